From an optimization exercise on the open Yosys and OpenROAD flow, aimed at small area; shortcuts taken in it are not production practice.
RTL that was checked went through simulation tests only; none was proved equivalent to the original.
The runs stand in the order in which they began. Some may have run side by side, so a run need not build on the results above it, and the first need not be the original design.
Not every run is shown, and edits may drop behaviour that the tests do not exercise.
Only the layout flow was run in runs 2 and 3; the RTL was not checked for function there.
Power figures rest on the tool's default switching activity, not on a simulated workload.

## run.sh

```bash
#!/bin/bash
# synth_recipe.tcl (not shown) runs the flow's synth.tcl, then flattens the netlist and writes it again
# the make line also repeats each setting of config.mk as NAME=value (left out here)
make -C /OpenROAD-flow-scripts/flow DESIGN_CONFIG=/design/flow/config.mk WORK_HOME=/design/flow/orfs CLKGATE_MAP_FILE= SYNTH_SCRIPT=/design/flow/synth_recipe.tcl finish
```

## config.mk

```make
export PLATFORM = sky130hd
export DESIGN_NAME = regfile_scoreboard
export DESIGN_NICKNAME = regfile_scoreboard
export VERILOG_FILES = /design/flow/design.v
export SDC_FILE = /design/flow/constraint.sdc
export NUM_CORES = 4
export LEC_CHECK = 0
export CAP_MARGIN = 20
export CORE_MARGIN = 2
export CORE_UTILIZATION = 30
export SLEW_MARGIN = 20
```

## constraint.sdc

```tcl
create_clock -name core_clock -period 7.0 [get_ports {clock}]
set_input_delay 1.4000 -clock core_clock [delete_from_list [all_inputs] [get_ports {clock}]]
set_output_delay 1.4000 -clock core_clock [all_outputs]
set_load 0.01 [all_outputs]
```

## design.v

```verilog
module regfile_scoreboard #(
  parameter int          DATA_W     = 32,
  parameter int          ADDR_W     = 5,
  parameter logic [31:0] RESET_BASE = 32'h100
) (
  input  logic              clock,
  input  logic              reset,
  input  logic [ADDR_W-1:0] rs_addr,
  input  logic [ADDR_W-1:0] rt_addr,
  output logic [DATA_W-1:0] rs_data,
  output logic [DATA_W-1:0] rt_data,
  input  logic              wb_en,
  input  logic [ADDR_W-1:0] wb_addr,
  input  logic [DATA_W-1:0] wb_data,
  input  logic              issue_en,
  input  logic [ADDR_W-1:0] issue_dst,
  output logic              stall,
  output logic [ADDR_W:0]   pending_count
);
  localparam int NREGS = 2**ADDR_W;
  logic [DATA_W-1:0] regs_q [NREGS];
  logic [NREGS-1:0] pend_q, pend_d, wb_mask, set_mask, eff;
  logic [ADDR_W:0] count_q, count_d;
  logic wb_hit, accept, set_new, clr_old;
  assign wb_hit = wb_en && wb_addr != '0;
  assign wb_mask = wb_hit ? NREGS'(1) << wb_addr : '0;
  assign eff = pend_q & ~wb_mask;
  assign stall = issue_en && (eff[rs_addr] || eff[rt_addr] || eff[issue_dst]);
  assign accept = issue_en && !stall && issue_dst != '0;
  assign set_mask = accept ? NREGS'(1) << issue_dst : '0;
  assign pend_d = (pend_q & ~wb_mask) | set_mask;
  assign set_new = accept && !pend_q[issue_dst];
  assign clr_old = wb_hit && pend_q[wb_addr] && !(accept && issue_dst == wb_addr);
  assign count_d = count_q + (ADDR_W+1)'(set_new) - (ADDR_W+1)'(clr_old);
  assign pending_count = count_q;
  assign rs_data = rs_addr == '0 ? '0 : (wb_en && wb_addr == rs_addr) ? wb_data : regs_q[rs_addr];
  assign rt_data = rt_addr == '0 ? '0 : (wb_en && wb_addr == rt_addr) ? wb_data : regs_q[rt_addr];
  always_ff @(posedge clock or posedge reset) begin
    if (reset) begin
      pend_q  <= '0;
      count_q <= '0;
    end else begin
      pend_q  <= pend_d;
      count_q <= count_d;
    end
  end
  for (genvar r = 0; r < NREGS; r++) begin : g_reg
    always_ff @(posedge clock or posedge reset) begin
      if (reset)
        regs_q[r] <= r == 0 ? '0 : DATA_W'(RESET_BASE + r);
      else if (wb_hit && wb_addr == ADDR_W'(r))
        regs_q[r] <= wb_data;
    end
  end
endmodule
```

==> results.json, run 1 <==
{
  "status": "complete, no violations",
  "ios": 127,
  "clkSlewWorstSetupHoldPaths_ns": 0.06,
  "setup_viol": 0,
  "ir_drop_uv": 201,
  "yosysSeqAreaShare_pct": 49.2,
  "cts_sinks": 1030,
  "seq_power_share_pct": 48.4,
  "cts_tree": "done",
  "nets": 4809,
  "placed_cells": 6955,
  "cts-resized-gates": 0,
  "ys_types": 77,
  "maxSlewViolCount": 0,
  "area_growth_syn_to_layout_pct": 18.1,
  "slew_headroom_pct": 15.9,
  "antenna_found_initial": 20,
  "syn-cell-area_um2": 52700,
  "cts_root_buf": "clkbuf_16",
  "hp-class": "flip-flop to flip-flop",
  "grt_max_degree": 181,
  "synth-seq-cells": 1030,
  "p_sw_share_pct": 30.2,
  "hold_ws_ns": 0.383,
  "vias": 48323,
  "postCtsHoldBufs": 0,
  "grt_pass1_vias": 46029,
  "worstPathRequired_ns": 5.60,
  "worst_pin_slew_ns": 1.26,
  "instances_no_fill": 7175,
  "place.gp.congestion": 0.964,
  "synth_nets": 4749,
  "cap_violations": 0,
  "dieWidth_um": 423,
  "tns_ns": 0,
  "die_h_um": 423,
  "skew_ns": 0.0146,
  "clockBufferDepth": 3,
  "core_um2": 174000,
  "post_cts_buffers": 0,
  "avgSynthCellArea_um2": 11.2,
  "ctsHtreeMaxLevel": 3,
  "powerDensity_nw_per_um2": 278,
  "rsz0062_at_grt": "no",
  "grt_pass1_wl_mm": 364,
  "layout-drive-gt1-share_pct": 34.7,
  "place_hpwl_mm": 151,
  "drt_iter0_drc": 10165,
  "start_kind": "input port",
  "total_power_mw": 17.3,
  "layout_setup_ws_ns": 0.132,
  "numPortBuffers": 126,
  "start_util_pct": 30.2,
  "p_clk_share_pct": 34.9,
  "drtPass1Iterations": 14,
  "grt_util_all_layers_pct": 28.3,
  "ys_async_sr_fraction_pct": 100,
  "insertion_delay_ns": 0.75,
  "netlist_instances": 4686,
  "numCtsBuffers": 111,
  "period_share_pct": 98.1,
  "fmax_ghz": 0.146,
  "period_needed_ns": 6.87,
  "post-place-ws_ns": 0.358,
  "switching_power_mw": 5.24,
  "power.internal_mw": 12.1,
  "yosys_warnings": 2,
  "final-hold-violation-count": 0,
  "cp_data_arrival_time_ns": 5.47,
  "synth-edff-count": 0,
  "layout_common_cells": "mux2_2, dfrtp_1, a22oi_1",
  "final_common_cell": "mux2_2",
  "totalWireLength_mm": 262,
  "worstSetupPathType": "input port to output pin",
  "pwr-share-comb_pct": 16.7,
  "drc_errors": 0,
  "leakage_nw": 26.0,
  "worstPathMaxFanout": 10,
  "dieArea_um2": 179000,
  "drt-vias-per-instance": 6.73,
  "antenna_left": 0,
  "wire_per_inst_um": 36.5,
  "cp-end-kind": "output pin",
  "grt_overflow": 0,
  "rows": 153,
  "synthFlopType": "dfrtp_1"
}
==> power by group through the flow <==
| stage | sequential [mW] | clock, mW | combinational (mW) |
|---|---|---|---|
| floorplan | 8.00 | 0 | 1.89 |
| global placement | 8.35 | 0 | 2.77 |
| detailed placement | 8.38 | 0 | 2.85 |
| CTS | 8.29 | 6.08 | 2.86 |
| global route | 8.47 | 6.32 | 3.09 |
| finish | 8.38 | 6.06 | 2.89 |
==> layer usage <==
metal | vias up | share of wire, % | track usage, %
met1 | 24139 | 36 | 36.4
met5 | - | 0.077 | 0.215
met4 | 26 | 7.5 | 16.1
li1 | 18087 | - | -
met3 | 1367 | 16 | 11.4
met2 | 4704 | 40 | 39.8
==> per-stage QoR <==
| step | utilization, % | area [um^2] |
|---|---|---|
| finish | 35.7 | 62300 |
| floorplan | - | 52700 |
| detailed placement | 33.6 | 58600 |
| global placement | 33.6 | 58500 |
| CTS | 35.7 | 62200 |
| global route | 35.7 | 62200 |
==> sequential cells by signal (all words and copies together) (netlist names) <==
| register | count |
|---|---|
| regs_q | 992 |
| pend_q | 32 |
| count_q | 6 |
==> cells in the mapped netlist, types with 5 or more instances <==
library cell / count / area, um^2
mux4_2: 22 / 495
a21oi_1: 100 / 500
o31ai_1: 13 / 97.6
ha_1: 6 / 75.1
a211oi_1: 7 / 52.6
a222oi_1: 57 / 571
nor4_1: 28 / 175
nor2_1: 158 / 593
buf_1: 63 / 236
and3_1: 8 / 50.1
or3b_2: 6 / 52.6
buf_2: 34 / 170
a22o_1: 5 / 43.8
dfstp_2: 111 / 2920
xor2_1: 9 / 78.8
nand2_1: 360 / 1350
a221oi_1: 45 / 394
xnor2_1: 10 / 87.6
nand2b_1: 17 / 106
dfrtp_1: 919 / 23000
nand4_1: 161 / 1010
a22oi_1: 826 / 6200
and4_1: 18 / 158
o22ai_1: 8 / 50.1
nor3_1: 53 / 265
a31oi_1: 7 / 43.8
nand3b_1: 9 / 67.6
nor2b_1: 5 / 31.3
or2_2: 9 / 56.3
clkbuf_1: 367 / 1380
nand3_1: 88 / 440
mux2i_1: 5 / 50.1
o21ai_0: 130 / 651
inv_1: 17 / 63.8
mux2_2: 931 / 10500
==> worst max-delay path: stages <==
cell and delay, ns:
clkdlybuf4s50_1 0.68, nand3b_1 0.53, nor2_4 0.69, buf_4 0.42
a22oi_1 0.12, nand3_1 0.17, nor2_1 0.06, nand3_1 0.15
o21ai_0 0.15, a21oi_1 0.44, clkdlybuf4s50_1 0.65
==> final timing paths <==
| kind | depth (start not counted) | start | slack (ns) | end |
|---|---|---|---|---|
| worst min register to register | 0 | pend_q[0] | 0.38 | pend_q[0] |
| worst max register to register | 14 | pend_q[16] | 3.08 | count_q[4] |
| worst min-delay path | 0 | pend_q[0] | 0.38 | pend_q[0] |
| max in group asynchronous | 4 | reset | 4.10 | regs_q[29][14] |
| worst max-delay path | 11 | rs_addr[1] | 0.13 | rs_data[2] |
| min in group asynchronous | 2 | reset | 1.26 | regs_q[12][4] |
==> layout make-up <==
type | count | area [um^2]
Sequential cell | 1030 | 25900
Clock inverter | 49 | 482
Timing Repair Buffer | 417 | 4140
Tap cell | 2325 | 2910
Multi-Input combinational cell | 3169 | 25500
Clock buffer | 159 | 3200
Fill cell | 17106 | 112000
Inverter | 17 | 67.6
Antenna cell | 9 | 22.5
==> cell families after synthesis <==
logic type | after synthesis | share of synthesized area [%]
buf+inv | 487 | 3.61
flops | 1030 | 49.2
mux | 958 | 20.9
compound gates | 1239 | 17.0
fa+ha+maj | 7 | 0.180
xor+xnor | 19 | 0.316
simple gates | 946 | 8.81
==> run 2: changes to the inputs <==
==> design.v (replaced) <==
module regfile_scoreboard #(
  parameter int          DATA_W     = 32,
  parameter int          ADDR_W     = 5,
  parameter logic [31:0] RESET_BASE = 32'h100
) (
  input  logic              clock,
  input  logic              reset,
  input  logic [ADDR_W-1:0] rs_addr,
  input  logic [ADDR_W-1:0] rt_addr,
  output logic [DATA_W-1:0] rs_data,
  output logic [DATA_W-1:0] rt_data,
  input  logic              wb_en,
  input  logic [ADDR_W-1:0] wb_addr,
  input  logic [DATA_W-1:0] wb_data,
  input  logic              issue_en,
  input  logic [ADDR_W-1:0] issue_dst,
  output logic              stall,
  output logic [ADDR_W:0]   pending_count
);
  localparam int NREGS = 2**ADDR_W;
  logic [DATA_W-1:0] data_q [NREGS];
  logic [NREGS-1:0] valid_q;
  logic [NREGS-1:0] pend_q, wb_mask, set_mask, eff;
  logic [ADDR_W:0] count_q, count_d;
  logic wb_hit, accept, set_new, clr_old;
  assign wb_hit = wb_en && wb_addr != '0;
  for (genvar r = 0; r < NREGS; r++) begin : g_wdec
    assign wb_mask[r] = wb_hit && wb_addr == ADDR_W'(r);
  end
  assign eff = pend_q & ~wb_mask;
  assign stall = issue_en && (eff[rs_addr] || eff[rt_addr] || eff[issue_dst]);
  assign accept = issue_en && !stall && issue_dst != '0;
  assign set_mask = accept ? NREGS'(1) << issue_dst : '0;
  assign set_new = accept && !pend_q[issue_dst];
  assign clr_old = wb_hit && pend_q[wb_addr] && !(accept && issue_dst == wb_addr);
  assign count_d = count_q + (ADDR_W+1)'(set_new) - (ADDR_W+1)'(clr_old);
  assign pending_count = count_q;
  always_ff @(posedge clock or posedge reset) begin
    if (reset) begin
      pend_q  <= '0;
      count_q <= '0;
    end else begin
      pend_q  <= (pend_q & ~wb_mask) | set_mask;
      count_q <= count_d;
    end
  end
  always_ff @(posedge clock or posedge reset) begin
    if (reset) valid_q <= '0;
    else       valid_q <= valid_q | wb_mask;
  end
  logic [NREGS-1:0] wb_keep;
  assign wb_keep = ~wb_mask;
  for (genvar r = 1; r < NREGS; r++) begin : g_reg
    logic [DATA_W-1:0] d;
    for (genvar b = 0; b < DATA_W; b++) begin : g_bit
      rf_ao22 u (.a0(data_q[r][b]), .b0(wb_keep[r]), .a1(wb_data[b]), .b1(wb_mask[r]), .y(d[b]));
    end
    always_ff @(posedge clock)
      data_q[r] <= d;
  end
  logic [ADDR_W-1:0] rd_addr [2];
  logic [DATA_W-1:0] rd_data [2];
  assign rd_addr[0] = rs_addr;
  assign rd_addr[1] = rt_addr;
  for (genvar p = 0; p < 2; p++) begin : g_rd
    logic [NREGS-1:0] sel, hit;
    logic byp, nz, rv;
    assign nz  = rd_addr[p] != '0;
    assign byp = wb_en && wb_addr == rd_addr[p] && nz;
    for (genvar r = 0; r < NREGS; r++) begin : g_sel
      assign sel[r] = rd_addr[p] == ADDR_W'(r) && valid_q[r] && r != 0;
    end
    assign hit = byp ? 1 : sel;
    assign rv  = nz && !byp && sel == '0;
    for (genvar b = 0; b < DATA_W; b++) begin : g_bit
      localparam logic [DATA_W-1:0] RV = RESET_BASE;
      logic [10:0] n;
      rf_aoi222 u0 (.a0(hit[0]), .b0(wb_data[b]), .a1(hit[1]), .b1(data_q[1][b]),
                    .a2(hit[2]), .b2(data_q[2][b]), .y(n[0]));
      for (genvar g = 1; g < 10; g++) begin : g_aoi
        rf_aoi222 u (.a0(hit[3*g]), .b0(data_q[3*g][b]), .a1(hit[3*g+1]), .b1(data_q[3*g+1][b]),
                     .a2(hit[3*g+2]), .b2(data_q[3*g+2][b]), .y(n[g]));
      end
      if (b < ADDR_W) begin : g_rva
        rf_aoi222 u (.a0(hit[30]), .b0(data_q[30][b]), .a1(hit[31]), .b1(data_q[31][b]),
                     .a2(rv), .b2(rd_addr[p][b]), .y(n[10]));
      end else if (RV[b]) begin : g_rv1
        rf_aoi221 u (.a0(hit[30]), .b0(data_q[30][b]), .a1(hit[31]), .b1(data_q[31][b]),
                     .c(rv), .y(n[10]));
      end else begin : g_rv0
        rf_aoi22 u (.a0(hit[30]), .b0(data_q[30][b]), .a1(hit[31]), .b1(data_q[31][b]),
                    .y(n[10]));
      end
      assign rd_data[p][b] = ~&n;
    end
  end
  assign rs_data = rd_data[0];
  assign rt_data = rd_data[1];
endmodule
module rf_aoi222 (
  input  logic a0, b0, a1, b1, a2, b2,
  output logic y
);
  assign y = !((a0 && b0) || (a1 && b1) || (a2 && b2));
endmodule
module rf_aoi221 (
  input  logic a0, b0, a1, b1, c,
  output logic y
);
  assign y = !((a0 && b0) || (a1 && b1) || c);
endmodule
module rf_aoi22 (
  input  logic a0, b0, a1, b1,
  output logic y
);
  assign y = !((a0 && b0) || (a1 && b1));
endmodule
module rf_ao22 (
  input  logic a0, b0, a1, b1,
  output logic y
);
  assign y = (a0 && b0) || (a1 && b1);
endmodule
--- a/config.mk
+++ b/config.mk
@@ -10,2 +10,4 @@
 export CORE_UTILIZATION = 30
 export SLEW_MARGIN = 20
+export SYNTH_HIERARCHICAL = 1
+export SYNTH_MINIMUM_KEEP_SIZE = 0
==> results.json, run 2 <==
{
  "layout_setup_ws_ns": -0.0235,
  "regArea_um2": 21600,
  "maxSlewViolCount": 0,
  "powerDensity_nw_per_um2": 318,
  "totalWireLength_mm": 218,
  "ir_drop_uv": 200,
  "cts_tree": "done",
  "p_clk_share_pct": 35.2,
  "regMostFlops": "data_q",
  "numPortBuffers": 126,
  "antenna_left": 0,
  "skew_ns": 0.0259,
  "final_common_cell": "a22o_1",
  "grt_max_degree": 70,
  "synth-edff-count": 0,
  "rsz0062_at_grt": "no",
  "status": "finished with violations",
  "ys_async_sr_fraction_pct": 6.50,
  "netlist_instances": 3711,
  "core_um2": 144000,
  "crit_chain": "clkdlybuf4s50_1, xor2_1, nor4_2, nand3_2, nand2_2, nor2_1, and3_1, buf_12, a222oi_1, nand4_1, nor2_1, nand4_1, clkdlybuf4s50_1",
  "grt_pass1_wl_mm": 306,
  "layout_common_cells": "a22o_1, dfxtp_1, a222oi_1",
  "switching_power_mw": 4.85,
  "clkSlewWorstSetupHoldPaths_ns": 0.06,
  "pwr-share-comb_pct": 16.3,
  "grt_util_all_layers_pct": 27.8,
  "ios": 127,
  "reg.largest.list": "data_q (992), pend_q (32), valid_q (31)",
  "synth_area_leaders": "dfxtp_1, a22o_1, a222oi_1",
  "place_hpwl_mm": 135,
  "yosysMostFrequentCell": "a22o_1",
  "synthFlopType": "dfxtp_1",
  "synth_top_area_share_pct": 45.7,
  "grt_pass1_vias": 42289,
  "r2r-end": "count_q[4]",
  "nets": 4279,
  "cp.buffers_inverters": 3,
  "dieArea_um2": 148000,
  "crit_family": "simple AND/OR/NAND/NOR gates",
  "hp-class": "flip-flop to flip-flop",
  "placed_cells": 6009,
  "setup.worst_path.start": "wb_addr[1]",
  "yosysSeqAreaShare_pct": 49.6,
  "numCtsBuffers": 107,
  "cp-end-kind": "output pin",
  "drtPass1Iterations": 14,
  "layout-drive-gt1-share_pct": 16.3,
  "reg2reg_from": "pend_q[20]",
  "place.gp.congestion": 0.954,
  "start_kind": "input port",
  "period_share_pct": 100,
  "slew_headroom_pct": 16.8,
  "worstPathRequired_ns": 5.60,
  "hold_ws_ns": 0.510,
  "multi_input_comb_area_um2": 21700,
  "synth_common_cells": "a22o_1, dfxtp_1, a222oi_1",
  "postCtsHoldBufs": 0,
  "post-place-ws_ns": -0.320,
  "grt_overflow": 0,
  "setup_viol": 3,
  "yosysTopAreaCell": "dfxtp_1",
  "rows": 139,
  "total_power_mw": 17.1,
  "dieWidth_um": 385,
  "final-hold-violation-count": 0,
  "drc_errors": 0,
  "worst_pin_slew_ns": 1.25,
  "slowest_delay_ns": 0.53,
  "start_util_pct": 30.3,
  "yosys_warnings": 13,
  "period_needed_ns": 7.02,
  "clockBufferDepth": 3,
  "ctsHtreeMaxLevel": 3,
  "reg2reg_depth": 14,
  "cp_data_arrival_time_ns": 5.62,
  "synth_nets": 3774,
  "p_sw_share_pct": 28.4,
  "antenna_found_initial": 12,
  "largest_reg_flops": 992,
  "critPathCapture": "rs_data[21]",
  "cap_violations": 0,
  "worstPathMaxFanout": 32,
  "area_growth_syn_to_layout_pct": 23.6,
  "slowest_stage": "clkdlybuf4s50_1",
  "fmax_ghz": 0.142,
  "r2r_setup_slack_ns": 3.36,
  "die_h_um": 385,
  "vias": 45125,
  "insertion_delay_ns": 0.72,
  "cts_sinks": 1061,
  "synth-seq-cells": 1061,
  "worstSetupPathType": "input port to output pin",
  "avgSynthCellArea_um2": 11.7,
  "drt_iter0_drc": 9913,
  "instances_no_fill": 6204,
  "leakage_nw": 20.2,
  "wire_per_inst_um": 35.1,
  "syn-cell-area_um2": 43500,
  "ys_types": 81,
  "violations": "setup timing",
  "drt-vias-per-instance": 7.27,
  "seq_power_share_pct": 48.5,
  "cts_root_buf": "clkbuf_16",
  "tns_ns": -0.0505,
  "crit_cells": 13,
  "final.fill_count": 13990,
  "power.internal_mw": 12.2
}
run 2: cell types whose count changed after synthesis, moves of 111 or more:
cell and change:
dfxtp_1 +992, a22o_1 +988, mux2_2 -927, dfrtp_1 -850, a22oi_1 -822, a222oi_1 +593
clkbuf_1 -336, nand2_1 -300, dfstp_2 -111
run 2: cell type report:
| cell class | count | share of cell area (%) |
|---|---|---|
| sequential | 1061 | 40.2 |
| clock inverter | 37 | 0.983 |
| multi-input combinational | 2527 | 40.4 |
| antenna | 3 | 0.0140 |
| tap | 1903 | 4.43 |
| clock buffer | 154 | 5.78 |
| inverter | 59 | 0.412 |
| timing repair buffer | 460 | 7.77 |
run 2: metal layers:
metal	vias to the layer above	global-route usage, %	share of wire (%)
li1	17930	-	-
met4	16	13.6	5.6
met2	4129	39.1	40
met5	-	0.130	0.051
met1	22207	37.0	38
met3	843	10.7	16
run 2: worst min path at each step:
stage / depth (start not counted) / to / start / slack, ns
3_5_place_dp: 1 / data_q[12][24] / data_q[12][24] / 0.49
5_1_grt: 1 / data_q[10][8] / data_q[10][8] / 0.52
4_1_cts: 1 / data_q[25][4] / data_q[25][4] / 0.51
2_1_floorplan: 1 / valid_q[5] / valid_q[5] / 0.46
3_3_place_gp: 1 / data_q[27][20] / data_q[27][20] / 0.49
6_report: 1 / data_q[16][3] / data_q[16][3] / 0.51
run 2: power groups by stage:
stage / sequential [mW] / combinational, mW / clock, mW
global placement: 8.30 / 2.65 / 0
CTS: 8.24 / 2.72 / 6.02
global route: 8.42 / 2.92 / 6.26
floorplan: 8.08 / 1.73 / 0
finish: 8.29 / 2.78 / 6.02
detailed placement: 8.35 / 2.71 / 0
run 2: cells by family (layout without fill, tap and decap cells):
group	after synthesis	after routing	share of synthesized area [%]
and+or+nand+nor	579	579	7.39
buffers and inverters	123	710	1.22
AOI/OAI and AO/OA	1884	1884	39.7
xor gates and xnor gates	19	19	0.383
muxes	38	38	1.40
adders and majority gates	7	7	0.219
DFF	1061	1061	49.6
other	0	3	0
run 2: Yosys stat by module (local to each module, per instance):
module,times used,cells inside,flip-flops and latches
rf_aoi221,2,1,0
regfile_scoreboard,1,2015,1061
rf_ao22,992,1,0
rf_aoi22,52,1,0
rf_aoi222,650,1,0
run 2: repair_timing:
action | CTS | global route
setup buffers | 0 | 0
pin swaps | 1 | 9
endpoints found under the setup margin | 21 | 40
cloned | 0 | 0
gates resized for setup | 6 | 17
run 2: metrics by stage:
stage / utilization [%] / cell area, um^2
2_1_floorplan: - / 43500
3_3_place_gp: 34.8 / 50000
3_5_place_dp: 34.8 / 50000
4_1_cts: 37.3 / 53700
5_1_grt: 37.4 / 53700
6_report: 37.4 / 53700
==> run 3: changes to the inputs <==
--- a/config.mk
+++ b/config.mk
@@ -8,5 +8,7 @@
 export CAP_MARGIN = 20
 export CORE_MARGIN = 2
-export CORE_UTILIZATION = 30
+export CORE_UTILIZATION = 50
+export CTS_BUF_LIST = sky130_fd_sc_hd__clkbuf_8
+export CTS_CLUSTER_SIZE = 20
 export SLEW_MARGIN = 20
 export SYNTH_HIERARCHICAL = 1
==> results.json, run 3 <==
{
  "yosys_warnings": 13,
  "antenna_found_initial": 11,
  "drtPass1Iterations": 12,
  "cts_tree": "done",
  "place_hpwl_mm": 136,
  "grt_pass1_wl_mm": 315,
  "drc_errors": 0,
  "period_share_pct": 102,
  "start_util_pct": 50.3,
  "netlist_instances": 3711,
  "synth_common_cells": "a22o_1, dfxtp_1, a222oi_1",
  "rsz0062_at_grt": "no",
  "layout-drive-gt1-share_pct": 17.9,
  "fmax_ghz": 0.141,
  "regMostFlops": "data_q",
  "grt_overflow": 0,
  "start_kind": "input port",
  "ys_async_sr_fraction_pct": 6.50,
  "hp-class": "flip-flop to flip-flop",
  "final-hold-violation-count": 0,
  "final_common_cell": "a22o_1",
  "crit_chain": "clkdlybuf4s50_1, xor2_1, nor4_2, nand3_2, nand2_1, nor2_1, and3_1, buf_12, a222oi_1, nand4_1, nor2_1, nand4_1, clkdlybuf4s50_1",
  "drt_iter0_drc": 10212,
  "ios": 127,
  "dieArea_um2": 89300,
  "slew_headroom_pct": 11.9,
  "ir_drop_uv": 288,
  "vias": 46665,
  "setup.worst_path.start": "wb_addr[2]",
  "total_power_mw": 16.8,
  "insertion_delay_ns": 0.91,
  "synth_area_leaders": "dfxtp_1, a22o_1, a222oi_1",
  "crit_cells": 13,
  "slowest_stage": "nor2_1",
  "r2r-end": "count_q[4]",
  "grt_max_degree": 70,
  "nets": 4378,
  "synth_top_area_share_pct": 45.7,
  "rows": 108,
  "drt-vias-per-instance": 8.32,
  "numCtsBuffers": 175,
  "ctsHtreeMaxLevel": 4,
  "avgSynthCellArea_um2": 11.7,
  "ys_types": 81,
  "cts_root_buf": "clkbuf_8",
  "cp.buffers_inverters": 3,
  "p_clk_share_pct": 33.4,
  "antenna_left": 0,
  "worstSetupPathType": "input port to output pin",
  "cp-end-kind": "output pin",
  "pwr-share-comb_pct": 17.1,
  "synth_nets": 3774,
  "clkSlewWorstSetupHoldPaths_ns": 0.06,
  "syn-cell-area_um2": 43500,
  "status": "finished with violations",
  "synth-edff-count": 0,
  "reg2reg_from": "pend_q[20]",
  "maxSlewViolCount": 0,
  "critPathCapture": "rs_data[10]",
  "core_um2": 86500,
  "yosysMostFrequentCell": "a22o_1",
  "post-place-ws_ns": -0.575,
  "clockBufferDepth": 3,
  "post-route-util_pct": 61.3,
  "synthFlopType": "dfxtp_1",
  "place_area_um2": 49200,
  "switching_power_mw": 5.09,
  "yosysTopAreaCell": "dfxtp_1",
  "layout_common_cells": "a22o_1, dfxtp_1, a222oi_1",
  "numPortBuffers": 126,
  "cap_violations": 0,
  "powerDensity_nw_per_um2": 318,
  "reg.largest.list": "data_q (992), pend_q (32), valid_q (31)",
  "leakage_nw": 20.8,
  "design_area_um2": 53000,
  "layout_setup_ws_ns": -0.113,
  "wire_per_inst_um": 40.1,
  "seq_power_share_pct": 49.5,
  "final.fill_count": 7037,
  "largest_reg_flops": 992,
  "power.internal_mw": 11.8,
  "r2r_setup_slack_ns": 3.31,
  "worst_pin_slew_ns": 1.32,
  "yosysSeqAreaShare_pct": 49.6,
  "crit_family": "simple AND/OR/NAND/NOR gates",
  "place.gp.congestion": 0.999,
  "p_sw_share_pct": 30.2,
  "violations": "setup timing",
  "dieWidth_um": 299,
  "reg2reg_depth": 14,
  "slowest_delay_ns": 0.54,
  "period_needed_ns": 7.11,
  "cts_sinks": 1061,
  "grt_util_all_layers_pct": 48.0,
  "hold_ws_ns": 0.491,
  "area_growth_syn_to_layout_pct": 21.9,
  "synth-seq-cells": 1061,
  "setup_viol": 8,
  "worstPathRequired_ns": 5.60,
  "die_h_um": 299,
  "worstPathMaxFanout": 32,
  "skew_ns": 0.0294,
  "cp_data_arrival_time_ns": 5.71,
  "totalWireLength_mm": 225,
  "grt_pass1_vias": 45072
}
[run 3: cell counts after synthesis]
Identical to the previous run, type by type.
[run 3: worst min-delay path by stage]
stage | from | endpoint | slack, ns | cells past startpoint
floorplan | valid_q[5] | valid_q[5] | 0.46 | 1
global placement | pend_q[0] | pend_q[0] | 0.46 | 0
detailed placement | pend_q[0] | pend_q[0] | 0.45 | 0
CTS | pend_q[0] | pend_q[0] | 0.47 | 0
global route | pend_q[0] | pend_q[0] | 0.49 | 0
finish | pend_q[0] | pend_q[0] | 0.49 | 0
[run 3: cells by family after synthesis]
family / count (synthesis) / share of synthesized area [%]
buf+inv: 123 / 1.22
fa+ha+maj: 7 / 0.219
mux: 38 / 1.40
flops: 1061 / 49.6
compound gates: 1884 / 39.7
simple gates: 579 / 7.39
xor+xnor: 19 / 0.383
[run 3: modules after synthesis, one instance, submodules excluded]
module,cell area (um^2),copies in the design,flops+latches
regfile_scoreboard,27600,1,1061
rf_ao22,8.76,992,0
rf_aoi22,12.5,52,0
rf_aoi222,10.0,650,0
rf_aoi221,15.0,2,0
[run 3: final cells by class]
class	instances	area [um^2]	area share [%]
Inverter	59	221	0.418
Tap cell	1155	1450	2.73
Antenna cell	5	12.5	0.0236
Sequential cell	1061	21600	40.7
Clock buffer	220	3030	5.71
Clock inverter	90	534	1.01
Timing Repair Buffer	491	4450	8.39
Multi-Input combinational cell	2527	21700	41.0
[run 3: repair_timing]
item	CTS	global route
hold buffers	0	0
setup buffers	0	1
setup endpoints to repair	35	58
resized for setup	10	25
pin swaps	1	17
[run 3: stage by stage]
stage,instances,TNS [ns]
finish,5608,-0.182
global route,5605,0
CTS,5600,0
detailed placement,5290,-11.67
global placement,5289,-10.04
floorplan,3711,0
[run 3: routing by layer]
| layer | vias to the layer above | global-route usage (%) | share of wire, % |
|---|---|---|---|
| met5 | - | 0 | 0.041 |
| met4 | 8 | 33.0 | 8.4 |
| met3 | 1101 | 19.6 | 16 |
| met2 | 4671 | 67.8 | 40 |
| met1 | 22710 | 59.5 | 35 |
| li1 | 18175 | - | - |
[run 3: power by group through the flow]
| stage | Sequential (mW) | Combinational [mW] | Clock, mW |
|---|---|---|---|
| floorplan | 8.08 | 1.73 | 0 |
| global placement | 8.29 | 2.69 | 0 |
| detailed placement | 8.38 | 2.77 | 0 |
| CTS | 8.27 | 2.78 | 5.59 |
| global route | 8.44 | 2.99 | 5.89 |
| finish | 8.33 | 2.88 | 5.63 |
==> run 4: changes to the inputs <==
==> design.v (replaced) <==
module regfile_scoreboard #(
  parameter int          DATA_W     = 32,
  parameter int          ADDR_W     = 5,
  parameter logic [31:0] RESET_BASE = 32'h100
) (
  input  logic              clock,
  input  logic              reset,
  input  logic [ADDR_W-1:0] rs_addr,
  input  logic [ADDR_W-1:0] rt_addr,
  output logic [DATA_W-1:0] rs_data,
  output logic [DATA_W-1:0] rt_data,
  input  logic              wb_en,
  input  logic [ADDR_W-1:0] wb_addr,
  input  logic [DATA_W-1:0] wb_data,
  input  logic              issue_en,
  input  logic [ADDR_W-1:0] issue_dst,
  output logic              stall,
  output logic [ADDR_W:0]   pending_count
);
  localparam int NREGS = 2**ADDR_W;
  logic [DATA_W-1:0] data_q [1:NREGS-1];
  logic [NREGS-1:1] valid_q, pend_q;
  logic [NREGS-1:1] wb_mask, wb_keep, set_mask, eff;
  logic [NREGS-1:1] dec_rs, dec_rt, dec_dst;
  logic [ADDR_W:0] count_q, count_d;
  logic accept, set_new, clr_old;
  for (genvar r = 1; r < NREGS; r++) begin : g_dec
    assign wb_mask[r] = wb_en && wb_addr == ADDR_W'(r);
    assign dec_rs[r]  = rs_addr == ADDR_W'(r);
    assign dec_rt[r]  = rt_addr == ADDR_W'(r);
    assign dec_dst[r] = issue_dst == ADDR_W'(r);
  end
  assign eff = pend_q & ~wb_mask;
  assign stall = issue_en && |(eff & (dec_rs | dec_rt | dec_dst));
  assign accept = issue_en && !stall;
  assign set_mask = accept ? dec_dst : '0;
  assign set_new = |(set_mask & ~pend_q);
  assign clr_old = |(wb_mask & pend_q & ~set_mask);
  assign count_d = count_q + (ADDR_W+1)'(set_new) - (ADDR_W+1)'(clr_old);
  assign pending_count = count_q;
  always_ff @(posedge clock or posedge reset) begin
    if (reset) begin
      pend_q  <= '0;
      count_q <= '0;
    end else begin
      pend_q  <= eff | set_mask;
      count_q <= count_d;
    end
  end
  always_ff @(posedge clock or posedge reset) begin
    if (reset) valid_q <= '0;
    else       valid_q <= valid_q | wb_mask;
  end
  assign wb_keep = ~wb_mask;
  for (genvar r = 1; r < NREGS; r++) begin : g_reg
    logic [DATA_W-1:0] d;
    for (genvar b = 0; b < DATA_W; b++) begin : g_bit
      rf_ao22 u (.a0(data_q[r][b]), .b0(wb_keep[r]), .a1(wb_data[b]), .b1(wb_mask[r]), .y(d[b]));
    end
    always_ff @(posedge clock)
      data_q[r] <= d;
  end
  logic [ADDR_W-1:0] rd_addr [2];
  logic [NREGS-1:1]  rd_dec [2];
  logic [DATA_W-1:0] rd_data [2];
  assign rd_addr[0] = rs_addr;
  assign rd_addr[1] = rt_addr;
  assign rd_dec[0]  = dec_rs;
  assign rd_dec[1]  = dec_rt;
  for (genvar p = 0; p < 2; p++) begin : g_rd
    logic [NREGS-1:1] hit;
    logic byp, rv;
    assign byp = wb_en && wb_addr == rd_addr[p] && rd_addr[p] != '0;
    assign hit = rd_dec[p] & valid_q;
    assign rv  = |rd_dec[p] && hit == '0;
    for (genvar b = 0; b < DATA_W; b++) begin : g_bit
      localparam logic [DATA_W-1:0] RV = RESET_BASE;
      logic [9:0] n;
      logic m, regs;
      for (genvar g = 0; g < 10; g++) begin : g_aoi
        rf_aoi222 u (.a0(hit[3*g+1]), .b0(data_q[3*g+1][b]), .a1(hit[3*g+2]), .b1(data_q[3*g+2][b]),
                     .a2(hit[3*g+3]), .b2(data_q[3*g+3][b]), .y(n[g]));
      end
      if (b < ADDR_W) begin : g_rva
        rf_ao22 u (.a0(hit[31]), .b0(data_q[31][b]), .a1(rv), .b1(rd_addr[p][b]), .y(m));
      end else if (RV[b]) begin : g_rv1
        assign m = (hit[31] && data_q[31][b]) || rv;
      end else begin : g_rv0
        assign m = hit[31] && data_q[31][b];
      end
      assign regs = ~&n | m;
      assign rd_data[p][b] = byp ? wb_data[b] : regs;
    end
  end
  assign rs_data = rd_data[0];
  assign rt_data = rd_data[1];
endmodule
module rf_ao22 (
  input  logic a0, b0, a1, b1,
  output logic y
);
  assign y = (a0 && b0) || (a1 && b1);
endmodule
module rf_aoi222 (
  input  logic a0, b0, a1, b1, a2, b2,
  output logic y
);
  assign y = !((a0 && b0) || (a1 && b1) || (a2 && b2));
endmodule
==> flow/run.sh (new file) <==
#!/bin/bash
# Standard ORFS layout (standard.sh, standard synthesis unchanged) with two changes:
#  - ports are buffered with sky130_fd_sc_hd__buf_1 instead of the default delay buffer
#  - CTS builds the tree from clkbuf_8 with no dummy loads
# make's output goes to flow_make.log in the work folder; each ORFS step keeps its own log
# under orfs/logs.
set -euo pipefail
cd "$(dirname "$0")/.."
bash standard.sh \
  BUFFER_PORTS_ARGS="-buffer_cell sky130_fd_sc_hd__buf_1" \
  CTS_ARGS="-sink_clustering_enable -repair_clock_nets -dont_use_dummy_load -sink_clustering_size 16 -sink_clustering_max_diameter 50 -buf_list {sky130_fd_sc_hd__clkbuf_8 sky130_fd_sc_hd__clkbuf_16} -root_buf sky130_fd_sc_hd__clkbuf_16" \
  finish > flow_make.log 2>&1
==> standard.sh (new file) <==
#!/bin/bash
# synth_recipe.tcl (not shown) runs the flow's synth.tcl, then flattens the netlist and writes it again
# the make line also repeats each setting of config.mk as NAME=value (left out here)
make -C /OpenROAD-flow-scripts/flow DESIGN_CONFIG=/design/flow/config.mk WORK_HOME=/design/flow/orfs CLKGATE_MAP_FILE= SYNTH_SCRIPT=/design/flow/synth_recipe.tcl "${@:-finish}"
--- a/config.mk
+++ b/config.mk
@@ -8,7 +8,5 @@
 export CAP_MARGIN = 20
 export CORE_MARGIN = 2
-export CORE_UTILIZATION = 50
-export CTS_BUF_LIST = sky130_fd_sc_hd__clkbuf_8
-export CTS_CLUSTER_SIZE = 20
+export CORE_UTILIZATION = 40
 export SLEW_MARGIN = 20
 export SYNTH_HIERARCHICAL = 1
removed: run.sh
==> results.json, run 4 <==
{
  "period_share_pct": 95.4,
  "total_power_mw": 15.9,
  "slowest_stage": "nor2b_1",
  "worstPathMaxFanout": 18,
  "hold_ws_ns": 0.484,
  "powerDensity_nw_per_um2": 321,
  "yosysMostFrequentCell": "a22o_1",
  "reg.largest.list": "data_q (992), pend_q (31), valid_q (31)",
  "regMostFlops": "data_q",
  "yosysSeqAreaShare_pct": 50.3,
  "use_met3_pct": 8.46,
  "slew_headroom_pct": 23.0,
  "final-hold-violation-count": 0,
  "worst_pin_slew_ns": 1.15,
  "final.fill_count": 9930,
  "cts_tree": "done",
  "antenna_left": 0,
  "rsz0062_at_grt": "no",
  "largest_reg_flops": 992,
  "netlist_instances": 3761,
  "leakage_nw": 19.0,
  "ios": 127,
  "status": "complete, no violations",
  "cp-end-kind": "output pin",
  "crit_chain": "buf_1, buf_4, nor2b_1, and3_2, buf_4, a222oi_1, nand4_1, a2111oi_0, a21oi_1, buf_1",
  "core_um2": 107000,
  "insertion_delay_ns": 0.65,
  "grt_overflow": 0,
  "dieWidth_um": 331,
  "met2_usage_pct": 51.1,
  "worstHoldStart": "valid_q[14]",
  "synth_area_leaders": "dfxtp_1, a22o_1, a222oi_1",
  "clockBufferDepth": 3,
  "met1_usage_pct": 48.3,
  "tns_ns": 0,
  "drc_errors": 0,
  "cts_sinks": 1060,
  "r2r_setup_slack_ns": 2.30,
  "hold_depth": 1,
  "setup.worst_path.start": "rt_addr[3]",
  "dieArea_um2": 110000,
  "grt_max_degree": 69,
  "maxSlewViolCount": 0,
  "worstSetupPathType": "input port to output pin",
  "final_common_cell": "a22o_1",
  "drt_iter0_drc": 8845,
  "synth_top_area_share_pct": 46.3,
  "avgSynthCellArea_um2": 11.4,
  "grt_util_all_layers_pct": 35.8,
  "hold_end": "valid_q[14]",
  "wire_per_inst_um": 37.4,
  "r2r-end": "count_q[4]",
  "layout_common_cells": "a22o_1, dfxtp_1, a222oi_1",
  "yosys_warnings": 15,
  "synth_common_cells": "a22o_1, dfxtp_1, a222oi_1",
  "start_util_pct": 40.2,
  "ir_drop_uv": 208,
  "postCtsHoldBufs": 0,
  "ys_async_sr_fraction_pct": 6.42,
  "place_hpwl_mm": 129,
  "period_needed_ns": 6.67,
  "clkSlewWorstSetupHoldPaths_ns": 0.05,
  "antenna_found_initial": 7,
  "synth_nets": 3824,
  "area_growth_syn_to_layout_pct": 15.9,
  "layout-drive-gt1-share_pct": 11.9,
  "cap_violations": 0,
  "grt_pass1_wl_mm": 292,
  "drt-vias-per-instance": 7.72,
  "ys_types": 82,
  "synth-edff-count": 0,
  "synthFlopType": "dfxtp_1",
  "cts-resized-gates": 0,
  "reg2reg_depth": 17,
  "fmax_ghz": 0.150,
  "place.gp.congestion": 1.04,
  "cp_data_arrival_time_ns": 5.27,
  "die_h_um": 331,
  "totalWireLength_mm": 208,
  "hp-class": "flip-flop to flip-flop",
  "numPortBuffers": 126,
  "post_cts_buffers": 0,
  "slowest_delay_ns": 0.87,
  "nets": 4225,
  "syn-cell-area_um2": 42900,
  "reg2reg_from": "pend_q[3]",
  "setup_viol": 0,
  "skew_ns": 0.0295,
  "post-route-util_pct": 46.6,
  "rows": 120,
  "start_kind": "input port",
  "grt.busiest_layer": "met2",
  "synth-seq-cells": 1060,
  "drtPass1Iterations": 13,
  "numCtsBuffers": 110,
  "vias": 42938,
  "worstPathRequired_ns": 5.60,
  "cts_root_buf": "clkbuf_16",
  "ctsHtreeMaxLevel": 3,
  "yosysTopAreaCell": "dfxtp_1",
  "grt_pass1_vias": 40007
}
==> run 4: worst max-delay path: cells and delay by family <==
family	cells	cell delay (ns)
simple gates	3	1.79
buf+inv	4	1.16
compound gates	3	0.88
==> run 4: kinds of logic (layout without fill, tap and decap cells) <==
family / Yosys count / after routing / share of synthesized area (%)
adder cells (fa/ha/maj): 7 / 7 / 0.222
flip-flops: 1060 / 1060 / 50.3
other: 0 / 2 / 0
multiplexers: 7 / 7 / 0.199
XOR/XNOR: 13 / 13 / 0.266
buffers and inverters: 118 / 517 / 1.16
AND/OR/NAND/NOR: 630 / 630 / 8.03
AO/OA/AOI/OAI: 1926 / 1926 / 39.8
==> run 4: worst max-delay path by stage <==
| stage | end |
|---|---|
| after detailed placement | count_q[4] |
| after floorplan | rt_data[0] |
| after CTS | rs_data[1] |
| after global placement | rs_data[8] |
| final | rt_data[6] |
| after global routing | rt_data[2] |
==> run 4: report_power, final <==
part           leakage (nW)  internal (mW)  switching (mW)
logic                  8.52           1.34            1.21
clock network          1.36           2.73            2.32
registers              9.07           7.30            1.03
total                  19.0           11.4            4.56
==> run 4: Yosys stat by module (local to each module, per instance) <==
module	cells inside	times used
regfile_scoreboard	2119	1
rf_ao22	1	1002
rf_aoi222	1	640
==> run 4: layout make-up <==
class                           count  area [um^2]  area share (%)
Inverter                           45          169           0.340
Timing Repair Buffer              362         2400            4.83
Antenna cell                        2         5.00          0.0101
Tap cell                         1403         1760            3.53
Clock buffer                      110         2750            5.54
Multi-Input combinational cell   2583        21000            42.3
Sequential cell                  1060        21600            43.4
==> run 4: per-stage QoR <==
stage	std cells	cell area (um^2)	setup WS, ns
after detailed placement	5453	46900	0.365
after CTS	5563	49700	0.524
after global placement	5453	46900	0.315
after global routing	5564	49700	0.313
final	5565	49700	0.325
after floorplan	3761	42900	0.642
==> run 4: per-layer routing <==
metal | wire length (um) | vias up
li1 | - | 17673
met2 | 85200 | 3554
met5 | 13 | -
met1 | 80900 | 21069
met4 | 15100 | 2
met3 | 26600 | 640
==> run 5: changes to the inputs <==
==> flow/run.sh (replaced) <==
#!/bin/bash
# Standard ORFS layout (standard.sh, standard synthesis unchanged) with two changes:
#  - ports are buffered with sky130_fd_sc_hd__buf_1 instead of the default delay buffer
#  - CTS builds the leaves from clkbuf_8 in clusters of up to 14 sinks within 50 um, with
#    no dummy loads
# make's output goes to flow_make.log in the work folder; each ORFS step keeps its own log
# under orfs/logs.
set -euo pipefail
cd "$(dirname "$0")/.."
bash standard.sh \
  BUFFER_PORTS_ARGS="-buffer_cell sky130_fd_sc_hd__buf_1" \
  CTS_ARGS="-sink_clustering_enable -repair_clock_nets -dont_use_dummy_load -sink_clustering_size 14 -sink_clustering_max_diameter 50 -buf_list sky130_fd_sc_hd__clkbuf_8" \
  finish > flow_make.log 2>&1
==> results.json, run 5 <==
{
  "nets": 4225,
  "ir_drop_uv": 226,
  "rows": 120,
  "worst_pin_slew_ns": 1.26,
  "reg2reg_depth": 17,
  "cts_root_buf": "clkbuf_8",
  "drt-vias-per-instance": 7.69,
  "dieArea_um2": 110000,
  "skew_ns": 0.0474,
  "vias": 42836,
  "critPathCapture": "rt_data[31]",
  "powerDensity_nw_per_um2": 297,
  "cap_violations": 0,
  "regMostFlops": "data_q",
  "hp-class": "flip-flop to flip-flop",
  "drtPass1Iterations": 13,
  "yosysMostFrequentCell": "a22o_1",
  "cts-resized-gates": 0,
  "avgSynthCellArea_um2": 11.4,
  "crit_top_cell": "buf_1",
  "grt_util_all_layers_pct": 35.7,
  "ctsHtreeMaxLevel": 3,
  "crit_chain": "buf_1, nor3b_1, and3_2, buf_4, a222oi_1, nand4_1, a2111oi_0, a21oi_1, buf_1",
  "grt_pass1_vias": 39913,
  "postCtsHoldBufs": 0,
  "rsz0062_at_grt": "no",
  "largest_reg_flops": 992,
  "numCtsBuffers": 110,
  "cts_sinks": 1060,
  "drc_errors": 0,
  "ys_async_sr_fraction_pct": 6.42,
  "hold_ws_ns": 0.486,
  "r2r_setup_slack_ns": 2.33,
  "worstPathRequired_ns": 5.60,
  "netlist_instances": 3761,
  "grt_max_degree": 69,
  "grt_overflow": 0,
  "synth_common_cells": "a22o_1, dfxtp_1, a222oi_1",
  "area_growth_syn_to_layout_pct": 13.0,
  "worstPathMaxFanout": 24,
  "yosys_warnings": 15,
  "synth-seq-cells": 1060,
  "period_needed_ns": 6.76,
  "clockBufferDepth": 3,
  "insertion_delay_ns": 0.76,
  "place_hpwl_mm": 129,
  "slowest_stage": "nor3b_1",
  "maxSlewViolCount": 0,
  "numPortBuffers": 126,
  "final-hold-violation-count": 0,
  "place.gp.congestion": 1.04,
  "grt_pass1_wl_mm": 292,
  "synth_area_leaders": "dfxtp_1, a22o_1, a222oi_1",
  "totalWireLength_mm": 208,
  "layout-drive-gt1-share_pct": 11.9,
  "yosysSeqAreaShare_pct": 50.3,
  "layout_common_cells": "a22o_1, dfxtp_1, a222oi_1",
  "start_util_pct": 40.2,
  "ios": 127,
  "ys_types": 82,
  "setup.worst_path.start": "rt_addr[0]",
  "cp_data_arrival_time_ns": 5.36,
  "antenna_found_initial": 8,
  "fmax_ghz": 0.148,
  "setup_viol": 0,
  "reg2reg_from": "pend_q[3]",
  "wire_per_inst_um": 37.3,
  "synth_top_area_share_pct": 46.3,
  "synth-edff-count": 0,
  "synthFlopType": "dfxtp_1",
  "cts_tree": "done",
  "core_um2": 107000,
  "drt_iter0_drc": 8827,
  "worstSetupPathType": "input port to output pin",
  "period_share_pct": 96.6,
  "status": "complete, no violations",
  "slew_headroom_pct": 15.9,
  "antenna_left": 0,
  "die_h_um": 331,
  "cp-end-kind": "output pin",
  "start_kind": "input port",
  "r2r-end": "count_q[4]",
  "yosysTopAreaCell": "dfxtp_1",
  "tns_ns": 0,
  "syn-cell-area_um2": 42900,
  "reg.largest.list": "data_q (992), pend_q (31), valid_q (31)",
  "post_cts_buffers": 0,
  "dieWidth_um": 331,
  "final_common_cell": "a22o_1",
  "leakage_nw": 18.4,
  "clkSlewWorstSetupHoldPaths_ns": 0.07,
  "synth_nets": 3824,
  "post-route-util_pct": 45.4,
  "final.fill_count": 10079,
  "slowest_delay_ns": 1.07
}
[run 5: cell types whose count changed in the layout (fill, tap and decap cells not counted), sizes merged]
cell   previous run  this run
diode             2         6
[run 5: worst min path at each step]
stage / from / to / slack (ns) / cells after the start
floorplan: valid_q[3] / valid_q[3] / 0.43 / 2
global placement: valid_q[13] / valid_q[13] / 0.46 / 1
detailed placement: valid_q[30] / valid_q[30] / 0.46 / 1
CTS: valid_q[14] / valid_q[14] / 0.49 / 1
global route: valid_q[8] / valid_q[8] / 0.51 / 1
finish: valid_q[14] / valid_q[14] / 0.49 / 1
[run 5: metal layers]
layer | share of wire, % | GRT usage [%]
met4 | 7.1 | 21.6
met3 | 13 | 8.19
met1 | 39 | 48.5
met2 | 41 | 51.6
met5 | 0 | 0
[run 5: per-module statistics from Yosys (local to each module, per instance)]
module,cells inside,copies in the design
regfile_scoreboard,2119,1
rf_ao22,1,1002
rf_aoi222,1,640
[run 5: logic make-up (layout without fill, tap and decap cells)]
kind of cell	count (synthesis)	after routing	share of synthesized area [%]
multiplexers	7	7	0.199
XOR/XNOR	13	13	0.266
other	0	6	0
buffers and inverters	118	517	1.16
AO/OA/AOI/OAI	1926	1926	39.8
AND/OR/NAND/NOR	630	630	8.03
flip-flops	1060	1060	50.3
adder cells (fa/ha/maj)	7	7	0.222
[run 5: cell type report]
| cell class | instances | area, um^2 | share of cell area (%) |
|---|---|---|---|
| Timing Repair Buffer | 362 | 2400 | 4.95 |
| Sequential cell | 1060 | 21600 | 44.5 |
| Multi-Input combinational cell | 2583 | 21000 | 43.4 |
| Clock buffer | 110 | 1510 | 3.13 |
| Tap cell | 1403 | 1760 | 3.62 |
| Antenna cell | 6 | 15.0 | 0.0310 |
| Inverter | 45 | 169 | 0.349 |
[run 5: stage by stage]
stage / setup WS (ns) / cell area (um^2) / total power [mW] / cells
2_1_floorplan: 0.642 / 42900 / 9.79 / 3761
3_3_place_gp: 0.315 / 46900 / 10.8 / 5453
3_5_place_dp: 0.365 / 46900 / 10.9 / 5453
4_1_cts: 0.524 / 48400 / 14.3 / 5563
5_1_grt: 0.333 / 48400 / 14.9 / 5566
6_report: 0.235 / 48400 / 14.4 / 5569
[run 5: critical path, delay by kind of cell]
| family | cells | cell delay, ns |
|---|---|---|
| AO/OA/AOI/OAI | 3 | 0.93 |
| AND/OR/NAND/NOR | 3 | 1.87 |
| buffers and inverters | 3 | 1.13 |
[run 5: power by group]
part	internal [mW]	total, mW	switching [mW]
registers	7.29	8.32	1.03
logic	1.34	2.55	1.21
clock network	1.38	3.50	2.12
total	10.0	14.4	4.36
==> run 6: changes to the inputs <==
==> flow/run.sh (replaced) <==
#!/bin/bash
# Standard ORFS layout (standard.sh, standard synthesis unchanged) with two changes:
#  - ports are buffered with sky130_fd_sc_hd__buf_1 instead of the default delay buffer
#  - CTS builds the leaves from clkbuf_8 in clusters of up to 16 sinks within 60 um, with
#    no dummy loads
# make's output goes to flow_make.log in the work folder; each ORFS step keeps its own log
# under orfs/logs.
set -euo pipefail
cd "$(dirname "$0")/.."
bash standard.sh \
  BUFFER_PORTS_ARGS="-buffer_cell sky130_fd_sc_hd__buf_1" \
  CTS_ARGS="-sink_clustering_enable -repair_clock_nets -dont_use_dummy_load -sink_clustering_size 16 -sink_clustering_max_diameter 60 -buf_list sky130_fd_sc_hd__clkbuf_8" \
  finish > flow_make.log 2>&1
--- a/config.mk
+++ b/config.mk
@@ -9,4 +9,5 @@
 export CORE_MARGIN = 2
 export CORE_UTILIZATION = 40
+export PLACE_DENSITY = 0.65
 export SLEW_MARGIN = 20
 export SYNTH_HIERARCHICAL = 1
==> results.json, run 6 <==
{
  "post-route-util_pct": 45.2,
  "slowest_stage": "a2111oi_0",
  "reg.largest.list": "data_q (992), pend_q (31), valid_q (31)",
  "antenna_left": 0,
  "yosys_warnings": 15,
  "critPathCapture": "rs_data[8]",
  "worstPathMaxFanout": 15,
  "antenna_found_initial": 4,
  "instances_no_fill": 5549,
  "cts-resized-gates": 0,
  "cap_violations": 0,
  "drc_errors": 0,
  "regArea_um2": 21600,
  "synth_common_cells": "a22o_1, dfxtp_1, a222oi_1",
  "totalWireLength_mm": 205,
  "setup_viol": 0,
  "crit_family": "compound AO/OA/AOI/OAI gates",
  "layout_setup_ws_ns": 0.0900,
  "die_h_um": 331,
  "powerDensity_nw_per_um2": 293,
  "fmax_ghz": 0.145,
  "slowest_delay_ns": 0.92,
  "final_common_cell": "a22o_1",
  "leakage_nw": 18.3,
  "crit_chain": "buf_1, nor2_1, and3_2, buf_4, a222oi_1, nand4_1, a2111oi_0, nand2_1, o22a_1, buf_1",
  "placed_cells": 5452,
  "cts_sinks": 1060,
  "yosysMostFrequentCell": "a22o_1",
  "dieWidth_um": 331,
  "synth_top_area_share_pct": 46.3,
  "crit_cells": 10,
  "yosysSeqAreaShare_pct": 50.3,
  "nets": 4209,
  "cts_root_buf": "clkbuf_8",
  "dieArea_um2": 110000,
  "start_kind": "input port",
  "place.gp.congestion": 1.04,
  "setup.worst_path.start": "rs_addr[0]",
  "cp.buffers_inverters": 3,
  "final-hold-violation-count": 0,
  "reg2reg_from": "pend_q[15]",
  "period_share_pct": 98.7,
  "netlist_instances": 3761,
  "cts_tree": "done",
  "core_um2": 107000,
  "cp_data_arrival_time_ns": 5.51,
  "post-place-ws_ns": 0.335,
  "tns_ns": 0,
  "clkSlewWorstSetupHoldPaths_ns": 0.06,
  "total_power_mw": 14.1,
  "drt_iter0_drc": 9810,
  "vias": 43408,
  "hp-class": "flip-flop to flip-flop",
  "ys_types": 82,
  "worstPathRequired_ns": 5.60,
  "r2r-end": "count_q[4]",
  "syn-cell-area_um2": 42900,
  "insertion_delay_ns": 0.78,
  "layout_common_cells": "a22o_1, dfxtp_1, a222oi_1",
  "maxSlewViolCount": 0,
  "period_needed_ns": 6.91,
  "grt_max_degree": 69,
  "numCtsBuffers": 95,
  "start_util_pct": 40.2,
  "largest_reg_flops": 992,
  "cp-end-kind": "output pin",
  "area_growth_syn_to_layout_pct": 12.5,
  "regMostFlops": "data_q",
  "grt_pass1_wl_mm": 290,
  "synth-seq-cells": 1060,
  "drt-vias-per-instance": 7.82,
  "multi_input_comb_area_um2": 21000,
  "synth-edff-count": 0,
  "reg2reg_depth": 16,
  "ios": 127,
  "ctsHtreeMaxLevel": 3,
  "slew_headroom_pct": 22.1,
  "ys_async_sr_fraction_pct": 6.42,
  "status": "complete, no violations",
  "final.fill_count": 10056,
  "postCtsHoldBufs": 0,
  "synth_nets": 3824,
  "clockBufferDepth": 3,
  "worstSetupPathType": "input port to output pin",
  "grt_overflow": 0,
  "place_hpwl_mm": 126,
  "wire_per_inst_um": 37.0,
  "post_cts_buffers": 0,
  "worst_pin_slew_ns": 1.16,
  "grt_util_all_layers_pct": 35.3,
  "synthFlopType": "dfxtp_1",
  "ir_drop_uv": 193,
  "rows": 120,
  "layout-drive-gt1-share_pct": 11.5,
  "synth_area_leaders": "dfxtp_1, a22o_1, a222oi_1",
  "r2r_setup_slack_ns": 2.30,
  "yosysTopAreaCell": "dfxtp_1",
  "avgSynthCellArea_um2": 11.4,
  "numPortBuffers": 126,
  "rsz0062_at_grt": "no",
  "crit_top_cell": "buf_1",
  "grt_pass1_vias": 40491,
  "drtPass1Iterations": 17,
  "skew_ns": 0.111
}
[run 6: cell counts after synthesis]
Identical to the previous run, type by type.
[run 6: kinds of logic (layout without fill, tap and decap cells)]
kind of cell	count (synthesis)	count (layout)	synth area share [%]
XOR/XNOR	13	13	0.266
other	0	2	0
buffers and inverters	118	501	1.16
AND/OR/NAND/NOR	630	630	8.03
multiplexers	7	7	0.199
AO/OA/AOI/OAI	1926	1926	39.8
adder cells (fa/ha/maj)	7	7	0.222
flip-flops	1060	1060	50.3
[run 6: per-layer routing]
| metal | track usage [%] | up-vias | share of wire [%] |
|---|---|---|---|
| li1 | - | 17595 | - |
| met1 | 47.3 | 21110 | 37 |
| met2 | 50.3 | 3966 | 40 |
| met3 | 10.1 | 735 | 15 |
| met4 | 21.3 | 2 | 7.4 |
| met5 | 0 | - | 0.0063 |
[run 6: cell type report]
| cell class | count | share of cell area [%] |
|---|---|---|
| antenna | 2 | 0.0104 |
| tap | 1403 | 3.64 |
| clock buffer | 95 | 2.71 |
| timing repair buffer | 361 | 4.95 |
| inverter | 45 | 0.350 |
| multi-input combinational | 2583 | 43.6 |
| sequential | 1060 | 44.7 |
[run 6: modules after synthesis (local to each module, per instance)]
module              flip-flops and latches  copies in the design  cell area [um^2]  cells
regfile_scoreboard                    1060                     1             27700   2119
rf_ao22                                  0                  1002              8.76      1
rf_aoi222                                0                   640              10.0      1
[run 6: how the worst min path moves through the flow]
stage / startpoint / endpoint / cells after the start
6_report: valid_q[31] / valid_q[31] / 1
5_1_grt: valid_q[13] / valid_q[13] / 1
4_1_cts: valid_q[4] / valid_q[4] / 1
3_5_place_dp: valid_q[4] / valid_q[4] / 1
3_3_place_gp: valid_q[4] / valid_q[4] / 1
2_1_floorplan: valid_q[3] / valid_q[3] / 2
[run 6: where the power goes]
part	switching (mW)	leakage (nW)	internal, mW
registers	1.03	9.07	7.28
logic	1.22	8.56	1.33
clock network	2.06	0.683	1.21
total	4.32	18.3	9.82
[run 6: stage by stage]
step | cell area (um^2) | hold slack, ns
floorplan | 42900 | 0.427
global placement | 46900 | 0.467
detailed placement | 46900 | 0.472
CTS | 48200 | 0.486
global route | 48200 | 0.512
finish | 48200 | 0.493
==> run 7: changes to the inputs <==
--- a/config.mk
+++ b/config.mk
@@ -9,5 +9,5 @@
 export CORE_MARGIN = 2
 export CORE_UTILIZATION = 40
-export PLACE_DENSITY = 0.65
+export PLACE_DENSITY = 0.7
 export SLEW_MARGIN = 20
 export SYNTH_HIERARCHICAL = 1
==> results.json, run 7 <==
{
  "status": "complete, no violations",
  "totalWireLength_mm": 197,
  "synth_nets": 3824,
  "wire_per_inst_um": 35.7,
  "largest_reg_flops": 992,
  "antenna_found_initial": 6,
  "antenna_left": 0,
  "ys_async_sr_fraction_pct": 6.42,
  "synth_area_leaders": "dfxtp_1, a22o_1, a222oi_1",
  "grt_pass1_wl_mm": 281,
  "numCtsBuffers": 90,
  "netlist_instances": 3761,
  "synthFlopType": "dfxtp_1",
  "cap_violations": 0,
  "met2_usage_pct": 46.8,
  "vias": 43222,
  "post-route-util_pct": 45.0,
  "synth-seq-cells": 1060,
  "hold_end": "valid_q[2]",
  "drc_errors": 0,
  "final_common_cell": "a22o_1",
  "slew_headroom_pct": 21.9,
  "drtPass1Iterations": 15,
  "skew_ns": 0.0507,
  "start_util_pct": 40.2,
  "grt_max_degree": 69,
  "hp-class": "flip-flop to flip-flop",
  "powerDensity_nw_per_um2": 292,
  "ctsHtreeMaxLevel": 3,
  "dieWidth_um": 331,
  "regMostFlops": "data_q",
  "grt_pass1_vias": 40099,
  "crit_top_cell": "buf_4",
  "reg2reg_from": "pend_q[26]",
  "r2r_setup_slack_ns": 2.29,
  "cp_data_arrival_time_ns": 5.43,
  "crit_family": "compound AO/OA/AOI/OAI gates",
  "slowest_stage": "a2111oi_0",
  "worstHoldStart": "valid_q[2]",
  "hold_ws_ns": 0.502,
  "place_area_um2": 46800,
  "final-hold-violation-count": 0,
  "reg.largest.list": "data_q (992), pend_q (31), valid_q (31)",
  "synth_top_area_share_pct": 46.3,
  "yosysTopAreaCell": "dfxtp_1",
  "core_um2": 107000,
  "rows": 120,
  "maxSlewViolCount": 0,
  "place_hpwl_mm": 122,
  "dieArea_um2": 110000,
  "slowest_delay_ns": 0.83,
  "clockBufferDepth": 3,
  "ios": 127,
  "met1_usage_pct": 45.6,
  "tns_ns": 0,
  "layout_common_cells": "a22o_1, dfxtp_1, a222oi_1",
  "drt-vias-per-instance": 7.81,
  "insertion_delay_ns": 0.71,
  "layout-drive-gt1-share_pct": 10.8,
  "grt_util_all_layers_pct": 33.8,
  "yosysSeqAreaShare_pct": 50.3,
  "nets": 4192,
  "yosys_warnings": 15,
  "grt.busiest_layer": "met2",
  "r2r-end": "count_q[4]",
  "start_kind": "input port",
  "fmax_ghz": 0.146,
  "hold_depth": 1,
  "setup_viol": 0,
  "rsz0062_at_grt": "no",
  "post_cts_buffers": 0,
  "cts_sinks": 1060,
  "crit_chain": "buf_1, buf_4, and2_1, buf_4, and3_2, buf_4, a222oi_1, nand4_1, a2111oi_0, nand2_1, o22a_1, buf_1",
  "cp.buffers_inverters": 5,
  "clkSlewWorstSetupHoldPaths_ns": 0.06,
  "period_share_pct": 97.5,
  "die_h_um": 331,
  "ir_drop_uv": 214,
  "numPortBuffers": 126,
  "place.gp.congestion": 1.06,
  "synth-edff-count": 0,
  "worstPathMaxFanout": 19,
  "syn-cell-area_um2": 42900,
  "cts-resized-gates": 0,
  "grt_overflow": 0,
  "cts_tree": "done",
  "cp-end-kind": "output pin",
  "worst_pin_slew_ns": 1.17,
  "drt_iter0_drc": 9569,
  "area_growth_syn_to_layout_pct": 12.0,
  "cts_root_buf": "clkbuf_8",
  "avgSynthCellArea_um2": 11.4,
  "worstPathRequired_ns": 5.60,
  "use_met3_pct": 10.2,
  "synth_common_cells": "a22o_1, dfxtp_1, a222oi_1",
  "leakage_nw": 18.2,
  "postCtsHoldBufs": 0,
  "yosysMostFrequentCell": "a22o_1",
  "design_area_um2": 48000,
  "ys_types": 82,
  "reg2reg_depth": 16,
  "worstSetupPathType": "input port to output pin",
  "period_needed_ns": 6.83
}
run 7: cell counts after synthesis:
Identical to the previous run, type by type.
run 7: final cells by class:
type / count / area [um^2]
repair buffers: 349 / 2260
diodes: 3 / 7.51
clock buffers: 90 / 1240
flip-flops and latches: 1060 / 21600
multi-input cells: 2583 / 21000
inverters: 45 / 169
well taps: 1403 / 1760
fillers: 10003 / 58600
run 7: report_power, final:
part           leakage (nW)  switching [mW]  total (mW)  internal [mW]
Clock                 0.647            2.03        3.17           1.14
Sequential             9.07            1.03        8.31           7.28
Combinational          8.50            1.19        2.51           1.32
run 7: logic make-up after synthesis:
logic type	after synthesis	synth area share, %
simple gates	630	8.03
compound gates	1926	39.8
mux	7	0.199
buf+inv	118	1.16
xor+xnor	13	0.266
fa+ha+maj	7	0.222
flops	1060	50.3
run 7: per-stage QoR:
step                      power [mW]  setup WS (ns)  cells
after detailed placement        10.8          0.256   5440
after global placement          10.7          0.241   5440
after CTS                       13.9          0.470   5530
final                           14.0          0.173   5533
after floorplan                 9.79          0.642   3761
after global routing            14.5          0.110   5532
run 7: per-module statistics from Yosys (local to each module, per instance):
module	flops+latches	area (um^2)	times used	cells
regfile_scoreboard	1060	27700	1	2119
rf_aoi222	0	10.0	640	1
rf_ao22	0	8.76	1002	1
run 7: worst max path at each step:
stage	startpoint	endpoint	slack, ns	depth (start not counted)
floorplan	rt_addr[2]	rt_data[0]	0.64	11
global placement	wb_addr[2]	count_q[4]	0.24	18
detailed placement	wb_addr[2]	count_q[4]	0.26	18
CTS	rt_addr[1]	rt_data[2]	0.47	12
global route	rs_addr[1]	rs_data[8]	0.11	12
finish	rs_addr[1]	rs_data[8]	0.17	12
run 7: per-layer routing:
metal	vias to the layer above	wire length [um]	part of all wire, %
met5	-	16	0.0081
met4	2	15000	7.6
met3	733	30700	16
met2	4044	78200	40
met1	20891	73400	37
li1	17552	-	-
==> run 8: changes to the inputs <==
--- a/config.mk
+++ b/config.mk
@@ -9,5 +9,5 @@
 export CORE_MARGIN = 2
 export CORE_UTILIZATION = 40
-export PLACE_DENSITY = 0.7
+export PLACE_DENSITY = 0.75
 export SLEW_MARGIN = 20
 export SYNTH_HIERARCHICAL = 1
==> results.json, run 8 <==
{
  "start_util_pct": 40.2,
  "cts-resized-gates": 0,
  "rows": 120,
  "wire_per_inst_um": 36.2,
  "ir_drop_uv": 230,
  "grt_pass1_wl_mm": 288,
  "numCtsBuffers": 88,
  "reg2reg_from": "pend_q[24]",
  "dieWidth_um": 331,
  "power.internal_mw": 9.77,
  "area_growth_syn_to_layout_pct": 12.6,
  "drc_errors": 0,
  "met2_usage_pct": 47.8,
  "core_um2": 107000,
  "synth_nets": 3824,
  "grt.busiest_layer": "met2",
  "hp-class": "flip-flop to flip-flop",
  "skew_ns": 0.0392,
  "start_kind": "input port",
  "cap_violations": 0,
  "drt-vias-per-instance": 7.87,
  "met1_usage_pct": 45.0,
  "period_needed_ns": 6.84,
  "fmax_ghz": 0.146,
  "totalWireLength_mm": 202,
  "final_common_cell": "a22o_1",
  "layout_common_cells": "a22o_1, dfxtp_1, a222oi_1",
  "status": "complete, no violations",
  "grt_util_all_layers_pct": 34.7,
  "yosysMostFrequentCell": "a22o_1",
  "die_h_um": 331,
  "hold_end": "valid_q[17]",
  "postCtsHoldBufs": 0,
  "largest_reg_flops": 992,
  "setup_viol": 0,
  "p_sw_share_pct": 30.5,
  "cp_data_arrival_time_ns": 5.44,
  "drtPass1Iterations": 14,
  "antenna_left": 0,
  "cts_sinks": 1060,
  "p_clk_share_pct": 22.4,
  "post_cts_buffers": 0,
  "synth-seq-cells": 1060,
  "synth_area_leaders": "dfxtp_1, a22o_1, a222oi_1",
  "ios": 127,
  "yosysTopAreaCell": "dfxtp_1",
  "use_met3_pct": 12.4,
  "seq_power_share_pct": 59.1,
  "worstHoldStart": "valid_q[17]",
  "antenna_found_initial": 12,
  "clockBufferDepth": 3,
  "leakage_nw": 18.4,
  "worstPathRequired_ns": 5.60,
  "hold_depth": 1,
  "ys_types": 82,
  "numPortBuffers": 126,
  "drt_iter0_drc": 10695,
  "cts_tree": "done",
  "clkSlewWorstSetupHoldPaths_ns": 0.09,
  "period_share_pct": 97.7,
  "reg2reg_depth": 18,
  "worstSetupPathType": "input port to output pin",
  "instances_no_fill": 5574,
  "switching_power_mw": 4.28,
  "insertion_delay_ns": 0.69,
  "worst_pin_slew_ns": 1.23,
  "place_hpwl_mm": 123,
  "grt_pass1_vias": 41396,
  "rsz0062_at_grt": "no",
  "vias": 43880,
  "cts_root_buf": "clkbuf_8",
  "r2r_setup_slack_ns": 2.13,
  "yosys_warnings": 15,
  "pwr-share-comb_pct": 18.5,
  "worstPathMaxFanout": 25,
  "avgSynthCellArea_um2": 11.4,
  "dieArea_um2": 110000,
  "placed_cells": 5479,
  "synth_common_cells": "a22o_1, dfxtp_1, a222oi_1",
  "cp-end-kind": "output pin",
  "synthFlopType": "dfxtp_1",
  "synth_top_area_share_pct": 46.3,
  "reg.largest.list": "data_q (992), pend_q (31), valid_q (31)",
  "layout-drive-gt1-share_pct": 11.4,
  "maxSlewViolCount": 0,
  "synth-edff-count": 0,
  "regMostFlops": "data_q",
  "grt_overflow": 0,
  "r2r-end": "count_q[4]",
  "ys_async_sr_fraction_pct": 6.42,
  "place.gp.congestion": 1.07,
  "slew_headroom_pct": 17.9,
  "yosysSeqAreaShare_pct": 50.3,
  "syn-cell-area_um2": 42900,
  "grt_max_degree": 69,
  "nets": 4229,
  "tns_ns": 0,
  "final-hold-violation-count": 0,
  "powerDensity_nw_per_um2": 291,
  "ctsHtreeMaxLevel": 3,
  "netlist_instances": 3761,
  "hold_ws_ns": 0.506
}
[run 8: power by group through the flow]
| stage | clock network (mW) | logic, mW | registers (mW) |
|---|---|---|---|
| after floorplan | 0 | 1.70 | 8.09 |
| after global placement | 0 | 2.46 | 8.31 |
| after global routing | 3.34 | 2.74 | 8.43 |
| after detailed placement | 0 | 2.51 | 8.36 |
| final | 3.14 | 2.60 | 8.30 |
| after CTS | 3.13 | 2.51 | 8.24 |
[run 8: kinds of logic after synthesis]
| kind of cell | Yosys count | synth area share [%] |
|---|---|---|
| DFF | 1060 | 50.3 |
| muxes | 7 | 0.199 |
| and+or+nand+nor | 630 | 8.03 |
| AOI/OAI and AO/OA | 1926 | 39.8 |
| xor gates and xnor gates | 13 | 0.266 |
| buffers and inverters | 118 | 1.16 |
| adders and majority gates | 7 | 0.222 |
[run 8: worst max path at each step]
stage                       endpoint       start  slack (ns)
after detailed placement  count_q[4]  rt_addr[4]        0.31
after global placement    count_q[4]  rt_addr[4]        0.26
final                     rs_data[8]  rs_addr[0]        0.16
after floorplan           rt_data[0]  rt_addr[2]        0.64
after CTS                 rt_data[0]  rt_addr[1]        0.53
after global routing      rt_data[4]  rt_addr[2]        0.22
[run 8: routing by layer]
| layer | up-vias | part of all wire [%] | wire length (um) |
|---|---|---|---|
| met3 | 885 | 17 | 33800 |
| li1 | 17625 | - | - |
| met1 | 21000 | 36 | 72100 |
| met2 | 4364 | 39 | 78800 |
| met5 | - | 0.020 | 40 |
| met4 | 6 | 8.5 | 17100 |
[run 8: Yosys stat by module, one instance, submodules excluded]
module              cells  times used  flops+latches  cell area, um^2
regfile_scoreboard   2119           1           1060            27700
rf_ao22                 1        1002              0             8.76
rf_aoi222               1         640              0             10.0
[run 8: final cells by class]
| cell class | count | area, um^2 |
|---|---|---|
| diodes | 7 | 17.5 |
| clock buffers | 88 | 1210 |
| fillers | 9972 | 58400 |
| inverters | 45 | 169 |
| multi-input cells | 2583 | 21000 |
| flip-flops and latches | 1060 | 21600 |
| well taps | 1403 | 1760 |
| repair buffers | 388 | 2520 |
[run 8: worst max-delay path, stage by stage]
cell and delay, ns:
buf_1 0.45, buf_4 0.24, nor2b_1 0.05, buf_4 0.19, and3_2 0.32, buf_4 0.32, a222oi_1 0.32, nand4_1 0.47
a2111oi_0 0.90, nand2_1 0.12, o22a_1 0.40, buf_1 0.21
[run 8: per-stage QoR]
stage               cell area, um^2  setup WS [ns]  utilization [%]  total power, mW
floorplan                     42900          0.642                -             9.79
global placement              47000          0.262             44.1             10.8
detailed placement            47000          0.309             44.1             10.9
CTS                           48200          0.526             45.2             13.9
global route                  48200          0.223             45.2             14.5
finish                        48200          0.162             45.2             14.0
==> run 9: changes to the inputs <==
--- a/config.mk
+++ b/config.mk
@@ -8,6 +8,6 @@
 export CAP_MARGIN = 20
 export CORE_MARGIN = 2
-export CORE_UTILIZATION = 40
-export PLACE_DENSITY = 0.75
+export CORE_UTILIZATION = 55
+export PLACE_DENSITY = 0.7
 export SLEW_MARGIN = 20
 export SYNTH_HIERARCHICAL = 1
==> results.json, run 9 <==
{
  "slew_headroom_pct": 19.8,
  "ys_async_sr_fraction_pct": 6.42,
  "drtPass1Iterations": 14,
  "placed_cells": 5129,
  "avgSynthCellArea_um2": 11.4,
  "period_needed_ns": 6.65,
  "final-hold-violation-count": 0,
  "synth-edff-count": 0,
  "antenna_left": 0,
  "ys_types": 82,
  "worstSetupPathType": "input port to output pin",
  "fmax_ghz": 0.150,
  "hp-class": "flip-flop to flip-flop",
  "nets": 4239,
  "rsz0062_at_grt": "no",
  "place.gp.congestion": 1.07,
  "start_kind": "input port",
  "yosysMostFrequentCell": "a22o_1",
  "yosys_warnings": 15,
  "core_um2": 77300,
  "place_hpwl_mm": 127,
  "ctsHtreeMaxLevel": 3,
  "powerDensity_nw_per_um2": 291,
  "post_cts_buffers": 0,
  "synth_nets": 3824,
  "multi_input_comb_area_um2": 21000,
  "cts_sinks": 1060,
  "dieArea_um2": 80200,
  "drt-vias-per-instance": 8.45,
  "netlist_instances": 3761,
  "grt_max_degree": 65,
  "final_common_cell": "a22o_1",
  "regArea_um2": 21600,
  "reg.largest.list": "data_q (992), pend_q (31), valid_q (31)",
  "drc_errors": 0,
  "cp_data_arrival_time_ns": 5.25,
  "postCtsHoldBufs": 0,
  "yosysTopAreaCell": "dfxtp_1",
  "regMostFlops": "data_q",
  "synth_common_cells": "a22o_1, dfxtp_1, a222oi_1",
  "wire_per_inst_um": 39.0,
  "grt_util_all_layers_pct": 48.1,
  "ios": 127,
  "slowest_stage": "nor3b_1",
  "leakage_nw": 18.4,
  "start_util_pct": 55.4,
  "maxSlewViolCount": 0,
  "clkSlewWorstSetupHoldPaths_ns": 0.04,
  "numPortBuffers": 126,
  "period_share_pct": 95.0,
  "rows": 102,
  "final.fill_count": 6505,
  "cts-resized-gates": 0,
  "grt_pass1_wl_mm": 288,
  "cts_root_buf": "clkbuf_8",
  "area_growth_syn_to_layout_pct": 11.9,
  "ir_drop_uv": 266,
  "insertion_delay_ns": 0.71,
  "drt_iter0_drc": 10157,
  "slowest_delay_ns": 0.86,
  "grt_overflow": 0,
  "status": "complete, no violations",
  "tns_ns": 0,
  "crit_top_cell": "buf_1",
  "largest_reg_flops": 992,
  "numCtsBuffers": 85,
  "die_h_um": 283,
  "layout_common_cells": "a22o_1, dfxtp_1, a222oi_1",
  "cts_tree": "done",
  "layout-drive-gt1-share_pct": 11.6,
  "vias": 44085,
  "skew_ns": 0.0608,
  "worst_pin_slew_ns": 1.20,
  "worstPathRequired_ns": 5.60,
  "synth_top_area_share_pct": 46.3,
  "grt_pass1_vias": 40390,
  "clockBufferDepth": 3,
  "crit_chain": "buf_1, nor3b_1, buf_4, and3_2, nor2_1, and4_1, and3_1, a22o_1, nand4b_1, nor3_1, a21oi_1, buf_1",
  "dieWidth_um": 283,
  "setup_viol": 0,
  "synthFlopType": "dfxtp_1",
  "instances_no_fill": 5219,
  "totalWireLength_mm": 204,
  "cp-end-kind": "output pin",
  "worstPathMaxFanout": 14,
  "synth-seq-cells": 1060,
  "yosysSeqAreaShare_pct": 50.3,
  "syn-cell-area_um2": 42900,
  "antenna_found_initial": 6,
  "synth_area_leaders": "dfxtp_1, a22o_1, a222oi_1",
  "cap_violations": 0
}
[run 9: cell counts after synthesis]
No cell type changed its count.
[run 9: power by group]
group          internal, mW  switching [mW]  total [mW]
registers              7.28            1.04        8.32
clock network          1.09            1.96        3.05
logic                  1.35            1.22        2.58
total                  9.72            4.23        13.9
[run 9: final timing paths]
check / end / startpoint / slack [ns] / cells past startpoint
worst max-delay path: rs_data[3] / rs_addr[4] / 0.35 / 12
worst min-delay path: valid_q[31] / valid_q[31] / 0.48 / 1
worst max register to register: count_q[4] / pend_q[24] / 1.99 / 17
worst min register to register: valid_q[31] / valid_q[31] / 0.48 / 1
max in group asynchronous: valid_q[26] / reset / 5.12 / 3
min in group asynchronous: count_q[0] / reset / 0.66 / 2
[run 9: per-stage QoR]
step	power (mW)	area (um^2)	setup slack [ns]	utilization, %	hold WS [ns]
floorplan	9.79	42900	0.642	-	0.427
global placement	10.8	46700	0.214	60.4	0.471
detailed placement	10.9	46700	0.143	60.4	0.465
CTS	13.8	47900	0.579	62.0	0.475
global route	14.4	47900	0.386	62.0	0.507
finish	13.9	47900	0.348	62.0	0.476
[run 9: logic make-up after synthesis]
kind of cell | synth area share, %
compound gates | 39.8
xor+xnor | 0.266
fa+ha+maj | 0.222
buf+inv | 1.16
flops | 50.3
mux | 0.199
simple gates | 8.03
[run 9: per-layer routing]
metal | wire length (um) | up-vias | GRT usage [%]
met5 | 67 | - | 0.357
met4 | 19200 | 6 | 35.6
met3 | 31100 | 939 | 14.0
met2 | 81500 | 4350 | 67.8
met1 | 71600 | 21131 | 62.5
li1 | - | 17659 | -
[run 9: modules after synthesis, one instance, submodules excluded]
| module | copies in the design | cell area, um^2 | flip-flops and latches |
|---|---|---|---|
| regfile_scoreboard | 1 | 27700 | 1060 |
| rf_aoi222 | 640 | 10.0 | 0 |
| rf_ao22 | 1002 | 8.76 | 0 |
[run 9: cell type report]
| class | count | area share [%] |
|---|---|---|
| Timing Repair Buffer | 401 | 5.62 |
| Multi-Input combinational cell | 2583 | 43.9 |
| Clock buffer | 85 | 2.44 |
| Antenna cell | 5 | 0.0261 |
| Tap cell | 1040 | 2.71 |
| Inverter | 45 | 0.352 |
| Sequential cell | 1060 | 45.0 |
[run 9: worst max-delay path, delay by kind of cell]
family	cells	cell delay, ns
and+or+nand+nor	7	2.57
AOI/OAI and AO/OA	2	0.36
buffers and inverters	3	0.90

==> what the ideal ports hide <==
How much do the figures lean on ideal ports? The routed layouts below were timed once more, with nothing changed but the port constraints. Step 1 sets driving cells, clkbuf_16 on the clock port and buf_2 on the other inputs (assumed; they add their load-dependent delay and slew). Step 2 moves the port delays by t, midway between the first and last clock arrival at a register: inputs arrive t later, outputs are due t later. That takes back most of the time a late clock gives input paths. Slacks: ideal / step 1 / step 2; pairs: ideal / step 1.
run	t (ns)	setup slack, ns	worst data-port slew with drivers (ns)
run 1	0.823	0.132 / 0.092 / 0.092	0.14
run 2	0.798	-0.023 / -0.048 / -0.048	0.10
run 3	0.971	-0.113 / -0.136 / -0.136	0.23
run 4	0.751	0.325 / 0.305 / 0.181	0.07
run 5	0.851	0.235 / 0.205 / 0.205	0.08
run 6	0.825	0.090 / 0.064 / 0.064	0.06
run 7	0.809	0.173 / 0.153 / 0.123	0.08
run 8	0.781	0.162 / 0.128 / 0.112	0.07
run 9	0.784	0.348 / 0.319 / 0.031	0.04
For run 9, which loses most, drivers alone change the setup slack by -0.029 ns; drivers and shift together by -0.317 ns.
